Source: an optimization exercise on an open RTL-to-GDS flow (aim: small area). Production flows keep margins and buffers that such runs may drop.
Function was checked by simulation only, so behaviour that the tests miss may differ from the original.
Runs are listed by start time; runs that overlapped did not see each other's results, and the first one shown may already differ from the original design.
The series may have gaps, and a smaller design here may also do less where the tests do not look.
The clock port is modelled as an ideal driver; clocking choices that lean on that would not hold on a real chip.
Power is estimated from default activity; no workload was simulated.

==> config.mk <==
export PLATFORM = sky130hd
export DESIGN_NAME = multicycle_processor
export DESIGN_NICKNAME = multicycle_processor
export VERILOG_FILES = /design/flow/design.v
export SDC_FILE = /design/flow/constraint.sdc
export NUM_CORES = 4
export LEC_CHECK = 0
export CAP_MARGIN = 20
export CORE_MARGIN = 2
export CORE_UTILIZATION = 40
export SLEW_MARGIN = 20
==> constraint.sdc <==
create_clock -name core_clock -period 10.0 [get_ports {Clock}]
set_input_delay 2.0000 -clock core_clock [delete_from_list [all_inputs] [get_ports {Clock}]]
set_output_delay 2.0000 -clock core_clock [all_outputs]
set_load 0.01 [all_outputs]
==> design.v <==
package multicycle_processor_pkg;
  localparam int DATA_W    = 16;
  localparam int ADDR_W    = 7;
  localparam int IR_W      = 9;
  typedef enum logic [2:0] {
    OP_MV   = 3'd0,
    OP_MVI  = 3'd1,
    OP_ADD  = 3'd2,
    OP_SUB  = 3'd3,
    OP_MVNZ = 3'd4,
    OP_LD   = 3'd5,
    OP_ST   = 3'd6,
    OP_NOP  = 3'd7
  } opcode_e;
  typedef enum logic [2:0] {
    T0 = 3'd0,
    T1 = 3'd1,
    T2 = 3'd2,
    T3 = 3'd3,
    T4 = 3'd4,
    T5 = 3'd5
  } tstep_e;
  typedef enum logic [3:0] {
    SEL_R0   = 4'd0,
    SEL_R1   = 4'd1,
    SEL_R2   = 4'd2,
    SEL_R3   = 4'd3,
    SEL_R4   = 4'd4,
    SEL_R5   = 4'd5,
    SEL_R6   = 4'd6,
    SEL_R7   = 4'd7,
    SEL_G    = 4'd8,
    SEL_DIN  = 4'd9,
    SEL_NONE = 4'd15
  } bus_sel_e;
  typedef enum logic {
    ALU_ADD = 1'b0,
    ALU_SUB = 1'b1
  } alu_op_e;
  function automatic logic [3:0] reg_sel(input logic [2:0] r);
    reg_sel = {1'b0, r};
  endfunction
endpackage
module regn
(
  input  logic              Clock,
  input  logic              Resetn,
  input  logic              Rin,
  input  logic [multicycle_processor_pkg::DATA_W-1:0] R,
  output logic [multicycle_processor_pkg::DATA_W-1:0] Q
);
  always_ff @(posedge Clock or negedge Resetn) begin
    if (!Resetn) Q <= '0;
    else if (Rin) Q <= R;
  end
endmodule
module multicycle_processor
(
  input  logic              Clock,
  input  logic              Resetn,
  input  logic              Run,
  output logic              Done,
  output logic [multicycle_processor_pkg::DATA_W-1:0] BusWires,
  output logic [2:0]        Tstep,
  output logic [multicycle_processor_pkg::DATA_W-1:0] Rx_data,
  output logic [multicycle_processor_pkg::DATA_W-1:0] Ry_data,
  output logic [multicycle_processor_pkg::ADDR_W-1:0] MemAddr,
  output logic [multicycle_processor_pkg::DATA_W-1:0] MemWData,
  output logic              MemWrite,
  input  logic [multicycle_processor_pkg::DATA_W-1:0] MemRData
);
  multicycle_processor_pkg::tstep_e             tstep_q, tstep_d;
  logic [multicycle_processor_pkg::IR_W-1:0]    ir_q;
  logic [multicycle_processor_pkg::ADDR_W-1:0]  addr_q;
  logic [multicycle_processor_pkg::DATA_W-1:0]  dout_q;
  logic [multicycle_processor_pkg::DATA_W-1:0]  din;
  logic [multicycle_processor_pkg::DATA_W-1:0]  r_q [0:7];
  logic [multicycle_processor_pkg::DATA_W-1:0]  a_q, g_q, alu_result, r7_d;
  multicycle_processor_pkg::bus_sel_e   bus_sel;
  multicycle_processor_pkg::alu_op_e    alu_op;
  logic [7:0] rin;
  logic       ain, gin, irin, addrin, doutin, incr_pc, w_d, done;
  multicycle_processor_pkg::opcode_e    opcode;
  logic [2:0] rx, ry;
  assign opcode = multicycle_processor_pkg::opcode_e'(ir_q[8:6]);
  assign rx     = ir_q[5:3];
  assign ry     = ir_q[2:0];
  always_comb begin
    bus_sel = multicycle_processor_pkg::SEL_NONE;
    alu_op  = multicycle_processor_pkg::ALU_ADD;
    rin     = '0;
    ain     = 1'b0;
    gin     = 1'b0;
    irin    = 1'b0;
    addrin  = 1'b0;
    doutin  = 1'b0;
    incr_pc = 1'b0;
    w_d     = 1'b0;
    done    = 1'b0;
    case (tstep_q)
      multicycle_processor_pkg::T0: if (Run) begin
        bus_sel = multicycle_processor_pkg::SEL_R7;
        addrin  = 1'b1;
        incr_pc = 1'b1;
      end
      multicycle_processor_pkg::T2: irin = 1'b1;
      multicycle_processor_pkg::T3: case (opcode)
        multicycle_processor_pkg::OP_MV: begin
          bus_sel = multicycle_processor_pkg::bus_sel_e'(multicycle_processor_pkg::reg_sel(ry));
          rin[rx] = 1'b1;
          done    = 1'b1;
        end
        multicycle_processor_pkg::OP_MVI: begin
          bus_sel = multicycle_processor_pkg::SEL_R7;
          addrin  = 1'b1;
          incr_pc = 1'b1;
        end
        multicycle_processor_pkg::OP_ADD, multicycle_processor_pkg::OP_SUB: begin
          bus_sel = multicycle_processor_pkg::bus_sel_e'(multicycle_processor_pkg::reg_sel(rx));
          ain     = 1'b1;
        end
        multicycle_processor_pkg::OP_MVNZ: begin
          if (g_q != '0) begin
            bus_sel = multicycle_processor_pkg::bus_sel_e'(multicycle_processor_pkg::reg_sel(ry));
            rin[rx] = 1'b1;
          end
          done = 1'b1;
        end
        multicycle_processor_pkg::OP_LD, multicycle_processor_pkg::OP_ST: begin
          bus_sel = multicycle_processor_pkg::bus_sel_e'(multicycle_processor_pkg::reg_sel(ry));
          addrin  = 1'b1;
        end
        default: done = 1'b1;
      endcase
      multicycle_processor_pkg::T4: case (opcode)
        multicycle_processor_pkg::OP_ADD, multicycle_processor_pkg::OP_SUB: begin
          bus_sel = multicycle_processor_pkg::bus_sel_e'(multicycle_processor_pkg::reg_sel(ry));
          gin     = 1'b1;
          alu_op  = (opcode == multicycle_processor_pkg::OP_SUB) ? multicycle_processor_pkg::ALU_SUB : multicycle_processor_pkg::ALU_ADD;
        end
        multicycle_processor_pkg::OP_ST: begin
          bus_sel = multicycle_processor_pkg::bus_sel_e'(multicycle_processor_pkg::reg_sel(rx));
          doutin  = 1'b1;
        end
        default: ;
      endcase
      multicycle_processor_pkg::T5: case (opcode)
        multicycle_processor_pkg::OP_MVI, multicycle_processor_pkg::OP_LD: begin
          bus_sel = multicycle_processor_pkg::SEL_DIN;
          rin[rx] = 1'b1;
          done    = 1'b1;
        end
        multicycle_processor_pkg::OP_ADD, multicycle_processor_pkg::OP_SUB: begin
          bus_sel = multicycle_processor_pkg::SEL_G;
          rin[rx] = 1'b1;
          done    = 1'b1;
        end
        multicycle_processor_pkg::OP_ST: begin
          w_d  = 1'b1;
          done = 1'b1;
        end
        default: done = 1'b1;
      endcase
      default: ;
    endcase
  end
  always_comb begin
    tstep_d = tstep_q;
    if (done) tstep_d = multicycle_processor_pkg::T0;
    else begin
      case (tstep_q)
        multicycle_processor_pkg::T0:      if (Run) tstep_d = multicycle_processor_pkg::T1;
        multicycle_processor_pkg::T1:      tstep_d = multicycle_processor_pkg::T2;
        multicycle_processor_pkg::T2:      tstep_d = multicycle_processor_pkg::T3;
        multicycle_processor_pkg::T3:      tstep_d = multicycle_processor_pkg::T4;
        multicycle_processor_pkg::T4:      tstep_d = multicycle_processor_pkg::T5;
        default: tstep_d = multicycle_processor_pkg::T0;
      endcase
    end
  end
  always_ff @(posedge Clock or negedge Resetn) begin
    if (!Resetn) begin
      tstep_q <= multicycle_processor_pkg::T0;
      ir_q    <= '0;
      addr_q  <= '0;
      dout_q  <= '0;
    end else begin
      tstep_q <= tstep_d;
      if (irin)   ir_q   <= din[multicycle_processor_pkg::IR_W-1:0];
      if (addrin) addr_q <= BusWires[multicycle_processor_pkg::ADDR_W-1:0];
      if (doutin) dout_q <= BusWires;
    end
  end
  assign MemAddr  = addr_q;
  assign MemWData = dout_q;
  assign MemWrite = w_d;
  assign din      = MemRData;
  always_comb begin
    case (bus_sel)
      multicycle_processor_pkg::SEL_R0, multicycle_processor_pkg::SEL_R1, multicycle_processor_pkg::SEL_R2, multicycle_processor_pkg::SEL_R3,
      multicycle_processor_pkg::SEL_R4, multicycle_processor_pkg::SEL_R5, multicycle_processor_pkg::SEL_R6, multicycle_processor_pkg::SEL_R7: BusWires = r_q[bus_sel[2:0]];
      multicycle_processor_pkg::SEL_G:   BusWires = g_q;
      multicycle_processor_pkg::SEL_DIN: BusWires = din;
      default: BusWires = '0;
    endcase
  end
  assign alu_result = (alu_op == multicycle_processor_pkg::ALU_SUB) ? a_q - BusWires : a_q + BusWires;
  assign r7_d       = incr_pc ? r_q[7] + 16'd1 : BusWires;
  regn R0 (.Clock(Clock), .Resetn(Resetn), .Rin(rin[0]), .R(BusWires), .Q(r_q[0]));
  regn R1 (.Clock(Clock), .Resetn(Resetn), .Rin(rin[1]), .R(BusWires), .Q(r_q[1]));
  regn R2 (.Clock(Clock), .Resetn(Resetn), .Rin(rin[2]), .R(BusWires), .Q(r_q[2]));
  regn R3 (.Clock(Clock), .Resetn(Resetn), .Rin(rin[3]), .R(BusWires), .Q(r_q[3]));
  regn R4 (.Clock(Clock), .Resetn(Resetn), .Rin(rin[4]), .R(BusWires), .Q(r_q[4]));
  regn R5 (.Clock(Clock), .Resetn(Resetn), .Rin(rin[5]), .R(BusWires), .Q(r_q[5]));
  regn R6 (.Clock(Clock), .Resetn(Resetn), .Rin(rin[6]), .R(BusWires), .Q(r_q[6]));
  regn R7 (.Clock(Clock), .Resetn(Resetn), .Rin(rin[7] | incr_pc), .R(r7_d), .Q(r_q[7]));
  regn A  (.Clock(Clock), .Resetn(Resetn), .Rin(ain), .R(BusWires),   .Q(a_q));
  regn G  (.Clock(Clock), .Resetn(Resetn), .Rin(gin), .R(alu_result), .Q(g_q));
  assign Done    = done;
  assign Tstep   = tstep_q;
  assign Rx_data = r_q[rx];
  assign Ry_data = r_q[ry];
endmodule
==> run.sh <==
#!/bin/bash
# synth_recipe.tcl (not shown) runs the flow's synth.tcl, then flattens the netlist and writes it again
# the make line also repeats each setting of config.mk as NAME=value (left out here)
make -C /OpenROAD-flow-scripts/flow DESIGN_CONFIG=/design/flow/config.mk WORK_HOME=/design/flow/orfs CLKGATE_MAP_FILE= SYNTH_SCRIPT=/design/flow/synth_recipe.tcl finish
==> results.toml, run 1 <==
[worst_setup_path]
crit_path_start = "tstep_q[0]"
startpoint_type = "flip-flop"
path_cells = "nand2_1, nor2_1, a31oi_1, nor2_2, nand2_1, o32ai_1, a2111oi_0, nor3_2, inv_2, clkdlybuf4s50_1"
slowest_stage = "nor2_2"
end_kind = "output port"
path_common_cell = "nand2_1"
crit_arrival_ns = 5.65
cp_max_fo = 14
crit_type = "flip-flop to output port"
rr_startpoint = "tstep_q[2]"
crit_required_ns = 8.00
slowest_delay_ns = 0.85

[yosys]
synth_flop_cell = "dfrtp_1"
synth-async-reset-ratio = 1.00
avgSynthCellArea_um2 = 8.65
syn_area_um2 = 12500
ys_warn_count = 3
synth_edf_count = 0
synthDistinctLibCells = 94
syn_inst = 1450
synth_seq_cells = 195
synth_fp_nets = 1492
seq_area_frac_synth = 0.389

[cells_and_area]
final_nets = 1521
drive_above_1_share = 0.116
syn_to_final_growth_pct = 14.7

[sta]
fin_worst_skew_ns = 0.0179
period_share = 0.765
worst-slew-pin-transition_ns = 1.12
finalHoldViolations = 0
rsz0062_at_grt = "no"
setup_violations = 0
tns_ns = 0
max_slew_margin = 0.249
fmax_mhz = 131
finalMaxSlewViolations = 0
final.min_clock_period_ns = 7.65
fin_ws_ns = 2.35

[detailed_routing]
wl_mm = 49.2
drt_iter0_drc = 1370
avgRoutedWirePerCell_um = 26.0
final_antenna_net_count = 0
viasPerCell = 6.35
drc = 0
vias = 12000
drt-pass1-iter-count = 7

[cts]
clkTransAtPathRegs_ns = 0.07
cts.sinks = 195
cts_setup_buffers = 0
cts_max_level = 4
cts_tree = "built"
cts_root_buf = "clkbuf_16"
insertion_delay_ns = 0.46
clock_path_buffers = 2
cts_buffers = 17
ctsHoldBuffers = 0
cts_resized = 0

[global_route]
track_usage = 0.302
grt_max_degree = 87
first_global_vias = 11400
grt_pass1_wl_mm = 74.0
antenna_found_initial = 0
gr-total-overflow = 0

[floorplanning]
core_um2 = 30700
die_h_um = 181
rows = 64
dieWidth_um = 181
start_util = 0.408
pin_count = 95
fp.dieArea_um2 = 32800

[run_status]
status = "timing/DRC/antenna clean"

[min_path]
min-delay-path-class = "flip-flop to flip-flop"
min_from = "dout_q[15]"

[placement]
io_buffers = 94
post-dp-hpwl_mm = 33.0
place_ws_ns = 2.10
place.gp.congestion = 0.981

[flow_run]
cap_viol_max_count = 0
[flip-flops by register name (all words and copies together), names as in the netlist]
| signal | cells |
|---|---|
| A.Q | 16 |
| G.Q | 16 |
| R0.Q | 16 |
| R1.Q | 16 |
| R2.Q | 16 |
| R3.Q | 16 |
| R4.Q | 16 |
| R5.Q | 16 |
| R6.Q | 16 |
| R7.Q | 16 |
| dout_q | 16 |
| ir_q | 9 |
| addr_q | 7 |
| tstep_q | 3 |
[layout make-up]
class / instances / area (um2)
Clock buffer: 19 / 453
Fill cell: 3027 / 16400
Tap cell: 396 / 495
Multi-Input combinational cell: 1099 / 7050
Clock inverter: 13 / 145
Antenna cell: 1 / 2.50
Sequential cell: 195 / 4880
Timing Repair Buffer: 132 / 1230
Inverter: 34 / 128
[placed cells by master, fill, tap and decap left out, drive strengths merged, types with 14 or more instances in the layout]
cell,instances
nand2,248
dfrtp,195
o21ai,195
nor2,94
clkdlybuf4s50,93
a21oi,68
mux2,48
inv,39
buf,37
nand3,34
mux2i,30
a22oi,24
a31oi,23
ha,22
clkbuf,21
a221oi,20
nor3,19
xnor2,17
o21a,14
o22ai,14
a22o,14
[worst max-delay path: cells and delay by family (launching register included)]
| family | cells | cell delay, ns |
|---|---|---|
| and+or+nand+nor | 5 | 2.81 |
| AOI/OAI and AO/OA | 3 | 0.87 |
| buffers and inverters | 2 | 0.85 |
| DFF | 1 | 0.66 |
[routing by layer]
metal,track usage,vias up,part of all wire
met5,0,-,0
met4,0.136,0,0.043
met3,0.0976,130,0.11
met2,0.432,699,0.42
met1,0.414,5809,0.42
li1,-,5349,-
[metrics by stage]
step	hold slack (ns)	area, um2	util	std cells
floorplan	0.450	12500	-	1450
detailed placement	0.471	13800	0.448	1854
finish	0.489	14400	0.468	1889
CTS	0.496	14400	0.467	1886
global route	0.516	14400	0.468	1888
global placement	0.463	13800	0.448	1854
[cells by family (layout without fill, tap and decap cells)]
group | Yosys count | in the layout | share of synthesized area
XOR/XNOR | 25 | 25 | 0.0186
buffers and inverters | 156 | 198 | 0.0514
AO/OA/AOI/OAI | 494 | 494 | 0.259
flip-flops | 195 | 195 | 0.389
adder cells (fa/ha/maj) | 23 | 23 | 0.0235
multiplexers | 91 | 91 | 0.0904
other | 0 | 1 | 0
AND/OR/NAND/NOR | 466 | 466 | 0.168
[synth_stat cells (16+ instances only)]
library cell | instances | area share
a21oi_1 | 68 | 0.027
nor2_1 | 90 | 0.027
a31oi_1 | 23 | 0.011
ha_1 | 22 | 0.022
xnor2_1 | 17 | 0.012
nor3_1 | 16 | 0.0064
o21ai_0 | 191 | 0.076
mux2_2 | 46 | 0.041
nand2_1 | 248 | 0.074
inv_1 | 33 | 0.0099
buf_2 | 17 | 0.0068
mux2i_1 | 30 | 0.024
a22oi_1 | 24 | 0.014
nand3_1 | 34 | 0.014
clkbuf_1 | 91 | 0.027
a221oi_1 | 19 | 0.013
dfrtp_1 | 195 | 0.39
[final timing paths]
path / to / slack (ns) / cells after the start
worst max register to register: G.Q[15] / 2.54 / 23
worst min register to register: dout_q[15] / 0.49 / 2
max in group asynchronous: R6.Q[3] / 6.41 / 3
worst min-delay path: dout_q[15] / 0.49 / 2
min in group asynchronous: addr_q[2] / 1.59 / 1
worst max-delay path: BusWires[8] / 2.35 / 10
Power of run 1 is not shown: the default activity estimate is doubtful for this run.
==> run 2: changes to the inputs <==
==> design.v (replaced) <==
package multicycle_processor_pkg;
  localparam int DATA_W    = 16;
  localparam int ADDR_W    = 7;
  localparam int IR_W      = 9;
  typedef enum logic [2:0] {
    OP_MV   = 3'd0,
    OP_MVI  = 3'd1,
    OP_ADD  = 3'd2,
    OP_SUB  = 3'd3,
    OP_MVNZ = 3'd4,
    OP_LD   = 3'd5,
    OP_ST   = 3'd6,
    OP_NOP  = 3'd7
  } opcode_e;
  typedef enum logic [2:0] {
    T0 = 3'd0,
    T1 = 3'd1,
    T2 = 3'd2,
    T3 = 3'd3,
    T4 = 3'd4,
    T5 = 3'd5
  } tstep_e;
  typedef enum logic [3:0] {
    SEL_R0   = 4'd0,
    SEL_R1   = 4'd1,
    SEL_R2   = 4'd2,
    SEL_R3   = 4'd3,
    SEL_R4   = 4'd4,
    SEL_R5   = 4'd5,
    SEL_R6   = 4'd6,
    SEL_R7   = 4'd7,
    SEL_G    = 4'd8,
    SEL_DIN  = 4'd9,
    SEL_NONE = 4'd15
  } bus_sel_e;
  typedef enum logic {
    ALU_ADD = 1'b0,
    ALU_SUB = 1'b1
  } alu_op_e;
  function automatic logic [3:0] reg_sel(input logic [2:0] r);
    reg_sel = {1'b0, r};
  endfunction
endpackage
module regn
(
  input  logic              Clock,
  input  logic              Resetn,
  input  logic              Rin,
  input  logic [multicycle_processor_pkg::DATA_W-1:0] R,
  output logic [multicycle_processor_pkg::DATA_W-1:0] Q
);
  always_ff @(posedge Clock or negedge Resetn) begin
    if (!Resetn) Q <= '0;
    else if (Rin) Q <= R;
  end
endmodule
module multicycle_processor
(
  input  logic              Clock,
  input  logic              Resetn,
  input  logic              Run,
  output logic              Done,
  output logic [multicycle_processor_pkg::DATA_W-1:0] BusWires,
  output logic [2:0]        Tstep,
  output logic [multicycle_processor_pkg::DATA_W-1:0] Rx_data,
  output logic [multicycle_processor_pkg::DATA_W-1:0] Ry_data,
  output logic [multicycle_processor_pkg::ADDR_W-1:0] MemAddr,
  output logic [multicycle_processor_pkg::DATA_W-1:0] MemWData,
  output logic              MemWrite,
  input  logic [multicycle_processor_pkg::DATA_W-1:0] MemRData
);
  logic [2:0]  t_q, t_d;
  logic [8:0]  ir_q;
  logic [15:0] r_q [0:7];
  logic        nz_q;
  logic [15:0] alu, pc_inc;
  logic [2:0] op, rx, ry;
  assign op = ir_q[8:6];
  assign rx = ir_q[5:3];
  assign ry = ir_q[2:0];
  logic t0, t1, t2, t3, t4, t5;
  assign t0 = (t_q == 3'd0);
  assign t1 = (t_q == 3'd1);
  assign t2 = (t_q == 3'd2);
  assign t3 = (t_q == 3'd3);
  assign t4 = (t_q == 3'd4);
  assign t5 = (t_q == 3'd5);
  logic o_mv, o_mvi, o_addsub, o_mvnz, o_ld, o_st, o_nop;
  assign o_mv     = (op == 3'd0);
  assign o_mvi    = (op == 3'd1);
  assign o_addsub = (op[2:1] == 2'b01);
  assign o_mvnz   = (op == 3'd4);
  assign o_ld     = (op == 3'd5);
  assign o_st     = (op == 3'd6);
  assign o_nop    = (op == 3'd7);
  logic s_r7, s_rx, s_ry, s_din, s_alu;
  assign s_r7  = (t0 & Run) | (t3 & o_mvi);
  assign s_rx  = (t3 & o_addsub) | (t4 & o_st);
  assign s_ry  = (t3 & (o_mv | o_ld | o_st | (o_mvnz & nz_q))) | (t4 & o_addsub);
  assign s_din = t5 & (o_mvi | o_ld);
  assign s_alu = t5 & o_addsub;
  assign Rx_data = r_q[rx];
  assign Ry_data = r_q[ry];
  assign alu    = op[0] ? Rx_data - Ry_data : Rx_data + Ry_data;
  assign pc_inc = r_q[7] + 16'd1;
  assign BusWires = ({16{s_r7}}  & r_q[7])
                  | ({16{s_rx}}  & Rx_data)
                  | ({16{s_ry}}  & Ry_data)
                  | ({16{s_din}} & MemRData)
                  | ({16{s_alu}} & alu);
  logic done, wr_rx, incr_pc;
  assign done    = (t3 & (o_mv | o_mvnz | o_nop)) | t5;
  assign wr_rx   = (t3 & (o_mv | (o_mvnz & nz_q))) | (t5 & (o_mvi | o_ld | o_addsub));
  assign incr_pc = s_r7;
  always_comb begin
    if (done)          t_d = 3'd0;
    else if (t0)       t_d = Run ? 3'd1 : 3'd0;
    else               t_d = t_q + 3'd1;
  end
  always_ff @(posedge Clock or negedge Resetn) begin
    if (!Resetn) begin
      t_q  <= 3'd0;
      ir_q <= '0;
      nz_q <= 1'b0;
    end else begin
      t_q <= t_d;
      if (t2) ir_q <= MemRData[8:0];
      if (s_alu) nz_q <= |BusWires;
    end
  end
  genvar i;
  generate
    for (i = 0; i < 7; i++) begin : g_r
      always_ff @(posedge Clock or negedge Resetn) begin
        if (!Resetn) r_q[i] <= '0;
        else if (wr_rx && rx == i) r_q[i] <= BusWires;
      end
    end
  endgenerate
  always_ff @(posedge Clock or negedge Resetn) begin
    if (!Resetn) r_q[7] <= '0;
    else if (incr_pc) r_q[7] <= pc_inc;
    else if (wr_rx && rx == 3'd7) r_q[7] <= BusWires;
  end
  logic use_ry;
  assign use_ry  = t_q[2] & (o_ld | o_st);
  assign MemAddr = use_ry ? Ry_data[6:0] : (r_q[7][6:0] - 7'd1);
  assign MemWData = Rx_data;
  assign MemWrite = t5 & o_st;
  assign Done  = done;
  assign Tstep = t_q;
endmodule
==> results.toml, run 2 <==
[yosys]
synth_edf_count = 0
synth_xor_area_frac = 0.0252
syn_inst = 1092
synthSimpleGateAreaFrac = 0.164
synthDistinctLibCells = 92
syn_area_um2 = 9980
synth_fp_nets = 1135
yosys.area.top_type = "dfrtp_1"
synth_seq_cells = 141
synth_comb_area_leader = "compound AO/OA/AOI/OAI gates"
ys_warn_count = 2
synth_compound_area_frac = 0.208
yosysMostFrequentCell = "dfrtp_1"
synth-async-reset-ratio = 1.00
synth_top_area_share = 0.354
synth_area_leaders = "dfrtp_1, mux2_2, mux2i_1"
seq_area_frac_synth = 0.354
synthTopCellsByCount = "dfrtp_1, nand2_1, o21ai_0"
synthAdderAreaFrac = 0.0309
synthMuxAreaShare = 0.150
synth_flop_cell = "dfrtp_1"
avgSynthCellArea_um2 = 9.14

[global_route]
track_usage = 0.271
antenna_found_initial = 0
grt_pass1_wl_mm = 53.8
grt_max_degree = 72
gr-total-overflow = 0
first_global_vias = 8769

[cts]
clkTransAtPathRegs_ns = 0.06
cts_resized = 0
cts_setup_buffers = 0
cts_buffers = 17
cts_max_level = 4
insertion_delay_ns = 0.44
ctsHoldBuffers = 0
cts_root_buf = "clkbuf_16"
cts_tree = "built"
clock_path_buffers = 2
cts.sinks = 141

[cells_and_area]
n_antenna_cell = 0
top_register = "r_q"
layout_common_cells = "dfrtp_1, nand2_1, clkdlybuf4s50_1"
final_common_cell = "dfrtp_1"
top_regs = "r_q (128), ir_q (9), t_q (3)"
fillers = 2339
syn_to_final_growth_pct = 16.2
drive_above_1_share = 0.135
largest_reg_flops = 128
final_nets = 1181

[sta]
rsz0062_at_grt = "no"
period_share = 0.825
tns_ns = 0
max_slew_margin = 0.166
fin_worst_skew_ns = 0.0131
setup_violations = 0
finalHoldViolations = 0
fmax_mhz = 121
final.min_clock_period_ns = 8.25
finalMaxSlewViolations = 0
worst-slew-pin-transition_ns = 1.25

[detailed_routing]
met2WireLength_mm = 15.7
wl_mm = 35.2
drc = 0
drt-met1-wl_mm = 15.3
avgRoutedWirePerCell_um = 23.9
vias = 9026
dr.max_layer_used = "met4"
viasPerCell = 6.12
final_antenna_net_count = 0
drt-pass1-iter-count = 6
wl_met3_mm = 3.06
drt_iter0_drc = 1055

[floorplanning]
start_util = 0.409
fp.dieArea_um2 = 26200
core_um2 = 24400
pin_count = 95
dieWidth_um = 162
rows = 57
die_h_um = 162

[worst_setup_path]
crit_type = "flip-flop to output port"
crit_required_ns = 8.00
crit_arrival_ns = 6.25
end_kind = "output port"
cp_max_fo = 20
startpoint_type = "flip-flop"

[placement]
post-dp-hpwl_mm = 25.1
place.gp.congestion = 0.949
io_buffers = 94

[run_status]
status = "timing/DRC/antenna clean"

[min_path]
min-delay-path-class = "flip-flop to flip-flop"

[flow_run]
cap_viol_max_count = 0
run 2: critical path: stages (launching register included):
cell             delay [ns]
dfrtp_1                0.83
clkinv_1               0.52
a221o_1                0.48
a22oi_4                0.25
ha_1                   0.36
nor2_1                 0.09
xnor2_1                0.16
ha_1                   0.36
o21a_1                 0.21
o31a_1                 0.13
o41a_1                 0.36
a311oi_2               0.46
o21a_1                 0.21
nor2b_1                0.15
o31ai_1                0.12
xnor2_2                0.51
o21ai_1                0.10
clkdlybuf4s50_1        0.51
run 2: cells by family (layout without fill, tap and decap cells):
group	Yosys count	in the layout
AO/OA/AOI/OAI	299	299
buffers and inverters	138	196
AND/OR/NAND/NOR	340	340
XOR/XNOR	27	27
flip-flops	141	141
adder cells (fa/ha/maj)	24	24
multiplexers	123	123
run 2: final timing paths:
check                           cells past startpoint           end        from  slack [ns]
worst min-delay path                                2    r_q[1][15]  r_q[1][15]        0.49
worst max-delay path                               17  BusWires[15]     ir_q[2]        1.75
min in group asynchronous                           1     r_q[5][9]      Resetn        1.61
worst max register to register                     16          nz_q     ir_q[2]        4.24
worst min register to register                      2    r_q[1][15]  r_q[1][15]        0.49
max in group asynchronous                           2     r_q[5][2]      Resetn        7.02
run 2: cell type report:
type / count / area, um2 / share of cell area
Timing Repair Buffer: 117 / 1110 / 0.0961
Clock buffer: 17 / 425 / 0.0367
Clock inverter: 14 / 169 / 0.0146
Tap cell: 324 / 405 / 0.0350
Inverter: 48 / 180 / 0.0155
Sequential cell: 141 / 3530 / 0.305
Multi-Input combinational cell: 813 / 5770 / 0.498
run 2: per-layer routing:
| layer | GRT usage | vias up |
|---|---|---|
| met5 | 0 | - |
| met4 | 0.105 | 0 |
| met3 | 0.0564 | 71 |
| met2 | 0.415 | 431 |
| met1 | 0.378 | 4440 |
| li1 | - | 4084 |
run 2: stage by stage:
| step | worst slack (ns) | hold WS [ns] | std cells | cell area [um2] | utilization |
|---|---|---|---|---|---|
| after CTS | 1.83 | 0.500 | 1474 | 11600 | 0.475 |
| after detailed placement | 2.31 | 0.485 | 1443 | 11000 | 0.451 |
| after floorplan | 3.95 | 0.458 | 1092 | 9980 | - |
| final | 1.75 | 0.495 | 1474 | 11600 | 0.475 |
| after global routing | 1.34 | 0.526 | 1474 | 11600 | 0.475 |
| after global placement | 2.39 | 0.479 | 1443 | 11000 | 0.451 |
Power of run 2 is not shown: default switching activity piles up to over one toggle a cycle in this logic, so the estimate is an artifact.
==> run 3: changes to the inputs <==
--- a/design.v
+++ b/design.v
@@ -95,15 +95,23 @@
   assign o_nop    = (op == 3'd7);
   logic s_r7, s_rx, s_ry, s_din, s_alu;
   assign s_r7  = (t0 & Run) | (t3 & o_mvi);
+  logic s_r7v;
+  assign s_r7v = s_r7 & vld[7];
   assign s_rx  = (t3 & o_addsub) | (t4 & o_st);
   assign s_ry  = (t3 & (o_mv | o_ld | o_st | (o_mvnz & nz_q))) | (t4 & o_addsub);
   assign s_din = t5 & (o_mvi | o_ld);
   assign s_alu = t5 & o_addsub;
-  assign Rx_data = r_q[rx];
-  assign Ry_data = r_q[ry];
+  always_comb begin
+    Rx_data = '0;
+    Ry_data = '0;
+    for (int k = 0; k < 8; k++) begin
+      Rx_data = Rx_data | ({16{rx == k && vld[k]}} & r_q[k]);
+      Ry_data = Ry_data | ({16{ry == k && vld[k]}} & r_q[k]);
+    end
+  end
   assign alu    = op[0] ? Rx_data - Ry_data : Rx_data + Ry_data;
-  assign pc_inc = r_q[7] + 16'd1;
-  assign BusWires = ({16{s_r7}}  & r_q[7])
+  assign pc_inc = vld[7] ? r_q[7] + 16'd1 : 16'd1;
+  assign BusWires = ({16{s_r7v}} & r_q[7])
                   | ({16{s_rx}}  & Rx_data)
                   | ({16{s_ry}}  & Ry_data)
                   | ({16{s_din}} & MemRData)
@@ -128,18 +136,25 @@
       if (s_alu) nz_q <= |BusWires;
     end
   end
+  logic [7:0] vld;
   genvar i;
   generate
     for (i = 0; i < 7; i++) begin : g_r
       always_ff @(posedge Clock or negedge Resetn) begin
-        if (!Resetn) r_q[i] <= '0;
-        else if (wr_rx && rx == i) r_q[i] <= BusWires;
+        if (!Resetn) vld[i] <= 1'b0;
+        else if (wr_rx && rx == i) vld[i] <= 1'b1;
+      end
+      always_ff @(posedge Clock) begin
+        if (wr_rx && rx == i) r_q[i] <= BusWires;
       end
     end
   endgenerate
   always_ff @(posedge Clock or negedge Resetn) begin
-    if (!Resetn) r_q[7] <= '0;
-    else if (incr_pc) r_q[7] <= pc_inc;
+    if (!Resetn) vld[7] <= 1'b0;
+    else if (incr_pc || (wr_rx && rx == 3'd7)) vld[7] <= 1'b1;
+  end
+  always_ff @(posedge Clock) begin
+    if (incr_pc) r_q[7] <= pc_inc;
     else if (wr_rx && rx == 3'd7) r_q[7] <= BusWires;
   end
   logic use_ry;
==> results.toml, run 3 <==
[worst_setup_path]
path_cells = "and4b_1, a22o_1, a221oi_1, and3_1, ha_1, and2_1, a21oi_1, xnor2_1, ha_1, a2111o_1, a311oi_2, o31ai_2, a21oi_1, mux2i_1, a221oi_1, inv_1, clkdlybuf4s50_1"
end_kind = "output port"
crit_end = "BusWires[12]"
crit_required_ns = 8.00
rr_worst_depth = 18
crit_type = "flip-flop to output port"
r2r_setup_slack_ns = 4.08
cp_max_fo = 16
cp_top_family = "compound AO/OA/AOI/OAI gates"
crit_arrival_ns = 6.44
rr_startpoint = "ir_q[2]"
startpoint_type = "flip-flop"
slowest_delay_ns = 0.91
r2r_end = "nz_q"
crit_path_start = "ir_q[2]"
path_buf_inv = 2
critical_path_depth = 17
slowest_stage = "and4b_1"

[floorplanning]
core_um2 = 21200
fp.dieArea_um2 = 23000
die_h_um = 152
dieWidth_um = 152
start_util = 0.410
rows = 53
pin_count = 95

[detailed_routing]
viasPerCell = 6.51
drt-pass1-iter-count = 5
vias = 7424
drc = 0
wl_mm = 30.8
drt_iter0_drc = 973
avgRoutedWirePerCell_um = 27.0
final_antenna_net_count = 0

[sta]
fin_worst_skew_ns = 0.00792
worst-slew-pin-transition_ns = 1.13
setup_violations = 0
finalHoldViolations = 0
tns_ns = 0
fmax_mhz = 119
period_share = 0.844
finalMaxSlewViolations = 0
max_slew_margin = 0.242
final.min_clock_period_ns = 8.44
rsz0062_at_grt = "no"

[yosys]
synth_flop_cell = "edfxtp_1"
syn_area_um2 = 8710
yosys.area.top_type = "edfxtp_1"
synth_edf_count = 128
synthTopCellsByCount = "edfxtp_1, a22oi_1, nand2_1"
yosysMostFrequentCell = "edfxtp_1"
synth_seq_cells = 149
synth_top_area_share = 0.441
ys_warn_count = 2
synth_fp_nets = 835
synthDistinctLibCells = 71
avgSynthCellArea_um2 = 11.0
synth_area_leaders = "edfxtp_1, a22oi_1, dfrtp_1"
synth-async-reset-ratio = 0.141
syn_inst = 792
seq_area_frac_synth = 0.502

[cts]
cts_resized = 0
clkTransAtPathRegs_ns = 0.07
ctsHoldBuffers = 0
cts_buffers = 17
cts_setup_buffers = 0
cts_tree = "built"
cts.sinks = 149
insertion_delay_ns = 0.43
cts_root_buf = "clkbuf_16"
clock_path_buffers = 2
cts_max_level = 4

[cells_and_area]
layout_common_cells = "edfxtp_1, a22oi_1, clkdlybuf4s50_1"
regArea_um2 = 4370
top_register = "r_q"
top_regs = "r_q (128), ir_q (9), vld (8)"
final_common_cell = "edfxtp_1"
finalNonFillerCells = 1141
n_antenna_cell = 0
final_nets = 896
largest_reg_flops = 128
syn_to_final_growth_pct = 20.3
multi_input_area_um2 = 3940
fillers = 1907
final_util = 0.494
fin_area_um2 = 10500
drive_above_1_share = 0.113

[global_route]
first_global_vias = 7113
grt_max_degree = 22
track_usage = 0.269
gr-total-overflow = 0
grt_pass1_wl_mm = 44.8
antenna_found_initial = 0

[placement]
dp_cells = 1109
post-dp-hpwl_mm = 21.0
io_buffers = 94
dpl_cell_area_um2 = 9870
place.gp.congestion = 0.931

[min_path]
min-delay-path-class = "flip-flop to flip-flop"

[run_status]
status = "timing/DRC/antenna clean"

[flow_run]
cap_viol_max_count = 0
[run 3: changes by cell type after synthesis, sizes merged, moves of 19 or more]
cell	previous run	this run
edfxtp	0	128
dfrtp	141	21
a22oi	6	101
nand2	138	51
o21ai	82	33
mux2	56	8
mux2i	53	5
a21oi	58	21
nor2	72	37
buf	49	28
inv	47	28
[run 3: logic make-up after synthesis]
logic type | synth area share
AO/OA/AOI/OAI | 0.217
AND/OR/NAND/NOR | 0.133
XOR/XNOR | 0.0432
buffers and inverters | 0.0540
multiplexers | 0.0161
flip-flops | 0.502
adder cells (fa/ha/maj) | 0.0353
[run 3: worst register-to-register path: cells and delay by family (launching register included)]
family,cells,cell delay (ns)
DFF,1,0.50
AOI/OAI and AO/OA,9,2.53
and+or+nand+nor,5,1.91
muxes,1,0.09
xor gates and xnor gates,1,0.09
adders and majority gates,2,0.65
[run 3: area by class of cell]
cell class | instances | area share
sequential | 149 | 0.417
clock buffer | 17 | 0.0406
inverter | 28 | 0.0100
tap | 275 | 0.0328
timing repair buffer | 118 | 0.107
clock inverter | 15 | 0.0167
multi-input combinational | 539 | 0.376
[run 3: worst min-delay path by stage]
stage / to / cells after the start / slack [ns] / from
CTS: vld[6] / 1 / 0.50 / vld[6]
global route: vld[5] / 1 / 0.52 / vld[5]
global placement: vld[3] / 1 / 0.48 / vld[3]
detailed placement: vld[6] / 1 / 0.48 / vld[6]
finish: vld[6] / 1 / 0.50 / vld[6]
floorplan: vld[0] / 1 / 0.45 / vld[0]
[run 3: routing by layer]
metal  share of wire  global-route usage  wire, um  up-vias
li1                -                   -         -     3212
met1            0.40               0.358     12400     3657
met2            0.47               0.431     14400      495
met3            0.10              0.0593      3190       60
met4           0.025               0.100       771        0
met5               0                   0         0        -
[run 3: stage by stage]
step / setup slack, ns / hold WS, ns
after global placement: 2.32 / 0.476
after detailed placement: 2.22 / 0.480
final: 1.56 / 0.501
after global routing: 1.34 / 0.523
after floorplan: 3.73 / 0.445
after CTS: 1.73 / 0.501
Power of run 3 is not shown: the default activity estimate is doubtful for this run.
==> run 4: changes to the inputs <==
==> flow/run.sh (new file) <==
#!/bin/bash
# Standard ORFS layout with smaller port buffers, no CTS dummy loads, and
# every synthesized cell first swapped to its smallest drive strength.
set -uo pipefail
HERE=$(pwd)
export BUFFER_PORTS_ARGS="-buffer_cell sky130_fd_sc_hd__buf_1"
export CTS_ARGS="-sink_clustering_enable -repair_clock_nets -dont_use_dummy_load"
export POST_FLOORPLAN_TCL=$HERE/flow/downsize.tcl
bash standard.sh > $HERE/standard_flow.log 2>&1
==> flow/downsize.tcl (new file) <==
# Swap each standard cell for the smallest-area cell of the same family
# (same function and pins, other drive strength). Timing repair later in the
# flow sizes back up wherever the 10 ns clock or slew/cap limits need it.
set db [ord::get_db]
set block [[$db getChip] getBlock]
set saved 0.0
set n 0
foreach inst [$block getInsts] {
  set m [$inst getMaster]
  set name [$m getName]
  if {![regexp {^(sky130_fd_sc_hd__[a-z0-9]+)_([0-9]+)$} $name -> base drive]} { continue }
  if {[string match "*tap*" $base] || [string match "*fill*" $base] || [string match "*decap*" $base] || [string match "*conb*" $base]} { continue }
  set area [expr {[$m getWidth] * [$m getHeight]}]
  set best $name
  set barea $area
  foreach d {0 1 2 3 4 6 8 12 16} {
    set c ${base}_$d
    if {$c eq $name} { continue }
    set cm [$db findMaster $c]
    if {$cm eq "NULL" || $cm eq ""} { continue }
    set ca [expr {[$cm getWidth] * [$cm getHeight]}]
    if {$ca < $barea} { set best $c; set barea $ca }
  }
  if {$best ne $name} {
    replace_cell [$inst getName] $best
    set saved [expr {$saved + ($area - $barea) / 1.0e6}]
    incr n
  }
}
puts "downsize: replaced $n cells, saved $saved um^2"
==> standard.sh (new file) <==
#!/bin/bash
# synth_recipe.tcl (not shown) runs the flow's synth.tcl, then flattens the netlist and writes it again
# the make line also repeats each setting of config.mk as NAME=value (left out here)
make -C /OpenROAD-flow-scripts/flow DESIGN_CONFIG=/design/flow/config.mk WORK_HOME=/design/flow/orfs CLKGATE_MAP_FILE= SYNTH_SCRIPT=/design/flow/synth_recipe.tcl "${@:-finish}"
removed: run.sh
==> results.toml, run 4 <==
[run_status]
status = "timing/DRC/antenna clean"

[yosys]
synth_xor_area_frac = 0.0432
synthMuxAreaShare = 0.0161
yosys.area.top_type = "edfxtp_1"
seq_area_frac_synth = 0.502
yosysMostFrequentCell = "edfxtp_1"
synth_area_leaders = "edfxtp_1, a22oi_1, dfrtp_1"
synthDistinctLibCells = 71
synthAdderAreaFrac = 0.0353
synth_top_area_share = 0.441
ys_warn_count = 2
synthTopCellsByCount = "edfxtp_1, a22oi_1, nand2_1"
synth_compound_area_frac = 0.217
synth_edf_count = 128
synth_flop_cell = "edfxtp_1"
syn_inst = 792
avgSynthCellArea_um2 = 11.0
synthSimpleGateAreaFrac = 0.133
synth_comb_area_leader = "compound AO/OA/AOI/OAI gates"
syn_area_um2 = 8710
synth_seq_cells = 149
synth-async-reset-ratio = 0.141
synth_fp_nets = 835

[detailed_routing]
viasPerCell = 6.47
avgRoutedWirePerCell_um = 26.3
drc = 0
wl_mm = 29.7
drt_iter0_drc = 928
vias = 7298
drt-pass1-iter-count = 6
final_antenna_net_count = 0

[cts]
cts_resized = 0
cts_tree = "built"
clock_path_buffers = 2
insertion_delay_ns = 0.42
cts.sinks = 149
ctsHoldBuffers = 0
cts_setup_buffers = 0
cts_buffers = 17
cts_root_buf = "clkbuf_16"
cts_max_level = 4
clkTransAtPathRegs_ns = 0.06

[cells_and_area]
largest_reg_flops = 128
drive_above_1_share = 0.0926
final_common_cell = "edfxtp_1"
top_register = "r_q"
top_regs = "r_q (128), ir_q (9), vld (8)"
layout_common_cells = "edfxtp_1, a22oi_1, buf_1"
n_antenna_cell = 0
syn_to_final_growth_pct = 11.5
final_nets = 898
final_util = 0.458

[global_route]
grt_pass1_wl_mm = 42.5
first_global_vias = 6723
grt_max_degree = 22
track_usage = 0.255
gr-total-overflow = 0
antenna_found_initial = 0

[worst_setup_path]
rr_worst_depth = 18
crit_type = "flip-flop to output port"
cp_max_fo = 16
end_kind = "output port"
startpoint_type = "flip-flop"
crit_arrival_ns = 6.13
crit_required_ns = 8.00

[sta]
rsz0062_at_grt = "no"
finalMaxSlewViolations = 0
finalHoldViolations = 0
worst-slew-pin-transition_ns = 1.09
final.min_clock_period_ns = 8.13
fin_worst_skew_ns = 0.0158
fin_ws_ns = 1.87
fmax_mhz = 123
period_share = 0.813
setup_violations = 0
tns_ns = 0
max_slew_margin = 0.273

[floorplanning]
rows = 53
fp.dieArea_um2 = 23000
die_h_um = 152
dieWidth_um = 152
start_util = 0.410
pin_count = 95
core_um2 = 21200

[min_path]
worstHoldPathCells = 1
min-delay-path-class = "flip-flop to flip-flop"

[placement]
place.gp.congestion = 0.951
place_ws_ns = 2.42
io_buffers = 94
post-dp-hpwl_mm = 20.4

[flow_run]
cap_viol_max_count = 0
[run 4: layout make-up]
class	instances	area, um2
Timing Repair Buffer	120	554
Multi-Input combinational cell	539	3920
Tap cell	275	344
Inverter	28	105
Clock buffer	17	425
Fill cell	1980	11500
Sequential cell	149	4370
[run 4: cells by family after synthesis]
group	Yosys count
buffers and inverters	104
DFF	149
muxes	13
and+or+nand+nor	209
xor gates and xnor gates	43
AOI/OAI and AO/OA	250
adders and majority gates	24
[run 4: per-stage QoR]
stage / area [um2] / hold slack [ns] / instances
final: 9710 / 0.502 / 1128
after global placement: 9270 / 0.493 / 1110
after floorplan: 8710 / 0.445 / 792
after CTS: 9700 / 0.498 / 1127
after global routing: 9710 / 0.510 / 1128
after detailed placement: 9270 / 0.483 / 1110
[run 4: critical path, stage by stage (launching register included)]
cell and delay, ns:
dfrtp_1 0.58, nor4bb_4 1.03, a22o_1 0.24, a221oi_1 0.05, and3_1 0.27, ha_1 0.23, and2_1 0.17, a21oi_1 0.19
xnor2_1 0.10, ha_1 0.40, a2111o_1 0.42, a311oi_1 0.39, o31ai_1 0.21, a21oi_1 0.21, mux2i_1 0.09, a221oi_1 0.64
inv_1 0.31, buf_1 0.20
[run 4: worst paths after layout]
path / from / end / slack [ns]
min in group asynchronous: Resetn / nz_q / 1.56
setup / recovery: ir_q[0] / BusWires[12] / 1.87
setup reg to reg: ir_q[0] / nz_q / 3.65
max in group asynchronous: Resetn / ir_q[1] / 8.18
hold reg to reg: vld[6] / vld[6] / 0.50
hold / removal: vld[6] / vld[6] / 0.50
[run 4: routing by layer]
metal,track usage,part of all wire,vias to the layer above
met4,0.0972,0.027,0
met2,0.400,0.45,539
met1,0.345,0.40,3492
met5,0,0,-
li1,-,-,3199
met3,0.0599,0.12,68
Power of run 4 is not shown: the default activity estimate is doubtful for this run.
==> run 5: changes to the inputs <==
--- a/design.v
+++ b/design.v
@@ -109,8 +109,22 @@
       Ry_data = Ry_data | ({16{ry == k && vld[k]}} & r_q[k]);
     end
   end
-  assign alu    = op[0] ? Rx_data - Ry_data : Rx_data + Ry_data;
-  assign pc_inc = vld[7] ? r_q[7] + 16'd1 : 16'd1;
+  logic [15:0] alu_b;
+  logic [16:0] alu_c;
+  assign alu_b    = Ry_data ^ {16{op[0]}};
+  assign alu_c[0] = op[0];
+  for (genvar b = 0; b < 16; b++) begin : g_alu
+    assign alu[b]     = Rx_data[b] ^ alu_b[b] ^ alu_c[b];
+    assign alu_c[b+1] = (Rx_data[b] & alu_b[b]) | (alu_c[b] & (Rx_data[b] ^ alu_b[b]));
+  end
+  logic [15:0] pc_v;
+  logic [16:0] pc_c;
+  assign pc_v    = r_q[7] & {16{vld[7]}};
+  assign pc_c[0] = 1'b1;
+  for (genvar b = 0; b < 16; b++) begin : g_inc
+    assign pc_inc[b] = pc_v[b] ^ pc_c[b];
+    assign pc_c[b+1] = pc_v[b] & pc_c[b];
+  end
   assign BusWires = ({16{s_r7v}} & r_q[7])
                   | ({16{s_rx}}  & Rx_data)
                   | ({16{s_ry}}  & Ry_data)
@@ -159,7 +173,14 @@
   end
   logic use_ry;
   assign use_ry  = t_q[2] & (o_ld | o_st);
-  assign MemAddr = use_ry ? Ry_data[6:0] : (r_q[7][6:0] - 7'd1);
+  logic [6:0] pc_dec;
+  logic [7:0] pc_bw;
+  assign pc_bw[0] = 1'b1;
+  for (genvar b = 0; b < 7; b++) begin : g_dec
+    assign pc_dec[b]  = r_q[7][b] ^ pc_bw[b];
+    assign pc_bw[b+1] = ~r_q[7][b] & pc_bw[b];
+  end
+  assign MemAddr = use_ry ? Ry_data[6:0] : pc_dec;
   assign MemWData = Rx_data;
   assign MemWrite = t5 & o_st;
   assign Done  = done;
==> run.sh (new file) <==
#!/bin/bash
# synth_recipe.tcl (not shown) runs the flow's synth.tcl, then flattens the netlist and writes it again
# the make line also repeats each setting of config.mk as NAME=value (left out here)
make -C /OpenROAD-flow-scripts/flow DESIGN_CONFIG=/design/flow/config.mk WORK_HOME=/design/flow/orfs CLKGATE_MAP_FILE= SYNTH_SCRIPT=/design/flow/synth_recipe.tcl finish
removed: flow/run.sh
removed: flow/downsize.tcl
removed: standard.sh
==> results.toml, run 5 <==
[cells_and_area]
drive_above_1_share = 0.226
largest_reg_flops = 128
final_nets = 862
top_regs = "r_q (128), ir_q (9), vld (8)"
fillers = 1730
n_antenna_cell = 0
syn_to_final_growth_pct = 29.0
layout_common_cells = "edfxtp_1, a22oi_1, clkdlybuf4s50_1"
top_register = "r_q"
finalNonFillerCells = 1088
final_common_cell = "edfxtp_1"

[detailed_routing]
wl_mm = 30.2
final_antenna_net_count = 0
drc = 0
viasPerCell = 6.36
avgRoutedWirePerCell_um = 27.7
drt_iter0_drc = 1135
drt-pass1-iter-count = 8
vias = 6923

[yosys]
synthTopCellsByCount = "edfxtp_1, a22oi_1, nand2_1"
syn_area_um2 = 8200
synth-async-reset-ratio = 0.141
synth_area_leaders = "edfxtp_1, a22oi_1, dfrtp_1"
synth_flop_cell = "edfxtp_1"
ys_warn_count = 2
synthDistinctLibCells = 55
yosys.area.top_type = "edfxtp_1"
synth_seq_cells = 149
synth_top_area_share = 0.469
synth_edf_count = 128
synth_fp_nets = 729
yosysMostFrequentCell = "edfxtp_1"
syn_inst = 672
seq_area_frac_synth = 0.533
avgSynthCellArea_um2 = 12.2

[min_path]
min-delay-path-class = "flip-flop to flip-flop"
worstHoldPathCells = 1

[sta]
worst-slew-pin-transition_ns = 1.00
finalHoldViolations = 0
final.min_clock_period_ns = 9.75
finalMaxSlewViolations = 0
setup_violations = 0
max_slew_margin = 0.328
fin_worst_skew_ns = 0.00842
fmax_mhz = 103
tns_ns = 0
period_share = 0.975
holdWs_ns = 0.543

[floorplanning]
rows = 52
die_h_um = 147
core_um2 = 20200
start_util = 0.407
dieWidth_um = 147
fp.dieArea_um2 = 21700
pin_count = 95

[worst_setup_path]
rr_worst_depth = 28
crit_required_ns = 8.00
startpoint_type = "flip-flop"
crit_type = "flip-flop to output port"
cp_max_fo = 7
crit_arrival_ns = 7.75
end_kind = "output port"

[placement]
dp_cells = 1050
post-dp-hpwl_mm = 20.9
place.gp.congestion = 0.960
io_buffers = 94

[cts]
clock_path_buffers = 2
cts_buffers = 17
cts_root_buf = "clkbuf_16"
cts_max_level = 4
insertion_delay_ns = 0.44
clkTransAtPathRegs_ns = 0.07
cts_tree = "built"
cts.sinks = 149
ctsHoldBuffers = 0

[power]
power.leakage_nw = 3.96
peakVddDrop_mv = 0.178
pwr_density_cell_nw_per_um2 = 376
power_mw = 3.97

[flow_run]
cap_viol_max_count = 0

[run_status]
status = "timing/DRC/antenna clean"

[global_route]
gr-total-overflow = 0
grt_pass1_wl_mm = 44.4
first_global_vias = 6903
grt_max_degree = 23
antenna_found_initial = 0
track_usage = 0.281
-- run 5: timing repair --
action	CTS	global route
setup buffers	2	4
endpoints found under the setup margin	4	3
resized for setup	21	5
pin swaps	4	6
-- run 5: path summary, 6_finish.rpt --
| path | start | to | slack [ns] |
|---|---|---|---|
| max in group asynchronous | Resetn | ir_q[5] | 8.06 |
| worst min-delay path | vld[3] | vld[3] | 0.54 |
| worst max-delay path | ir_q[0] | BusWires[15] | 0.25 |
| worst max register to register | ir_q[0] | nz_q | 2.16 |
| worst min register to register | vld[3] | vld[3] | 0.54 |
| min in group asynchronous | Resetn | ir_q[8] | 1.54 |
-- run 5: per-stage QoR --
step           utilization  instance area, um2  worst slack, ns
2_1_floorplan            -                8200           0.0437
3_3_place_gp         0.488                9840           -0.328
3_5_place_dp         0.488                9840           -0.412
4_1_cts              0.523               10500           0.0508
5_1_grt              0.525               10600         -0.00542
6_report             0.525               10600            0.254
-- run 5: report_power, final --
part | switching (mW) | internal (mW)
Clock | 0.290 | 0.405
Combinational | 1.22 | 1.07
Sequential | 0.126 | 0.863
-- run 5: layout make-up --
| type | instances | area (um2) | share of cell area |
|---|---|---|---|
| clock inverters | 15 | 206 | 0.0195 |
| multi-input cells | 427 | 3530 | 0.333 |
| inverters | 29 | 109 | 0.0103 |
| well taps | 270 | 338 | 0.0319 |
| repair buffers | 181 | 1600 | 0.151 |
| flip-flops and latches | 149 | 4370 | 0.413 |
| clock buffers | 17 | 425 | 0.0402 |
-- run 5: critical path, cell delays in order (launching register included) --
cell,delay (ns)
dfrtp_2,0.48
nor4bb_4,0.18
a22o_1,0.24
a221oi_1,0.21
and3_1,0.25
xor2_2,0.18
fa_2,0.23
fa_1,0.18
inv_1,0.06
fa_2,0.40
fa_2,0.38
fa_2,0.37
fa_2,0.37
fa_2,0.36
fa_2,0.36
fa_2,0.37
fa_2,0.37
fa_2,0.35
fa_2,0.38
fa_2,0.40
inv_2,0.07
fa_1,0.18
xor2_1,0.17
xnor3_1,0.24
a21oi_2,0.15
inv_1,0.08
dlygate4sd2_1,0.29
-- run 5: per-layer routing --
layer / routed length (um) / part of all wire / up-vias / GRT usage
li1: - / - / 2891 / -
met1: 12100 / 0.40 / 3415 / 0.380
met2: 13700 / 0.46 / 518 / 0.439
met3: 3200 / 0.11 / 99 / 0.0668
met4: 1150 / 0.038 / 0 / 0.115
met5: 0 / 0 / - / 0
-- run 5: logic make-up after synthesis --
| family | after synthesis | synth area share |
|---|---|---|
| adders and majority gates | 38 | 0.0708 |
| buffers and inverters | 96 | 0.0552 |
| and+or+nand+nor | 169 | 0.120 |
| AOI/OAI and AO/OA | 181 | 0.172 |
| xor gates and xnor gates | 19 | 0.0220 |
| DFF | 149 | 0.533 |
| muxes | 20 | 0.0273 |
==> run 6: changes to the inputs <==
==> flow/run.sh (new file) <==
#!/bin/bash
# Standard ORFS layout (standard.sh's make line) with: ABC mapping for area,
# every cell first swapped to its smallest drive strength, port buffers of
# buf_1, and a clock tree of small clock buffers without dummy loads.
set -uo pipefail
HERE=$(pwd)
export FLOW_SYNTH_TCL=$HERE/synth_recipe.tcl
export FLOW_ABC_SCRIPT=$HERE/flow/abc_area.script
export BUFFER_PORTS_ARGS="-buffer_cell sky130_fd_sc_hd__buf_1"
export CTS_ARGS="-sink_clustering_enable -repair_clock_nets -dont_use_dummy_load -buf_list {sky130_fd_sc_hd__clkbuf_4 sky130_fd_sc_hd__clkbuf_8}"
export POST_FLOORPLAN_TCL=$HERE/flow/downsize.tcl
sed -e "s#SYNTH_SCRIPT=[^ ]*#SYNTH_SCRIPT=$HERE/flow/synth.tcl#" standard.sh > $HERE/standard_own.sh
bash $HERE/standard_own.sh > $HERE/standard_flow.log 2>&1
==> flow/abc_area.script (new file) <==
&get -n
&st
&dch
&nf -R 1000
&st
&syn2
&if -g -K 6
&synch2
&nf -R 1000
&st
&syn2
&if -g -K 6
&synch2
&nf -R 1000
&put
topo
dnsize -c
==> flow/downsize.tcl (new file) <==
# Swap each standard cell for the smallest-area cell of the same family
# (same function and pins, other drive strength). Timing repair later in the
# flow sizes back up wherever the 10 ns clock or slew/cap limits need it.
set db [ord::get_db]
set block [[$db getChip] getBlock]
set saved 0.0
set n 0
foreach inst [$block getInsts] {
  set m [$inst getMaster]
  set name [$m getName]
  if {![regexp {^(sky130_fd_sc_hd__[a-z0-9]+)_([0-9]+)$} $name -> base drive]} { continue }
  if {[string match "*tap*" $base] || [string match "*fill*" $base] || [string match "*decap*" $base] || [string match "*conb*" $base]} { continue }
  set area [expr {[$m getWidth] * [$m getHeight]}]
  set best $name
  set barea $area
  foreach d {0 1 2 3 4 6 8 12 16} {
    set c ${base}_$d
    if {$c eq $name} { continue }
    set cm [$db findMaster $c]
    if {$cm eq "NULL" || $cm eq ""} { continue }
    set ca [expr {[$cm getWidth] * [$cm getHeight]}]
    if {$ca < $barea} { set best $c; set barea $ca }
  }
  if {$best ne $name} {
    replace_cell [$inst getName] $best
    set saved [expr {$saved + ($area - $barea) / 1.0e6}]
    incr n
  }
}
puts "downsize: replaced $n cells, saved $saved um^2"
==> flow/synth.tcl (new file) <==
# The standard flow's synthesis (synth_recipe.tcl: ORFS synthesis without fsm/share, then
# flatten and rename) with ABC mapping the logic by an area-oriented script.
proc abc {args} {
  set i [lsearch $args -script]
  if {$i >= 0} { lset args [expr {$i + 1}] $::env(FLOW_ABC_SCRIPT) }
  yosys abc {*}$args
}
source $::env(FLOW_SYNTH_TCL)
==> standard.sh (new file) <==
#!/bin/bash
# synth_recipe.tcl (not shown) runs the flow's synth.tcl, then flattens the netlist and writes it again
# the make line also repeats each setting of config.mk as NAME=value (left out here)
make -C /OpenROAD-flow-scripts/flow DESIGN_CONFIG=/design/flow/config.mk WORK_HOME=/design/flow/orfs CLKGATE_MAP_FILE= SYNTH_SCRIPT=/design/flow/synth_recipe.tcl "${@:-finish}"
--- a/config.mk
+++ b/config.mk
@@ -7,5 +7,5 @@
 export LEC_CHECK = 0
 export CAP_MARGIN = 20
 export CORE_MARGIN = 2
-export CORE_UTILIZATION = 40
+export CORE_UTILIZATION = 65
 export SLEW_MARGIN = 20
removed: run.sh
==> results.toml, run 6 <==
[run_status]
status = "timing/DRC/antenna clean"

[sta]
max_slew_margin = 0.328
period_share = 0.977
fin_worst_skew_ns = 0.0238
finalHoldViolations = 0
rsz0062_at_grt = "no"
finalMaxSlewViolations = 0
setup_violations = 0
tns_ns = 0
worst-slew-pin-transition_ns = 1.00
fmax_mhz = 102
final.min_clock_period_ns = 9.77

[cells_and_area]
top_register = "r_q"
final_nets = 846
finalNonFillerCells = 935
final_common_cell = "edfxtp_1"
layout_common_cells = "edfxtp_1, a22oi_1, buf_1"
largest_reg_flops = 128
top_regs = "r_q (128), ir_q (9), vld (8)"
drive_above_1_share = 0.159
syn_to_final_growth_pct = 17.6

[worst_setup_path]
rr_worst_depth = 31
startpoint_type = "flip-flop"
cp_max_fo = 10
crit_end = "BusWires[14]"
crit_path_start = "ir_q[2]"
r2r_end = "nz_q"
crit_arrival_ns = 7.77
crit_type = "flip-flop to output port"
crit_required_ns = 8.00
r2r_setup_slack_ns = 1.39
rr_startpoint = "ir_q[2]"
end_kind = "output port"

[cts]
insertion_delay_ns = 0.46
cts.sinks = 149
cts_tree = "built"
cts_buffers = 17
cts_max_level = 4
cts_root_buf = "clkbuf_8"
ctsHoldBuffers = 0
clock_path_buffers = 2
clkTransAtPathRegs_ns = 0.07

[yosys]
avgSynthCellArea_um2 = 12.6
synth_flop_cell = "edfxtp_1"
syn_inst = 618
yosysMostFrequentCell = "edfxtp_1"
synthDistinctLibCells = 37
synth_seq_cells = 149
synth_area_leaders = "edfxtp_1, a22oi_1, dfrtp_1"
synthTopCellsByCount = "edfxtp_1, a22oi_1, nand2_1"
synth-async-reset-ratio = 0.141
yosys.area.top_type = "edfxtp_1"
seq_area_frac_synth = 0.559
syn_area_um2 = 7810
synth_edf_count = 128
synth_top_area_share = 0.492
ys_warn_count = 2
synth_fp_nets = 675

[global_route]
grt_pass1_wl_mm = 39.2
grt_max_degree = 26
antenna_found_initial = 0
met2_usage = 0.644
use_met1 = 0.555
track_usage = 0.418
grt_busiest_layer = "met2"
first_global_vias = 6757
gr-total-overflow = 0
met3_usage = 0.108

[detailed_routing]
vias = 7011
drt_iter0_drc = 1406
final_antenna_net_count = 0
avgRoutedWirePerCell_um = 28.4
drt-pass1-iter-count = 8
drc = 0
wl_mm = 26.5
viasPerCell = 7.50

[placement]
post-dp-hpwl_mm = 17.6
io_buffers = 94
dp_cells = 906
place.gp.congestion = 0.934

[flow_run]
cap_viol_max_count = 0

[power]
power.leakage_nw = 3.30
peakVddDrop_mv = 0.225
pwr_density_cell_nw_per_um2 = 331

[floorplanning]
pin_count = 95
start_util = 0.658
dieWidth_um = 114
fp.dieArea_um2 = 12900
rows = 40
core_um2 = 11900
die_h_um = 114

[min_path]
min-delay-path-class = "flip-flop to flip-flop"
run 6: changes by cell type after synthesis, sizes merged, moves of 8 or more:
cell and delta:
a21oi +9, buf -14, nand3 +8, inv -29
clkbuf -37, clkinv +26, and3 -9, o21ai +8
run 6: report_power, final:
part           switching (mW)  internal [mW]
clock network           0.192          0.150
registers               0.108          0.845
logic                    1.08          0.667
total                    1.38           1.66
run 6: worst min path at each step:
| stage | startpoint | endpoint | slack [ns] | depth (start not counted) |
|---|---|---|---|---|
| after floorplan | vld[2] | vld[2] | 0.45 | 1 |
| after global placement | vld[6] | vld[6] | 0.48 | 1 |
| after detailed placement | vld[3] | vld[3] | 0.50 | 1 |
| after CTS | vld[3] | vld[3] | 0.52 | 1 |
| after global routing | vld[6] | vld[6] | 0.52 | 1 |
| final | vld[6] | vld[6] | 0.52 | 1 |
run 6: cell type report:
cell class | count | area, um2
Inverter | 26 | 97.6
Fill cell | 774 | 2680
Antenna cell | 1 | 2.50
Multi-Input combinational cell | 427 | 3370
Timing Repair Buffer | 168 | 922
Tap cell | 147 | 184
Clock buffer | 17 | 234
Sequential cell | 149 | 4370
run 6: repair_timing:
| item | in CTS | in global routing |
|---|---|---|
| endpoints found under the setup margin | 3 | 3 |
| resized for setup | 15 | 9 |
| pin swaps | 6 | 5 |
| gates cloned | 0 | 0 |
| setup buffers | 8 | 3 |
run 6: per-stage QoR:
step	util	power, mW	worst slack (ns)	hold slack [ns]	instance area (um2)
global route	0.774	3.19	0.00969	0.523	9180
finish	0.774	3.04	0.228	0.517	9180
CTS	0.770	2.96	0.0159	0.520	9130
floorplan	-	1.95	0.0382	0.449	7830
global placement	0.740	2.50	0.0210	0.479	8780
detailed placement	0.740	2.56	-0.0170	0.498	8780
run 6: worst max-delay path, stage by stage (launching register included):
cell      delay (ns)
dfrtp_1         0.40
buf_4           0.20
nand2_1         0.08
nor3_2          0.35
buf_4           0.32
a22oi_1         0.13
nand4_1         0.17
xnor2_1         0.17
fa_1            0.21
clkinv_1        0.10
fa_2            0.40
fa_2            0.37
fa_2            0.39
fa_2            0.38
fa_2            0.38
fa_2            0.37
fa_2            0.38
fa_2            0.38
fa_2            0.38
fa_2            0.39
fa_2            0.39
clkinv_1        0.07
fa_1            0.40
nor2_1          0.12
a221oi_1        0.06
o221ai_1        0.15
buf_2           0.18
run 6: cell families (layout without fill, tap and decap cells):
family	after synthesis	count (layout)	synth area share
adder cells (fa/ha/maj)	38	38	0.0743
XOR/XNOR	20	20	0.0224
multiplexers	17	17	0.0245
AND/OR/NAND/NOR	161	161	0.109
buffers and inverters	42	211	0.0279
AO/OA/AOI/OAI	191	191	0.183
flip-flops	149	149	0.559
other	0	1	0
run 6: layer usage:
metal | vias up | share of wire
met2 | 687 | 0.44
met4 | 0 | 0.071
li1 | 2816 | -
met3 | 191 | 0.14
met1 | 3317 | 0.34
met5 | - | 0
==> run 7: changes to the inputs <==
--- a/design.v
+++ b/design.v
@@ -111,19 +111,27 @@
   end
   logic [15:0] alu_b;
   logic [16:0] alu_c;
+  logic        c8_q;
   assign alu_b    = Ry_data ^ {16{op[0]}};
   assign alu_c[0] = op[0];
   for (genvar b = 0; b < 16; b++) begin : g_alu
-    assign alu[b]     = Rx_data[b] ^ alu_b[b] ^ alu_c[b];
-    assign alu_c[b+1] = (Rx_data[b] & alu_b[b]) | (alu_c[b] & (Rx_data[b] ^ alu_b[b]));
+    logic cin;
+    if (b == 8) begin : g_c8
+      assign cin = c8_q;
+    end else begin : g_cb
+      assign cin = alu_c[b];
+    end
+    assign alu[b]     = Rx_data[b] ^ alu_b[b] ^ cin;
+    assign alu_c[b+1] = (Rx_data[b] & alu_b[b]) | (cin & (Rx_data[b] ^ alu_b[b]));
   end
-  logic [15:0] pc_v;
+  always_ff @(posedge Clock) begin
+    c8_q <= alu_c[8];
+  end
   logic [16:0] pc_c;
-  assign pc_v    = r_q[7] & {16{vld[7]}};
-  assign pc_c[0] = 1'b1;
+  assign pc_c[0] = incr_pc;
   for (genvar b = 0; b < 16; b++) begin : g_inc
-    assign pc_inc[b] = pc_v[b] ^ pc_c[b];
-    assign pc_c[b+1] = pc_v[b] & pc_c[b];
+    assign pc_inc[b] = BusWires[b] ^ pc_c[b];
+    assign pc_c[b+1] = BusWires[b] & pc_c[b];
   end
   assign BusWires = ({16{s_r7v}} & r_q[7])
                   | ({16{s_rx}}  & Rx_data)
@@ -134,6 +142,9 @@
   assign done    = (t3 & (o_mv | o_mvnz | o_nop)) | t5;
   assign wr_rx   = (t3 & (o_mv | (o_mvnz & nz_q))) | (t5 & (o_mvi | o_ld | o_addsub));
   assign incr_pc = s_r7;
+  always_ff @(posedge Clock) begin
+    if (t2) ir_q[8:6] <= MemRData[8:6];
+  end
   always_comb begin
     if (done)          t_d = 3'd0;
     else if (t0)       t_d = Run ? 3'd1 : 3'd0;
@@ -142,11 +153,11 @@
   always_ff @(posedge Clock or negedge Resetn) begin
     if (!Resetn) begin
       t_q  <= 3'd0;
-      ir_q <= '0;
+      ir_q[5:0] <= '0;
       nz_q <= 1'b0;
     end else begin
       t_q <= t_d;
-      if (t2) ir_q <= MemRData[8:0];
+      if (t2) ir_q[5:0] <= MemRData[5:0];
       if (s_alu) nz_q <= |BusWires;
     end
   end
@@ -168,8 +179,7 @@
     else if (incr_pc || (wr_rx && rx == 3'd7)) vld[7] <= 1'b1;
   end
   always_ff @(posedge Clock) begin
-    if (incr_pc) r_q[7] <= pc_inc;
-    else if (wr_rx && rx == 3'd7) r_q[7] <= BusWires;
+    if (incr_pc || (wr_rx && rx == 3'd7)) r_q[7] <= pc_inc;
   end
   logic use_ry;
   assign use_ry  = t_q[2] & (o_ld | o_st);
==> run.sh (new file) <==
#!/bin/bash
# synth_recipe.tcl (not shown) runs the flow's synth.tcl, then flattens the netlist and writes it again
# the make line also repeats each setting of config.mk as NAME=value (left out here)
make -C /OpenROAD-flow-scripts/flow DESIGN_CONFIG=/design/flow/config.mk WORK_HOME=/design/flow/orfs CLKGATE_MAP_FILE= SYNTH_SCRIPT=/design/flow/synth_recipe.tcl finish
--- a/config.mk
+++ b/config.mk
@@ -7,5 +7,5 @@
 export LEC_CHECK = 0
 export CAP_MARGIN = 20
 export CORE_MARGIN = 2
-export CORE_UTILIZATION = 65
+export CORE_UTILIZATION = 40
 export SLEW_MARGIN = 20
removed: flow/run.sh
removed: flow/abc_area.script
removed: flow/downsize.tcl
removed: flow/synth.tcl
removed: standard.sh
==> results.toml, run 7 <==
[run_status]
status = "timing/DRC/antenna clean"

[sta]
worst-slew-pin-transition_ns = 1.01
max_slew_margin = 0.327
final.min_clock_period_ns = 9.03
rsz0062_at_grt = "no"
setup_violations = 0
finalMaxSlewViolations = 0
finalHoldViolations = 0
tns_ns = 0
fin_worst_skew_ns = 0.0131
fin_ws_ns = 0.973
holdWs_ns = 0.508
period_share = 0.903
fmax_mhz = 111

[detailed_routing]
vias = 6274
final_antenna_net_count = 0
drc = 0
avgRoutedWirePerCell_um = 28.0
drt_iter0_drc = 943
wl_mm = 27.0
viasPerCell = 6.52
drt-pass1-iter-count = 7

[worst_setup_path]
r2r_setup_slack_ns = 2.14
path_cells = "and4bb_1, a22oi_1, nand4_1, xor2_1, fa_1, fa_1, fa_1, fa_1, fa_1, fa_1, inv_1, fa_1, xor2_1, xnor3_1, a221oi_2, inv_1, clkdlybuf4s50_1"
startpoint_type = "flip-flop"
crit_required_ns = 8.00
slowest_stage = "and4bb_1"
r2r_end = "r_q[7][15]"
rr_startpoint = "ir_q[2]"
end_kind = "output port"
path_common_cell = "fa_1"
crit_arrival_ns = 7.03
rr_worst_depth = 23
slowest_delay_ns = 0.88
cp_max_fo = 16
crit_type = "flip-flop to output port"

[yosys]
synthAdderAreaFrac = 0.0745
syn_inst = 608
synth_compound_area_frac = 0.182
synthMuxAreaShare = 0.0110
synth-async-reset-ratio = 0.120
synthSimpleGateAreaFrac = 0.0998
synthTopCellsByCount = "edfxtp_1, a22oi_1, nand2_1"
yosys.area.top_type = "edfxtp_1"
seq_area_frac_synth = 0.553
synth_top_area_share = 0.494
synth_fp_nets = 666
synth_xor_area_frac = 0.0226
synthDistinctLibCells = 56
synth_seq_cells = 150
syn_area_um2 = 7960
synth_area_leaders = "edfxtp_1, a22oi_1, dfrtp_1"
synth_comb_area_leader = "compound AO/OA/AOI/OAI gates"
avgSynthCellArea_um2 = 13.1
ys_warn_count = 2
yosysMostFrequentCell = "edfxtp_1"
synth_flop_cell = "edfxtp_1"
synth_edf_count = 131

[cts]
ctsHoldBuffers = 0
clkTransAtPathRegs_ns = 0.06
cts_setup_buffers = 0
cts_tree = "built"
cts.sinks = 150
cts_root_buf = "clkbuf_16"
insertion_delay_ns = 0.43
clock_path_buffers = 2
cts_max_level = 4
cts_buffers = 17
cts_resized = 0

[cells_and_area]
layout_common_cells = "edfxtp_1, a22oi_1, clkdlybuf4s50_1"
top_register = "r_q"
finalNonFillerCells = 962
final_util = 0.492
final_nets = 743
largest_reg_flops = 128
top_regs = "r_q (128), ir_q (9), vld (8)"
n_antenna_cell = 0
final_common_cell = "edfxtp_1"
syn_to_final_growth_pct = 20.6
drive_above_1_share = 0.122

[placement]
dp_cells = 930
io_buffers = 94
post-dp-hpwl_mm = 17.9
place.gp.congestion = 0.980
place_ws_ns = 1.55

[floorplanning]
rows = 51
die_h_um = 145
core_um2 = 19500
fp.dieArea_um2 = 21000
pin_count = 95
start_util = 0.408
dieWidth_um = 145

[global_route]
first_global_vias = 6209
grt_pass1_wl_mm = 39.7
grt_max_degree = 19
track_usage = 0.254
antenna_found_initial = 0
gr-total-overflow = 0

[flow_run]
cap_viol_max_count = 0

[power]
peakVddDrop_mv = 0.143
pwr_density_cell_nw_per_um2 = 317
power.leakage_nw = 3.46

[min_path]
holdPathEnd = "vld[6]"
worstHoldPathCells = 1
min_from = "vld[6]"
min-delay-path-class = "flip-flop to flip-flop"
## run 7: cell types whose count changed after synthesis, moves of 8 or more
cell      previous run  this run
buf_2                0        18
clkinv_1            26         0
and2_0              17         0
clkbuf_1             0        18
or2_2                0         9
inv_1                0        22
o21ai_0             17         3
mux2_1              17         0
a21oi_1             18         8
nand2_1             45        26
or2_0                8         0
## run 7: report_power, final
part / switching [mW] / internal, mW
sequential: 0.109 / 0.827
combinational: 0.845 / 0.695
clock: 0.254 / 0.313
total: 1.21 / 1.83
## run 7: worst max-delay path: cells and delay by family (launching register included)
family | cells | cell delay, ns
xor gates and xnor gates | 3 | 0.70
buffers and inverters | 3 | 0.81
AOI/OAI and AO/OA | 2 | 0.57
DFF | 1 | 0.47
and+or+nand+nor | 2 | 1.11
adders and majority gates | 7 | 2.92
## run 7: through the flow
step / power (mW) / cell area, um2
2_1_floorplan: 1.82 / 7960
3_3_place_gp: 2.43 / 9080
3_5_place_dp: 2.46 / 9080
4_1_cts: 3.04 / 9590
5_1_grt: 3.20 / 9600
6_report: 3.04 / 9600
## run 7: kinds of logic (layout without fill, tap and decap cells)
| kind of cell | count (synthesis) | after routing |
|---|---|---|
| flip-flops | 150 | 150 |
| multiplexers | 8 | 8 |
| adder cells (fa/ha/maj) | 39 | 39 |
| XOR/XNOR | 19 | 19 |
| AO/OA/AOI/OAI | 182 | 182 |
| AND/OR/NAND/NOR | 127 | 127 |
| buffers and inverters | 83 | 172 |
## run 7: layout make-up
| class | count | area (um2) |
|---|---|---|
| fillers | 1707 | 9920 |
| flip-flops and latches | 150 | 4400 |
| multi-input cells | 375 | 3140 |
| repair buffers | 119 | 1130 |
| clock buffers | 18 | 429 |
| well taps | 265 | 332 |
| clock inverters | 13 | 85.1 |
| inverters | 22 | 82.6 |
## run 7: worst max path at each step
stage	endpoint	slack, ns	startpoint	depth (start not counted)
finish	BusWires[15]	0.97	ir_q[1]	17
global route	BusWires[15]	0.70	ir_q[2]	17
CTS	BusWires[15]	1.03	ir_q[5]	17
detailed placement	BusWires[15]	1.55	ir_q[5]	17
global placement	BusWires[15]	1.71	ir_q[1]	17
floorplan	BusWires[15]	2.57	ir_q[3]	18
## run 7: layer usage
metal,up-vias,wire length (um),GRT usage
li1,2587,-,-
met1,3111,10600,0.329
met2,479,12800,0.420
met3,97,2600,0.0516
met4,0,974,0.103
met5,-,0,0
==> run 8: changes to the inputs <==
==> flow/run.sh (new file) <==
#!/bin/bash
# Standard ORFS layout (standard.sh's make line) with: ABC mapping for area,
# every cell first swapped to its smallest drive strength, port buffers of
# buf_1, and a clock tree of small clock buffers without dummy loads.
set -uo pipefail
HERE=$(pwd)
export FLOW_SYNTH_TCL=$HERE/synth_recipe.tcl
export FLOW_ABC_SCRIPT=$HERE/flow/abc_area.script
export BUFFER_PORTS_ARGS="-buffer_cell sky130_fd_sc_hd__buf_1"
export CTS_ARGS="-sink_clustering_enable -repair_clock_nets -dont_use_dummy_load -buf_list {sky130_fd_sc_hd__clkbuf_4 sky130_fd_sc_hd__clkbuf_8}"
export POST_FLOORPLAN_TCL=$HERE/flow/downsize.tcl
sed -e "s#SYNTH_SCRIPT=[^ ]*#SYNTH_SCRIPT=$HERE/flow/synth.tcl#" standard.sh > $HERE/standard_own.sh
bash $HERE/standard_own.sh > $HERE/standard_flow.log 2>&1
==> flow/abc_area.script (new file) <==
&get -n
&st
&dch
&nf -R 1000
&st
&syn2
&if -g -K 6
&synch2
&nf -R 1000
&st
&syn2
&if -g -K 6
&synch2
&nf -R 1000
&put
topo
dnsize -c
==> flow/downsize.tcl (new file) <==
# Swap each standard cell for the smallest-area cell of the same family
# (same function and pins, other drive strength). Timing repair later in the
# flow sizes back up wherever the 10 ns clock or slew/cap limits need it.
set db [ord::get_db]
set block [[$db getChip] getBlock]
set saved 0.0
set n 0
foreach inst [$block getInsts] {
  set m [$inst getMaster]
  set name [$m getName]
  if {![regexp {^(sky130_fd_sc_hd__[a-z0-9]+)_([0-9]+)$} $name -> base drive]} { continue }
  if {[string match "*tap*" $base] || [string match "*fill*" $base] || [string match "*decap*" $base] || [string match "*conb*" $base]} { continue }
  set area [expr {[$m getWidth] * [$m getHeight]}]
  set best $name
  set barea $area
  foreach d {0 1 2 3 4 6 8 12 16} {
    set c ${base}_$d
    if {$c eq $name} { continue }
    set cm [$db findMaster $c]
    if {$cm eq "NULL" || $cm eq ""} { continue }
    set ca [expr {[$cm getWidth] * [$cm getHeight]}]
    if {$ca < $barea} { set best $c; set barea $ca }
  }
  if {$best ne $name} {
    replace_cell [$inst getName] $best
    set saved [expr {$saved + ($area - $barea) / 1.0e6}]
    incr n
  }
}
puts "downsize: replaced $n cells, saved $saved um^2"
==> flow/synth.tcl (new file) <==
# The standard flow's synthesis (synth_recipe.tcl: ORFS synthesis without fsm/share, then
# flatten and rename) with ABC mapping the logic by an area-oriented script.
proc abc {args} {
  set i [lsearch $args -script]
  if {$i >= 0} { lset args [expr {$i + 1}] $::env(FLOW_ABC_SCRIPT) }
  yosys abc {*}$args
}
source $::env(FLOW_SYNTH_TCL)
==> standard.sh (new file) <==
#!/bin/bash
# synth_recipe.tcl (not shown) runs the flow's synth.tcl, then flattens the netlist and writes it again
# the make line also repeats each setting of config.mk as NAME=value (left out here)
make -C /OpenROAD-flow-scripts/flow DESIGN_CONFIG=/design/flow/config.mk WORK_HOME=/design/flow/orfs CLKGATE_MAP_FILE= SYNTH_SCRIPT=/design/flow/synth_recipe.tcl "${@:-finish}"
--- a/config.mk
+++ b/config.mk
@@ -5,7 +5,8 @@
 export SDC_FILE = /design/flow/constraint.sdc
 export NUM_CORES = 4
 export LEC_CHECK = 0
-export CAP_MARGIN = 20
+export CAP_MARGIN = 10
 export CORE_MARGIN = 2
-export CORE_UTILIZATION = 40
-export SLEW_MARGIN = 20
+export CORE_UTILIZATION = 65
+export GPL_TIMING_DRIVEN = 0
+export SLEW_MARGIN = 10
removed: run.sh
==> results.toml, run 8 <==
[floorplanning]
core_um2 = 11400
pin_count = 95
die_h_um = 112
start_util = 0.666
dieWidth_um = 112
rows = 39
fp.dieArea_um2 = 12500

[worst_setup_path]
rr_worst_depth = 23
startpoint_type = "flip-flop"
slowest_delay_ns = 1.00
rr_startpoint = "ir_q[2]"
cp_max_fo = 9
path_buf_inv = 4
crit_path_start = "ir_q[0]"
end_kind = "output port"
crit_type = "flip-flop to output port"
slowest_stage = "nor4b_2"
path_cells = "nor4b_2, buf_4, a22oi_1, nand4_1, xor2_1, fa_1, fa_1, fa_1, fa_1, fa_1, fa_1, clkinv_1, fa_1, xor2_1, xnor2_1, xnor2_1, a21oi_1, clkinv_1, buf_1"
cp_top_family = "adder cells"
critical_path_depth = 19
crit_end = "BusWires[15]"
r2r_setup_slack_ns = 1.65
r2r_end = "r_q[7][15]"
path_common_cell = "fa_1"
crit_arrival_ns = 7.06
crit_required_ns = 8.00

[yosys]
synth_edf_count = 131
synth_area_leaders = "edfxtp_1, a22oi_1, dfrtp_1"
synth_fp_nets = 629
yosysMostFrequentCell = "edfxtp_1"
syn_inst = 571
synthTopCellsByCount = "edfxtp_1, a22oi_1, nand2_1"
synth-async-reset-ratio = 0.120
syn_area_um2 = 7570
synth_top_area_share = 0.520
synthDistinctLibCells = 42
seq_area_frac_synth = 0.582
synth_seq_cells = 150
avgSynthCellArea_um2 = 13.3
synth_flop_cell = "edfxtp_1"
yosys.area.top_type = "edfxtp_1"
ys_warn_count = 2

[cells_and_area]
multi_input_area_um2 = 3080
syn_to_final_growth_pct = 15.4
top_regs = "r_q (128), ir_q (9), vld (8)"
largest_reg_flops = 128
fillers = 739
final_nets = 769
n_antenna_cell = 0
fin_area_um2 = 8730
layout_common_cells = "edfxtp_1, buf_1, a22oi_1"
finalNonFillerCells = 852
regArea_um2 = 4400
final_common_cell = "edfxtp_1"
top_register = "r_q"
drive_above_1_share = 0.0945

[detailed_routing]
final_antenna_net_count = 0
vias = 6526
wl_met3_mm = 4.08
wl_mm = 25.5
drt_iter0_drc = 1306
viasPerCell = 7.66
drc = 0
drt-pass1-iter-count = 10
met2WireLength_mm = 11.3
dr.max_layer_used = "met4"
drt-met1-wl_mm = 8.74
avgRoutedWirePerCell_um = 29.9

[power]
peakVddDrop_mv = 0.236
internal_power_mw = 1.41
clockPowerShare = 0.136
pwr_density_cell_nw_per_um2 = 286
power.combinational.fraction = 0.497
switching_share = 0.436
power.leakage_nw = 3.01
seqPwrFrac = 0.367
switching_power_mw = 1.09

[cts]
cts_tree = "built"
insertion_delay_ns = 0.46
clock_path_buffers = 2
clkTransAtPathRegs_ns = 0.08
cts.sinks = 150
cts_max_level = 4
ctsHoldBuffers = 0
cts_resized = 0
cts_buffers = 17
cts_root_buf = "clkbuf_8"
cts_setup_buffers = 0

[sta]
fmax_mhz = 110
rsz0062_at_grt = "no"
worst-slew-pin-transition_ns = 1.20
final.min_clock_period_ns = 9.06
holdWs_ns = 0.503
finalMaxSlewViolations = 0
max_slew_margin = 0.189
finalHoldViolations = 0
period_share = 0.906
fin_worst_skew_ns = 0.0265
setup_violations = 0

[run_status]
status = "timing/DRC/antenna clean"

[global_route]
antenna_found_initial = 0
grt_pass1_wl_mm = 37.2
track_usage = 0.408
first_global_vias = 6189
grt_max_degree = 24
gr-total-overflow = 0

[placement]
io_buffers = 94
place.gp.congestion = 0.879
post-dp-hpwl_mm = 17.2
dp_cells = 834
dpl_cell_area_um2 = 8470

[flow_run]
cap_viol_max_count = 0

[min_path]
min-delay-path-class = "flip-flop to flip-flop"
run 8: cell count changes in the layout (fill, tap and decap cells not counted), sizes merged, moves of 6 or more:
cell / delta
clkinv: +15
o21ai: +6
clkdlybuf4s50: -94
buf: +112
a22oi: +8
inv: -24
nand2: +6
run 8: final cells by class:
type / count / area share
sequential: 150 / 0.504
clock buffer: 17 / 0.0268
buffer: 16 / 0.00688
timing repair buffer: 121 / 0.0789
inverter: 23 / 0.00988
tap: 143 / 0.0205
multi-input combinational: 382 / 0.353
run 8: how the worst min path moves through the flow:
stage / slack (ns) / cells past startpoint / endpoint / from
floorplan: 0.45 / 1 / vld[0] / vld[0]
global placement: 0.47 / 1 / vld[0] / vld[0]
detailed placement: 0.48 / 1 / vld[3] / vld[3]
CTS: 0.50 / 1 / vld[5] / vld[5]
global route: 0.52 / 1 / vld[6] / vld[6]
finish: 0.50 / 1 / vld[3] / vld[3]
run 8: power groups by stage:
stage	sequential (mW)	combinational (mW)	clock [mW]
finish	0.917	1.24	0.340
global route	0.924	1.32	0.361
CTS	0.919	1.20	0.336
detailed placement	0.932	1.19	0
global placement	0.915	1.09	0
floorplan	0.891	0.781	0
run 8: per-stage QoR:
step | TNS [ns] | setup slack (ns) | total power, mW | util
2_1_floorplan | 0 | 1.96 | 1.67 | -
3_3_place_gp | -3.61 | -0.765 | 2.00 | 0.707
3_5_place_dp | 0 | 1.56 | 2.12 | 0.745
4_1_cts | 0 | 1.08 | 2.45 | 0.766
5_1_grt | 0 | 0.769 | 2.61 | 0.768
6_report | 0 | 0.943 | 2.50 | 0.768
run 8: cell families (layout without fill, tap and decap cells):
| logic type | after synthesis | in the layout | synth area share |
|---|---|---|---|
| fa+ha+maj | 39 | 39 | 0.0784 |
| compound gates | 181 | 181 | 0.184 |
| simple gates | 135 | 135 | 0.0956 |
| buf+inv | 39 | 177 | 0.0273 |
| mux | 7 | 7 | 0.0102 |
| xor+xnor | 20 | 20 | 0.0231 |
| flops | 150 | 150 | 0.582 |
run 8: layer usage:
metal	vias to the layer above	global-route usage
met5	-	0.0118
met4	0	0.199
met3	125	0.144
met2	700	0.607
met1	3101	0.539
li1	2600	-
==> run 9: changes to the inputs <==
--- a/config.mk
+++ b/config.mk
@@ -5,8 +5,7 @@
 export SDC_FILE = /design/flow/constraint.sdc
 export NUM_CORES = 4
 export LEC_CHECK = 0
-export CAP_MARGIN = 10
+export CAP_MARGIN = 0
 export CORE_MARGIN = 2
 export CORE_UTILIZATION = 65
-export GPL_TIMING_DRIVEN = 0
-export SLEW_MARGIN = 10
+export SLEW_MARGIN = 0
==> results.toml, run 9 <==
[run_status]
status = "timing/DRC/antenna clean"

[global_route]
grt_max_degree = 24
track_usage = 0.396
first_global_vias = 6153
grt_pass1_wl_mm = 36.3
antenna_found_initial = 0
gr-total-overflow = 0

[worst_setup_path]
crit_arrival_ns = 6.72
slowest_stage = "nor4b_2"
cp_max_fo = 10
path_cells = "nor4b_2, a22oi_1, nand4_1, mux2i_1, fa_1, clkinv_1, fa_1, fa_1, fa_1, fa_1, fa_1, fa_1, a222oi_1, nand2_1, buf_1"
crit_type = "flip-flop to output port"
end_kind = "output port"
slowest_delay_ns = 1.01
path_common_cell = "fa_1"
crit_required_ns = 8.00
startpoint_type = "flip-flop"

[cells_and_area]
multi_input_area_um2 = 3040
top_regs = "r_q (128), ir_q (9), vld (8)"
final_common_cell = "edfxtp_1"
regArea_um2 = 4400
layout_common_cells = "edfxtp_1, a22oi_1, buf_1"
final_util = 0.748
final_nets = 753
drive_above_1_share = 0.0794
largest_reg_flops = 128
syn_to_final_growth_pct = 12.3
top_register = "r_q"
n_antenna_cell = 0
fillers = 750

[sta]
holdWs_ns = 0.508
final.min_clock_period_ns = 8.72
fin_worst_skew_ns = 0.0281
period_share = 0.872
fmax_mhz = 115
max_slew_margin = 0.206
tns_ns = 0
finalHoldViolations = 0
setup_violations = 0
finalMaxSlewViolations = 0
worst-slew-pin-transition_ns = 1.19
fin_ws_ns = 1.28
rsz0062_at_grt = "no"

[power]
pwr_density_cell_nw_per_um2 = 290
peakVddDrop_mv = 0.211
power_mw = 2.46
power.leakage_nw = 2.96

[cts]
cts.sinks = 150
insertion_delay_ns = 0.46
cts_buffers = 17
cts_root_buf = "clkbuf_8"
cts_resized = 0
clkTransAtPathRegs_ns = 0.06
cts_max_level = 4
clock_path_buffers = 2
ctsHoldBuffers = 0
cts_tree = "built"
cts_setup_buffers = 0

[detailed_routing]
wl_mm = 24.2
drt-met1-wl_mm = 8.55
drt-pass1-iter-count = 8
avgRoutedWirePerCell_um = 29.0
drt_iter0_drc = 1466
wl_met3_mm = 3.81
vias = 6387
final_antenna_net_count = 0
dr.max_layer_used = "met4"
met2WireLength_mm = 10.7
viasPerCell = 7.64
drc = 0

[floorplanning]
core_um2 = 11400
die_h_um = 112
start_util = 0.666
pin_count = 95
dieWidth_um = 112
rows = 39
fp.dieArea_um2 = 12500

[yosys]
synth_top_area_share = 0.520
synth_compound_area_frac = 0.184
synth_comb_area_leader = "compound AO/OA/AOI/OAI gates"
yosys.area.top_type = "edfxtp_1"
ys_warn_count = 2
seq_area_frac_synth = 0.582
synth-async-reset-ratio = 0.120
avgSynthCellArea_um2 = 13.3
synth_flop_cell = "edfxtp_1"
syn_inst = 571
synthMuxAreaShare = 0.0102
synthSimpleGateAreaFrac = 0.0956
yosysMostFrequentCell = "edfxtp_1"
synth_fp_nets = 629
synth_area_leaders = "edfxtp_1, a22oi_1, dfrtp_1"
synthTopCellsByCount = "edfxtp_1, a22oi_1, nand2_1"
synthDistinctLibCells = 42
synth_xor_area_frac = 0.0231
synthAdderAreaFrac = 0.0784
synth_edf_count = 131
synth_seq_cells = 150
syn_area_um2 = 7570

[placement]
io_buffers = 94
place.gp.congestion = 0.988
place_ws_ns = 1.91
post-dp-hpwl_mm = 15.6

[flow_run]
cap_viol_max_count = 0

[min_path]
min-delay-path-class = "flip-flop to flip-flop"
-- run 9: layout make-up --
class	count	area share
flip-flops and latches	150	0.518
inverters	23	0.0102
clock buffers	17	0.0275
multi-input cells	382	0.358
repair buffers	121	0.0653
well taps	143	0.0210
-- run 9: kinds of logic (layout without fill, tap and decap cells) --
logic type      after synthesis  in the layout
mux                           7              7
fa+ha+maj                    39             39
flops                       150            150
simple gates                135            135
buf+inv                      39            161
xor+xnor                     20             20
compound gates              181            181
-- run 9: worst paths after layout --
check                         from     endpoint  slack [ns]  cells past startpoint
setup / recovery           ir_q[0]  BusWires[7]        1.28                     15
hold / removal              vld[6]       vld[6]        0.51                      1
max in group asynchronous   Resetn       vld[0]        7.65                      1
hold reg to reg             vld[6]       vld[6]        0.51                      1
min in group asynchronous   Resetn         nz_q        1.70                      1
setup reg to reg           ir_q[0]   r_q[7][15]        1.84                     23
-- run 9: where the power goes --
group | leakage [nW] | switching (mW) | internal, mW
sequential | 1.44 | 0.100 | 0.816
clock | 0.122 | 0.189 | 0.149
combinational | 1.40 | 0.787 | 0.420
-- run 9: critical path, delay by kind of cell, from the launching register on --
family	cells	cell delay, ns
DFF	1	0.50
and+or+nand+nor	3	1.62
AOI/OAI and AO/OA	2	0.52
muxes	1	0.30
buffers and inverters	2	0.31
adders and majority gates	7	3.01
-- run 9: stage by stage --
| stage | std cells | instance area (um2) |
|---|---|---|
| 2_1_floorplan | 571 | 7570 |
| 3_3_place_gp | 819 | 8270 |
| 3_5_place_dp | 819 | 8270 |
| 4_1_cts | 836 | 8500 |
| 5_1_grt | 836 | 8500 |
| 6_report | 836 | 8500 |
-- run 9: metal layers --
metal	vias up	track usage
met4	0	0.206
met3	121	0.109
li1	2561	-
met2	695	0.587
met1	3010	0.540
met5	-	0
==> run 10: changes to the inputs <==
--- a/flow/run.sh
+++ b/flow/run.sh
@@ -7,7 +7,7 @@
 export FLOW_SYNTH_TCL=$HERE/synth_recipe.tcl
 export FLOW_ABC_SCRIPT=$HERE/flow/abc_area.script
 export BUFFER_PORTS_ARGS="-buffer_cell sky130_fd_sc_hd__buf_1"
-export CTS_ARGS="-sink_clustering_enable -repair_clock_nets -dont_use_dummy_load -buf_list {sky130_fd_sc_hd__clkbuf_4 sky130_fd_sc_hd__clkbuf_8}"
+export CTS_ARGS="-sink_clustering_enable -repair_clock_nets -dont_use_dummy_load -buf_list {sky130_fd_sc_hd__clkbuf_4 sky130_fd_sc_hd__clkbuf_8} -sink_clustering_size 35 -sink_clustering_max_diameter 150"
 export POST_FLOORPLAN_TCL=$HERE/flow/downsize.tcl
 sed -e "s#SYNTH_SCRIPT=[^ ]*#SYNTH_SCRIPT=$HERE/flow/synth.tcl#" standard.sh > $HERE/standard_own.sh
 bash $HERE/standard_own.sh > $HERE/standard_flow.log 2>&1
==> results.toml, run 10 <==
[run_status]
status = "timing/DRC/antenna clean"

[yosys]
synth-async-reset-ratio = 0.120
syn_inst = 571
synth_top_area_share = 0.520
ys_warn_count = 2
synthDistinctLibCells = 42
yosys.area.top_type = "edfxtp_1"
synth_flop_cell = "edfxtp_1"
yosysMostFrequentCell = "edfxtp_1"
synth_fp_nets = 629
synth_edf_count = 131
synthTopCellsByCount = "edfxtp_1, a22oi_1, nand2_1"
avgSynthCellArea_um2 = 13.3
seq_area_frac_synth = 0.582
synth_area_leaders = "edfxtp_1, a22oi_1, dfrtp_1"
synth_seq_cells = 150
syn_area_um2 = 7570

[worst_setup_path]
path_cells = "nor4b_2, a22oi_1, nand4_1, mux2i_1, fa_1, clkinv_1, fa_1, fa_1, fa_1, fa_1, fa_1, fa_1, a222oi_1, nand2_1, buf_1"
crit_type = "flip-flop to output port"
crit_required_ns = 8.00
end_kind = "output port"
path_common_cell = "fa_1"
path_buf_inv = 2
slowest_stage = "nor4b_2"
cp_max_fo = 10
slowest_delay_ns = 1.01
cp_top_family = "adder cells"
crit_arrival_ns = 6.72
startpoint_type = "flip-flop"

[power]
power.leakage_nw = 2.96
power_mw = 2.46
peakVddDrop_mv = 0.211
pwr_density_cell_nw_per_um2 = 290

[detailed_routing]
wl_mm = 24.2
final_antenna_net_count = 0
viasPerCell = 7.64
drt-pass1-iter-count = 8
vias = 6387
drt_iter0_drc = 1466
avgRoutedWirePerCell_um = 29.0
drc = 0

[sta]
tns_ns = 0
fin_worst_skew_ns = 0.0281
finalHoldViolations = 0
period_share = 0.872
final.min_clock_period_ns = 8.72
fmax_mhz = 115
rsz0062_at_grt = "no"
worst-slew-pin-transition_ns = 1.19
fin_ws_ns = 1.28
setup_violations = 0
holdWs_ns = 0.508
finalMaxSlewViolations = 0
max_slew_margin = 0.206

[cells_and_area]
syn_to_final_growth_pct = 12.3
n_antenna_cell = 0
final_nets = 753
layout_common_cells = "edfxtp_1, a22oi_1, buf_1"
final_common_cell = "edfxtp_1"
fillers = 750
top_register = "r_q"
drive_above_1_share = 0.0794
top_regs = "r_q (128), ir_q (9), vld (8)"
largest_reg_flops = 128

[floorplanning]
dieWidth_um = 112
rows = 39
start_util = 0.666
pin_count = 95
core_um2 = 11400
die_h_um = 112
fp.dieArea_um2 = 12500

[global_route]
track_usage = 0.396
grt_max_degree = 24
gr-total-overflow = 0
grt_pass1_wl_mm = 36.3
first_global_vias = 6153
antenna_found_initial = 0

[placement]
place_ws_ns = 1.91
io_buffers = 94
place.gp.congestion = 0.988
post-dp-hpwl_mm = 15.6

[cts]
cts_setup_buffers = 0
clkTransAtPathRegs_ns = 0.06
cts_root_buf = "clkbuf_8"
insertion_delay_ns = 0.46
cts_tree = "built"
cts_buffers = 17
cts.sinks = 150
ctsHoldBuffers = 0
cts_max_level = 4
clock_path_buffers = 2
cts_resized = 0

[flow_run]
cap_viol_max_count = 0

[min_path]
min-delay-path-class = "flip-flop to flip-flop"
-- run 10: cell type report --
type | count | area (um2) | area share
timing repair buffer | 121 | 556 | 0.0653
tap | 143 | 179 | 0.0210
clock buffer | 17 | 234 | 0.0275
multi-input combinational | 382 | 3040 | 0.358
inverter | 23 | 86.3 | 0.0102
sequential | 150 | 4400 | 0.518
-- run 10: final timing paths --
path,slack (ns),endpoint,from,depth (start not counted)
setup / recovery,1.28,BusWires[7],ir_q[0],15
hold / removal,0.51,vld[6],vld[6],1
setup reg to reg,1.84,r_q[7][15],ir_q[0],23
hold reg to reg,0.51,vld[6],vld[6],1
max in group asynchronous,7.65,vld[0],Resetn,1
min in group asynchronous,1.70,nz_q,Resetn,1
-- run 10: kinds of logic after synthesis --
logic type	count (synthesis)	share of synthesized area
flip-flops	150	0.582
XOR/XNOR	20	0.0231
adder cells (fa/ha/maj)	39	0.0784
buffers and inverters	39	0.0273
AO/OA/AOI/OAI	181	0.184
AND/OR/NAND/NOR	135	0.0956
multiplexers	7	0.0102
-- run 10: through the flow --
step / area (um2) / utilization / std cells
floorplan: 7570 / - / 571
global placement: 8270 / 0.727 / 819
detailed placement: 8270 / 0.727 / 819
CTS: 8500 / 0.748 / 836
global route: 8500 / 0.748 / 836
finish: 8500 / 0.748 / 836
-- run 10: report_power, final --
group	leakage, nW	switching [mW]	internal (mW)	total (mW)
clock network	0.122	0.189	0.149	0.339
logic	1.40	0.787	0.420	1.21
registers	1.44	0.100	0.816	0.916
-- run 10: per-layer routing --
metal	up-vias	part of all wire	GRT usage
met2	695	0.44	0.587
met1	3010	0.35	0.540
li1	2561	-	-
met4	0	0.049	0.206
met5	-	0	0
met3	121	0.16	0.109
==> run 11: changes to the inputs <==
--- a/flow/run.sh
+++ b/flow/run.sh
@@ -9,5 +9,6 @@
 export BUFFER_PORTS_ARGS="-buffer_cell sky130_fd_sc_hd__buf_1"
 export CTS_ARGS="-sink_clustering_enable -repair_clock_nets -dont_use_dummy_load -buf_list {sky130_fd_sc_hd__clkbuf_4 sky130_fd_sc_hd__clkbuf_8} -sink_clustering_size 35 -sink_clustering_max_diameter 150"
 export POST_FLOORPLAN_TCL=$HERE/flow/downsize.tcl
+export POST_CTS_TCL=$HERE/flow/recover.tcl
 sed -e "s#SYNTH_SCRIPT=[^ ]*#SYNTH_SCRIPT=$HERE/flow/synth.tcl#" standard.sh > $HERE/standard_own.sh
 bash $HERE/standard_own.sh > $HERE/standard_flow.log 2>&1
==> flow/recover.tcl (new file) <==
# Area recovery after CTS: downsize cells on paths with slack to spare, fix
# any slew or capacitance this causes, and legalise the placement again.
estimate_parasitics -placement
repair_timing -recover_power 100 -setup_margin 0 -verbose
repair_design -slew_margin 0 -cap_margin 0
detailed_placement
check_placement
report_design_area
==> results.toml, run 11 <==
[run_status]
status = "timing/DRC/antenna clean"

[cells_and_area]
final_common_cell = "edfxtp_1"
n_antenna_cell = 0
multi_input_area_um2 = 3040
drive_above_1_share = 0.0690
finalNonFillerCells = 839
largest_reg_flops = 128
final_nets = 756
top_regs = "r_q (128), ir_q (9), vld (8)"
syn_to_final_growth_pct = 12.2
regArea_um2 = 4400
fillers = 754
top_register = "r_q"
layout_common_cells = "edfxtp_1, a22oi_1, buf_1"

[worst_setup_path]
crit_end = "BusWires[15]"
startpoint_type = "flip-flop"
rr_worst_depth = 23
path_cells = "nor4bb_4, clkbuf_1, a22oi_1, nand4_1, xor2_1, fa_1, fa_1, fa_1, fa_1, fa_1, fa_1, clkinv_1, fa_1, xor2_1, xnor2_1, xnor2_1, a21oi_1, clkinv_1, buf_1"
rr_startpoint = "ir_q[2]"
slowest_delay_ns = 0.86
crit_type = "flip-flop to output port"
r2r_setup_slack_ns = 1.90
crit_path_start = "ir_q[1]"
crit_required_ns = 8.00
slowest_stage = "nor4bb_4"
end_kind = "output port"
path_common_cell = "fa_1"
cp_max_fo = 11
r2r_end = "r_q[7][15]"
crit_arrival_ns = 6.72

[power]
switching_share = 0.437
power.leakage_nw = 2.94
peakVddDrop_mv = 0.212
power.combinational.fraction = 0.490
internal_power_mw = 1.38
clockPowerShare = 0.138
seqPwrFrac = 0.372
pwr_density_cell_nw_per_um2 = 289
switching_power_mw = 1.07

[placement]
place.gp.congestion = 0.988
post-dp-hpwl_mm = 15.6
io_buffers = 94
dp_cells = 819

[detailed_routing]
vias = 6391
viasPerCell = 7.62
drt-pass1-iter-count = 8
wl_mm = 24.3
drc = 0
final_antenna_net_count = 0
drt_iter0_drc = 1401
avgRoutedWirePerCell_um = 29.0

[cts]
cts_tree = "built"
cts.sinks = 150
insertion_delay_ns = 0.46
clkTransAtPathRegs_ns = 0.07

[floorplanning]
start_util = 0.666
rows = 39
pin_count = 95
fp.dieArea_um2 = 12500
core_um2 = 11400
dieWidth_um = 112
die_h_um = 112

[yosys]
synthDistinctLibCells = 42
yosys.area.top_type = "edfxtp_1"
avgSynthCellArea_um2 = 13.3
synth_flop_cell = "edfxtp_1"
synth_fp_nets = 629
syn_area_um2 = 7570
synth_edf_count = 131
synth-async-reset-ratio = 0.120
synth_area_leaders = "edfxtp_1, a22oi_1, dfrtp_1"
yosysMostFrequentCell = "edfxtp_1"
synth_seq_cells = 150
syn_inst = 571
synthTopCellsByCount = "edfxtp_1, a22oi_1, nand2_1"
ys_warn_count = 2
seq_area_frac_synth = 0.582
synth_top_area_share = 0.520

[sta]
final.min_clock_period_ns = 8.72
max_slew_margin = 0.0447
period_share = 0.872
setup_violations = 0
rsz0062_at_grt = "no"
tns_ns = 0
finalMaxSlewViolations = 0
worst-slew-pin-transition_ns = 1.43
fmax_mhz = 115
fin_worst_skew_ns = 0.0297
finalHoldViolations = 0

[global_route]
grt_max_degree = 24
gr-total-overflow = 0
track_usage = 0.395
first_global_vias = 6187
antenna_found_initial = 0
grt_pass1_wl_mm = 36.3

[flow_run]
cap_viol_max_count = 0

[min_path]
min-delay-path-class = "flip-flop to flip-flop"
run 11: cell counts after synthesis:
No cell type changed its count.
run 11: how the worst min path moves through the flow:
stage | start | to | cells past startpoint
after floorplan | vld[0] | vld[0] | 1
final | vld[6] | vld[6] | 1
after detailed placement | vld[6] | vld[6] | 1
after global routing | vld[0] | vld[0] | 1
after global placement | vld[0] | vld[0] | 1
run 11: power groups by stage:
stage	Sequential, mW	Combinational [mW]	Clock (mW)
floorplan	0.891	0.781	0
global placement	0.920	1.13	0
detailed placement	0.923	1.16	0
global route	0.923	1.29	0.366
finish	0.915	1.21	0.339
run 11: through the flow:
step	power, mW	setup WS (ns)	instance area [um2]	hold slack [ns]	utilization
2_1_floorplan	1.67	1.96	7570	0.450	-
3_3_place_gp	2.05	2.01	8270	0.483	0.727
3_5_place_dp	2.09	1.91	8270	0.494	0.727
5_1_grt	2.58	0.996	8490	0.526	0.747
6_report	2.46	1.28	8490	0.513	0.747
run 11: layer usage:
layer	global-route usage	routed length, um
met1	0.535	8510
met2	0.586	10800
met3	0.114	3870
met4	0.212	1170
met5	0	0
run 11: cells by family (layout without fill, tap and decap cells):
logic type,after synthesis,in the layout,synth area share
xor+xnor,20,20,0.0231
mux,7,7,0.0102
fa+ha+maj,39,39,0.0784
simple gates,135,135,0.0956
flops,150,150,0.582
compound gates,181,181,0.184
buf+inv,39,164,0.0273
run 11: worst max-delay path: cells and delay by family, from the launching register on:
kind                       cells  cell delay, ns
AOI/OAI and AO/OA              2            0.48
buffers and inverters          4            0.86
DFF                            1            0.49
and+or+nand+nor                2            1.04
xor gates and xnor gates       4            0.52
adders and majority gates      7            2.87
run 11: cell type report:
cell class              count  share of cell area
well taps                 143              0.0211
repair buffers            124              0.0650
inverters                  23              0.0102
clock buffers              17              0.0275
flip-flops and latches    150               0.518
multi-input cells         382               0.358
==> run 12: changes to the inputs <==
==> flow/run.sh (replaced) <==
#!/bin/bash
# Standard ORFS layout (standard.sh's make line) with: ABC mapping for area,
# every cell first swapped to its smallest drive strength, port buffers of
# buf_1, and a clock tree of small clock buffers without dummy loads.
set -uo pipefail
HERE=$(pwd)
export FLOW_SYNTH_TCL=$HERE/synth_recipe.tcl
export FLOW_ABC_SCRIPT=$HERE/flow/abc_area.script
export BUFFER_PORTS_ARGS="-buffer_cell sky130_fd_sc_hd__buf_1"
export CTS_ARGS="-sink_clustering_enable -repair_clock_nets -dont_use_dummy_load -buf_list {sky130_fd_sc_hd__clkbuf_4 sky130_fd_sc_hd__clkbuf_8}"
export POST_FLOORPLAN_TCL=$HERE/flow/downsize.tcl
sed -e "s#SYNTH_SCRIPT=[^ ]*#SYNTH_SCRIPT=$HERE/flow/synth.tcl#" standard.sh > $HERE/standard_own.sh
bash $HERE/standard_own.sh > $HERE/standard_flow.log 2>&1
==> flow/abc_area.script (replaced) <==
&get -n
&st
&dch
&nf -R 1000 -p
&st
&syn2
&if -g -K 6
&synch2
&nf -R 1000 -p
&st
&syn2
&if -g -K 6
&synch2
&nf -R 1000 -p
&st
&dch
&nf -R 1000 -p
&put
topo
dnsize -c
removed: flow/recover.tcl
==> results.toml, run 12 <==
[run_status]
status = "timing/DRC/antenna clean"

[worst_setup_path]
path_cells = "nor4bb_4, a222oi_1, nand3_1, nand2_1, o21ai_0, fa_1, clkinv_1, fa_1, fa_1, fa_1, fa_1, fa_1, fa_1, a222oi_1, nand2_1, buf_1"
cp_max_fo = 16
path_common_cell = "fa_1"
end_kind = "output port"
crit_arrival_ns = 6.73
r2r_end = "r_q[7][15]"
slowest_stage = "nor4bb_4"
rr_worst_depth = 24
r2r_setup_slack_ns = 1.82
rr_startpoint = "ir_q[1]"
slowest_delay_ns = 1.16
startpoint_type = "flip-flop"
crit_required_ns = 8.00
crit_type = "flip-flop to output port"

[detailed_routing]
avgRoutedWirePerCell_um = 29.9
drc = 0
viasPerCell = 7.70
drt-pass1-iter-count = 8
wl_mm = 24.1
final_antenna_net_count = 0
drt_iter0_drc = 1395
vias = 6208

[min_path]
min_from = "vld[5]"
worstHoldPathCells = 1
holdPathEnd = "vld[5]"
min-delay-path-class = "flip-flop to flip-flop"

[sta]
finalHoldViolations = 0
setup_violations = 0
fin_worst_skew_ns = 0.0273
rsz0062_at_grt = "no"
tns_ns = 0
holdWs_ns = 0.519
finalMaxSlewViolations = 0
max_slew_margin = 0.0993
period_share = 0.873
final.min_clock_period_ns = 8.73
fmax_mhz = 115
worst-slew-pin-transition_ns = 1.35

[floorplanning]
start_util = 0.659
fp.dieArea_um2 = 12300
rows = 39
die_h_um = 111
core_um2 = 11300
dieWidth_um = 111
pin_count = 95

[yosys]
synth_flop_cell = "edfxtp_1"
synth_fp_nets = 603
seq_area_frac_synth = 0.593
avgSynthCellArea_um2 = 13.6
synth-async-reset-ratio = 0.120
ys_warn_count = 2
synth_seq_cells = 150
yosys.area.top_type = "edfxtp_1"
synth_edf_count = 131
yosysMostFrequentCell = "edfxtp_1"
syn_area_um2 = 7430
synthTopCellsByCount = "edfxtp_1, a22oi_1, nand2_1"
synthDistinctLibCells = 36
syn_inst = 545
synth_top_area_share = 0.529
synth_area_leaders = "edfxtp_1, a22oi_1, dfrtp_1"

[power]
pwr_density_cell_nw_per_um2 = 297
peakVddDrop_mv = 0.187
power.leakage_nw = 2.89

[cts]
cts_buffers = 17
insertion_delay_ns = 0.46
clkTransAtPathRegs_ns = 0.06
ctsHoldBuffers = 0
cts_max_level = 4
cts.sinks = 150
clock_path_buffers = 2
cts_resized = 0
cts_tree = "built"
cts_root_buf = "clkbuf_8"
cts_setup_buffers = 0

[global_route]
grt_max_degree = 21
first_global_vias = 6074
gr-total-overflow = 0
track_usage = 0.394
grt_pass1_wl_mm = 35.7
antenna_found_initial = 1

[placement]
post-dp-hpwl_mm = 14.7
place.gp.congestion = 0.908
io_buffers = 94

[cells_and_area]
top_regs = "r_q (128), ir_q (9), vld (8)"
drive_above_1_share = 0.0784
top_register = "r_q"
largest_reg_flops = 128
layout_common_cells = "edfxtp_1, a22oi_1, buf_1"
syn_to_final_growth_pct = 12.0
final_common_cell = "edfxtp_1"
final_nets = 723
n_antenna_cell = 0

[flow_run]
cap_viol_max_count = 0
[run 12: cell count changes in the layout (fill, tap and decap cells not counted), sizes merged, moves of 8 or more]
cell    change
clkbuf     -13
a221oi     -14
a222oi     +27
nor2        -8
a22oi       -9
nand2       +9
a21oi       -9
and3       -10
a22o       -14
clkinv      -9
[run 12: final cells by class]
type                       instances  area, um2
sequential                       150       4400
fill                             748       2950
multi-input combinational        365       2930
timing repair buffer             117        526
clock buffer                      17        234
tap                              143        179
inverter                          14       52.6
[run 12: power breakdown]
| part | switching (mW) | internal [mW] | total (mW) |
|---|---|---|---|
| clock network | 0.188 | 0.150 | 0.338 |
| registers | 0.107 | 0.831 | 0.937 |
| logic | 0.798 | 0.402 | 1.20 |
[run 12: kinds of logic after synthesis]
kind of cell	share of synthesized area
AO/OA/AOI/OAI	0.175
XOR/XNOR	0.0236
adder cells (fa/ha/maj)	0.0798
buffers and inverters	0.0232
flip-flops	0.593
multiplexers	0.00909
AND/OR/NAND/NOR	0.0963
[run 12: how the worst max path moves through the flow]
stage | start | endpoint | slack (ns) | depth (start not counted)
3_3_place_gp | ir_q[1] | BusWires[15] | 2.05 | 16
5_1_grt | ir_q[1] | BusWires[15] | 1.04 | 16
2_1_floorplan | ir_q[0] | BusWires[15] | 2.09 | 15
3_5_place_dp | ir_q[1] | BusWires[15] | 1.84 | 16
4_1_cts | ir_q[1] | BusWires[15] | 1.38 | 16
6_report | ir_q[1] | BusWires[7] | 1.27 | 16
[run 12: through the flow]
step,total power [mW],utilization,instance area [um2],setup slack (ns),instances
detailed placement,2.11,0.717,8090,1.84,789
CTS,2.45,0.738,8320,1.38,806
floorplan,1.70,-,7430,2.09,545
global placement,2.06,0.717,8090,2.05,789
global route,2.59,0.738,8320,1.04,806
finish,2.48,0.738,8320,1.27,806
[run 12: layer usage]
metal | global-route usage | vias up | share of wire
met5 | 0 | - | 0.00046
met4 | 0.230 | 2 | 0.055
met3 | 0.127 | 142 | 0.16
met2 | 0.558 | 660 | 0.43
met1 | 0.540 | 2913 | 0.36
li1 | - | 2491 | -
[run 12: critical path, delay by kind of cell, from the launching register on]
| family | cells | cell delay, ns |
|---|---|---|
| and+or+nand+nor | 4 | 1.82 |
| adders and majority gates | 7 | 3.03 |
| AOI/OAI and AO/OA | 3 | 0.65 |
| DFF | 1 | 0.49 |
| buffers and inverters | 2 | 0.29 |
==> run 13: changes to the inputs <==
--- a/config.mk
+++ b/config.mk
@@ -8,4 +8,5 @@
 export CAP_MARGIN = 0
 export CORE_MARGIN = 2
 export CORE_UTILIZATION = 65
+export PLACE_DENSITY = 0.75
 export SLEW_MARGIN = 0
==> results.toml, run 13 <==
[cts]
insertion_delay_ns = 0.47
cts_resized = 0
cts_max_level = 4
cts_buffers = 17
cts.sinks = 150
cts_setup_buffers = 0
ctsHoldBuffers = 0
clkTransAtPathRegs_ns = 0.06
clock_path_buffers = 2
cts_tree = "built"
cts_root_buf = "clkbuf_8"

[cells_and_area]
final_common_cell = "edfxtp_1"
largest_reg_flops = 128
layout_common_cells = "edfxtp_1, a22oi_1, buf_1"
final_nets = 724
final_util = 0.739
n_antenna_cell = 0
drive_above_1_share = 0.0813
top_register = "r_q"
top_regs = "r_q (128), ir_q (9), vld (8)"
syn_to_final_growth_pct = 12.1

[detailed_routing]
final_antenna_net_count = 0
drc = 0
avgRoutedWirePerCell_um = 28.6
wl_mm = 23.1
drt-pass1-iter-count = 9
drt_iter0_drc = 1343
viasPerCell = 7.49
vias = 6045

[floorplanning]
fp.dieArea_um2 = 12300
core_um2 = 11300
pin_count = 95
dieWidth_um = 111
die_h_um = 111
rows = 39
start_util = 0.659

[yosys]
ys_warn_count = 2
synth_flop_cell = "edfxtp_1"
synth_fp_nets = 603
synthTopCellsByCount = "edfxtp_1, a22oi_1, nand2_1"
avgSynthCellArea_um2 = 13.6
synth_edf_count = 131
synth-async-reset-ratio = 0.120
syn_area_um2 = 7430
yosysMostFrequentCell = "edfxtp_1"
yosys.area.top_type = "edfxtp_1"
synth_seq_cells = 150
synth_top_area_share = 0.529
seq_area_frac_synth = 0.593
synth_area_leaders = "edfxtp_1, a22oi_1, dfrtp_1"
synthDistinctLibCells = 36
syn_inst = 545

[worst_setup_path]
cp_top_family = "adder cells"
crit_type = "flip-flop to output port"
startpoint_type = "flip-flop"
path_cells = "nor4b_2, buf_4, a222oi_1, nand3_1, xor2_1, fa_1, fa_1, fa_1, fa_1, fa_1, fa_1, clkinv_1, fa_1, xor2_1, xnor2_1, o211ai_1, buf_1"
end_kind = "output port"
slowest_delay_ns = 1.09
path_buf_inv = 3
slowest_stage = "nor4b_2"
crit_required_ns = 8.00
cp_max_fo = 10
path_common_cell = "fa_1"
crit_arrival_ns = 6.80

[global_route]
met2_usage = 0.568
track_usage = 0.378
antenna_found_initial = 0
gr-total-overflow = 0
met3_usage = 0.0831
grt_busiest_layer = "met2"
first_global_vias = 5801
grt_pass1_wl_mm = 34.0
use_met1 = 0.516
grt_max_degree = 19

[flow_run]
cap_viol_max_count = 0

[sta]
final.min_clock_period_ns = 8.80
fin_worst_skew_ns = 0.0240
worst-slew-pin-transition_ns = 1.25
finalHoldViolations = 0
period_share = 0.880
tns_ns = 0
fin_ws_ns = 1.20
rsz0062_at_grt = "no"
fmax_mhz = 114
max_slew_margin = 0.165
finalMaxSlewViolations = 0
setup_violations = 0

[power]
pwr_density_cell_nw_per_um2 = 295
peakVddDrop_mv = 0.185
power.leakage_nw = 2.89

[placement]
place.gp.congestion = 0.912
post-dp-hpwl_mm = 14.6
io_buffers = 94
place_ws_ns = 1.78

[run_status]
status = "timing/DRC/antenna clean"

[min_path]
min-delay-path-class = "flip-flop to flip-flop"
## run 13: final timing paths
kind	endpoint	from	cells past startpoint	slack [ns]
min in group asynchronous	nz_q	Resetn	1	1.71
worst max register to register	r_q[7][15]	ir_q[1]	24	1.96
max in group asynchronous	vld[0]	Resetn	1	7.65
worst min-delay path	vld[0]	vld[0]	1	0.51
worst min register to register	vld[0]	vld[0]	1	0.51
worst max-delay path	BusWires[15]	ir_q[0]	17	1.20
## run 13: power by group
group	switching [mW]	internal (mW)	leakage (nW)
Sequential	0.0996	0.830	1.44
Clock	0.192	0.149	0.122
Combinational	0.784	0.403	1.33
## run 13: final cells by class
cell class | instances | area [um2]
fillers | 754 | 2940
repair buffers | 118 | 533
flip-flops and latches | 150 | 4400
inverters | 14 | 52.6
clock buffers | 17 | 234
well taps | 143 | 179
multi-input cells | 365 | 2930
## run 13: metrics by stage
| stage | power [mW] | hold WS, ns | instances | area, um2 |
|---|---|---|---|---|
| after floorplan | 1.70 | 0.450 | 545 | 7430 |
| after global placement | 2.07 | 0.489 | 790 | 8100 |
| after detailed placement | 2.09 | 0.496 | 790 | 8100 |
| after CTS | 2.43 | 0.510 | 807 | 8330 |
| after global routing | 2.59 | 0.522 | 807 | 8330 |
| final | 2.46 | 0.509 | 807 | 8330 |
## run 13: cells by family after synthesis
family / Yosys count / synth area share
flip-flops: 150 / 0.593
adder cells (fa/ha/maj): 39 / 0.0798
buffers and inverters: 30 / 0.0232
multiplexers: 6 / 0.00909
AND/OR/NAND/NOR: 136 / 0.0963
XOR/XNOR: 20 / 0.0236
AO/OA/AOI/OAI: 164 / 0.175
## run 13: routing by layer
layer / up-vias / wire length [um]
met5: - / 0
met3: 119 / 3340
li1: 2497 / -
met2: 577 / 10500
met4: 0 / 1220
met1: 2852 / 8070
==> run 14: changes to the inputs <==
--- a/config.mk
+++ b/config.mk
@@ -8,5 +8,5 @@
 export CAP_MARGIN = 0
 export CORE_MARGIN = 2
 export CORE_UTILIZATION = 65
-export PLACE_DENSITY = 0.75
+export PLACE_DENSITY = 0.9
 export SLEW_MARGIN = 0
==> results.toml, run 14 <==
[run_status]
status = "timing/DRC/antenna clean"

[floorplanning]
rows = 39
core_um2 = 11300
dieWidth_um = 111
start_util = 0.659
die_h_um = 111
pin_count = 95
fp.dieArea_um2 = 12300

[detailed_routing]
wl_met3_mm = 3.77
wl_mm = 23.3
drc = 0
vias = 6392
final_antenna_net_count = 0
met2WireLength_mm = 10.4
drt_iter0_drc = 1518
dr.max_layer_used = "met4"
drt-pass1-iter-count = 12
drt-met1-wl_mm = 7.59
avgRoutedWirePerCell_um = 28.9
viasPerCell = 7.93

[cts]
cts.sinks = 150
insertion_delay_ns = 0.47
clkTransAtPathRegs_ns = 0.06
cts_tree = "built"
cts_resized = 0
cts_max_level = 4
cts_buffers = 17
ctsHoldBuffers = 0
clock_path_buffers = 2
cts_setup_buffers = 0
cts_root_buf = "clkbuf_8"

[worst_setup_path]
rr_worst_depth = 24
crit_required_ns = 8.00
path_common_cell = "fa_1"
slowest_stage = "nor4bb_2"
rr_startpoint = "ir_q[1]"
slowest_delay_ns = 1.20
crit_path_start = "ir_q[1]"
cp_max_fo = 10
startpoint_type = "flip-flop"
crit_arrival_ns = 6.76
crit_type = "flip-flop to output port"
end_kind = "output port"
path_cells = "nor4bb_2, a222oi_1, nand3_1, xor2_1, fa_1, fa_1, fa_1, fa_1, fa_1, fa_1, clkinv_1, fa_1, xor2_1, xnor2_1, o211ai_1, buf_1"

[sta]
period_share = 0.876
finalHoldViolations = 0
tns_ns = 0
worst-slew-pin-transition_ns = 1.39
final.min_clock_period_ns = 8.76
rsz0062_at_grt = "no"
fmax_mhz = 114
max_slew_margin = 0.0579
fin_worst_skew_ns = 0.0293
finalMaxSlewViolations = 0
setup_violations = 0

[yosys]
synthDistinctLibCells = 36
synth-async-reset-ratio = 0.120
avgSynthCellArea_um2 = 13.6
synth_edf_count = 131
syn_area_um2 = 7430
synth_top_area_share = 0.529
synthTopCellsByCount = "edfxtp_1, a22oi_1, nand2_1"
seq_area_frac_synth = 0.593
synth_seq_cells = 150
yosys.area.top_type = "edfxtp_1"
synth_flop_cell = "edfxtp_1"
syn_inst = 545
ys_warn_count = 2
synth_fp_nets = 603
yosysMostFrequentCell = "edfxtp_1"
synth_area_leaders = "edfxtp_1, a22oi_1, dfrtp_1"

[global_route]
grt_pass1_wl_mm = 35.0
antenna_found_initial = 0
grt_max_degree = 21
track_usage = 0.382
first_global_vias = 6246
gr-total-overflow = 0

[power]
clockPowerShare = 0.138
pwr_density_cell_nw_per_um2 = 297
internal_power_mw = 1.38
power.combinational.fraction = 0.488
switching_power_mw = 1.09
switching_share = 0.442
seqPwrFrac = 0.374
peakVddDrop_mv = 0.194
power.leakage_nw = 2.88

[placement]
place.gp.congestion = 0.975
io_buffers = 94
post-dp-hpwl_mm = 14.7

[cells_and_area]
final_nets = 723
drive_above_1_share = 0.0784
final_common_cell = "edfxtp_1"
layout_common_cells = "edfxtp_1, a22oi_1, buf_1"
n_antenna_cell = 0
final_util = 0.737
syn_to_final_growth_pct = 11.9
top_regs = "r_q (128), ir_q (9), vld (8)"
largest_reg_flops = 128
top_register = "r_q"

[min_path]
worstHoldPathCells = 1
min_from = "vld[6]"
min-delay-path-class = "flip-flop to flip-flop"

[flow_run]
cap_viol_max_count = 0
## run 14: cell counts after synthesis
No cell type changed its count.
## run 14: critical path, delay by kind of cell, from the launching register on
| kind | cells | cell delay, ns |
|---|---|---|
| flip-flops | 1 | 0.48 |
| AND/OR/NAND/NOR | 2 | 1.43 |
| buffers and inverters | 2 | 0.29 |
| AO/OA/AOI/OAI | 2 | 0.87 |
| XOR/XNOR | 3 | 0.36 |
| adder cells (fa/ha/maj) | 7 | 2.86 |
## run 14: area by class of cell
class	instances	area [um2]
Inverter	14	52.6
Fill cell	728	2960
Clock buffer	17	234
Timing Repair Buffer	117	526
Multi-Input combinational cell	365	2920
Tap cell	143	179
Sequential cell	150	4400
## run 14: worst paths after layout
check,slack [ns],end
worst min-delay path,0.52,vld[6]
min in group asynchronous,1.69,nz_q
worst min register to register,0.52,vld[6]
worst max-delay path,1.24,BusWires[15]
worst max register to register,1.88,r_q[7][15]
max in group asynchronous,7.67,vld[3]
## run 14: power groups by stage
stage	logic, mW	clock network, mW	registers [mW]
after floorplan	0.799	0	0.903
after global placement	1.12	0	0.925
after detailed placement	1.16	0	0.932
after CTS	1.17	0.338	0.920
after global routing	1.30	0.364	0.933
final	1.21	0.341	0.926
## run 14: logic make-up (layout without fill, tap and decap cells)
| kind of cell | Yosys count | after routing | share of synthesized area |
|---|---|---|---|
| buffers and inverters | 30 | 148 | 0.0232 |
| flip-flops | 150 | 150 | 0.593 |
| adder cells (fa/ha/maj) | 39 | 39 | 0.0798 |
| AND/OR/NAND/NOR | 136 | 136 | 0.0963 |
| multiplexers | 6 | 6 | 0.00909 |
| AO/OA/AOI/OAI | 164 | 164 | 0.175 |
| XOR/XNOR | 20 | 20 | 0.0236 |
## run 14: layer usage
| metal | up-vias | track usage |
|---|---|---|
| li1 | 2488 | - |
| met1 | 2969 | 0.493 |
| met2 | 760 | 0.569 |
| met3 | 175 | 0.123 |
| met4 | 0 | 0.235 |
| met5 | - | 0 |
## run 14: through the flow
| stage | hold WS, ns | instance area [um2] | instances | total power, mW | setup slack [ns] |
|---|---|---|---|---|---|
| floorplan | 0.450 | 7430 | 545 | 1.70 | 2.09 |
| global placement | 0.485 | 8080 | 789 | 2.04 | 2.25 |
| detailed placement | 0.498 | 8080 | 789 | 2.09 | 1.88 |
| CTS | 0.518 | 8310 | 806 | 2.43 | 1.41 |
| global route | 0.539 | 8310 | 806 | 2.59 | 1.05 |
| finish | 0.524 | 8310 | 806 | 2.47 | 1.24 |

-- what the ideal ports hide --
The flow's constraints put no driver on any port. The routed layouts listed below were extracted and timed again, unchanged, in two steps.
Step 1 (the two cells are an assumption about what drives the block):
set clk [get_ports {Clock}]
set_driving_cell -lib_cell sky130_fd_sc_hd__clkbuf_16 $clk
set_driving_cell -lib_cell sky130_fd_sc_hd__buf_2 [delete_from_list [all_inputs] $clk]
Step 2 times the ports against the registers' clock, not the clock port: input delays grow and output delays shrink by t, the midpoint of the rising clock arrivals with the driver on.
Three values: ideal, step 1, step 2; two values: the first two.
| run | shift t [ns] | slack for setup (ns) | worst hold slack (ns) | pins driven straight from the clock port |
|---|---|---|---|---|
| run 1 | 0.498 | 2.346 / 2.299 / 1.963 | 0.489 / 0.489 / 0.489 | 1 |
| run 2 | 0.476 | 1.746 / 1.699 / 2.176 | 0.495 / 0.495 / 0.495 | 1 |
| run 3 | 0.471 | 1.563 / 1.520 / 1.991 | 0.501 / 0.501 / 0.501 | 1 |
| run 4 | 0.462 | 1.870 / 1.825 / 2.287 | 0.502 / 0.502 / 0.502 | 1 |
| run 5 | 0.479 | 0.254 / 0.209 / 0.688 | 0.543 / 0.543 / 0.543 | 1 |
| run 6 | 0.482 | 0.228 / 0.192 / 0.674 | 0.517 / 0.517 / 0.517 | 1 |
| run 7 | 0.473 | 0.973 / 0.927 / 1.400 | 0.508 / 0.508 / 0.508 | 1 |
| run 8 | 0.482 | 0.943 / 0.904 / 1.386 | 0.503 / 0.503 / 0.503 | 1 |
| run 9 | 0.487 | 1.283 / 1.241 / 1.728 | 0.508 / 0.508 / 0.508 | 1 |
| run 10 | 0.487 | 1.283 / 1.241 / 1.728 | 0.508 / 0.508 / 0.508 | 1 |
| run 11 | 0.483 | 1.278 / 1.236 / 1.720 | 0.513 / 0.513 / 0.513 | 1 |
| run 12 | 0.481 | 1.270 / 1.233 / 1.713 | 0.519 / 0.519 / 0.519 | 1 |
| run 13 | 0.492 | 1.204 / 1.165 / 1.657 | 0.509 / 0.509 / 0.509 | 1 |
| run 14 | 0.494 | 1.238 / 1.199 / 1.693 | 0.524 / 0.524 / 0.524 | 1 |
After both steps every run listed still meets setup and hold. The setup slack of run 1, which loses most, moves by -0.047 ns with the drivers and by -0.383 ns with both steps.
